This design comes from an exercise in tuning for small area and a short achievable clock period on the open sky130 flow, not from production work.
In this exercise RTL edits were held to simulation tests only and were not proved equivalent to the original.
Order is by start time. A run may have started before the one above it ended, and the first run may already hold edits.
Some runs may be left out. An edit can pass the tests and still lose a function that they never use.
No activity file was given, so power comes from the tool's default toggle rates.

==> flow/design.v <==
package mcb_port_pkg;
  localparam logic [2:0] CMD_WRITE    = 3'b000;
  localparam logic [2:0] CMD_READ     = 3'b001;
  localparam logic [2:0] CMD_WRITE_PC = 3'b010;
  localparam logic [2:0] CMD_READ_PC  = 3'b011;
  localparam logic [2:0] CMD_REFRESH  = 3'b100;
  localparam int DATA_FIFO_DEPTH = 64;
  typedef enum logic [2:0] {
    ST_IDLE      = 3'd0,
    ST_WRITE     = 3'd1,
    ST_READ_WAIT = 3'd2,
    ST_READ      = 3'd3,
    ST_REFRESH   = 3'd4
  } exec_state_e;
  function automatic logic [31:0] merge_bytes(input logic [31:0] old_word,
                                              input logic [31:0] new_word,
                                              input logic [3:0]  keep);
    for (int i = 0; i < 4; i++) begin
      merge_bytes[8*i +: 8] = keep[i] ? old_word[8*i +: 8] : new_word[8*i +: 8];
    end
  endfunction
endpackage
module mcb_port_fifo #(
  parameter int WIDTH = 32,
  parameter int DEPTH = 64,
  localparam int AW   = $clog2(DEPTH),
  localparam int CW   = AW + 1
) (
  input  logic             clk,
  input  logic             rst,
  input  logic             push,
  input  logic [WIDTH-1:0] din,
  input  logic             pop,
  output logic [WIDTH-1:0] dout,
  output logic [CW-1:0]    count,
  output logic             full,
  output logic             empty,
  output logic             push_drop,
  output logic             pop_err
);
  logic [WIDTH-1:0] mem_r [DEPTH];
  logic [AW-1:0]    wr_ptr_r;
  logic [AW-1:0]    rd_ptr_r;
  logic [CW-1:0]    count_r;
  logic [CW-1:0]    count_nxt_s;
  logic             full_r;
  logic             empty_r;
  logic             push_ok_s;
  logic             pop_ok_s;
  always_comb begin
    pop_ok_s  = pop & ~empty_r;
    push_ok_s = push & (~full_r | pop_ok_s);
    push_drop = push & ~push_ok_s;
    pop_err   = pop & empty_r;
    case ({push_ok_s, pop_ok_s})
      2'b10:   count_nxt_s = count_r + CW'(1);
      2'b01:   count_nxt_s = count_r - CW'(1);
      default: count_nxt_s = count_r;
    endcase
  end
  always_ff @(posedge clk) begin
    if (push_ok_s) begin
      mem_r[wr_ptr_r] <= din;
    end
  end
  always_ff @(posedge clk or posedge rst) begin
    if (rst) begin
      wr_ptr_r <= {AW{1'b0}};
      rd_ptr_r <= {AW{1'b0}};
      count_r  <= {CW{1'b0}};
      full_r   <= 1'b0;
      empty_r  <= 1'b1;
    end else begin
      if (push_ok_s) begin
        wr_ptr_r <= wr_ptr_r + AW'(1);
      end
      if (pop_ok_s) begin
        rd_ptr_r <= rd_ptr_r + AW'(1);
      end
      count_r <= count_nxt_s;
      full_r  <= (count_nxt_s == CW'(DEPTH));
      empty_r <= (count_nxt_s == {CW{1'b0}});
    end
  end
  assign dout  = empty_r ? {WIDTH{1'b0}} : mem_r[rd_ptr_r];
  assign count = count_r;
  assign full  = full_r;
  assign empty = empty_r;
endmodule
module mcb_port_model #(
  parameter int MEM_AW         = 6,
  parameter int CMD_DEPTH      = 4,
  parameter int READ_LATENCY   = 4,
  parameter int REFRESH_CYCLES = 8
) (
  input  logic        clk,
  input  logic        rst,
  input  logic        cmd_en,
  input  logic [2:0]  cmd_instr,
  input  logic [5:0]  cmd_bl,
  input  logic [27:0] cmd_word_addr,
  output logic        cmd_empty,
  output logic        cmd_full,
  input  logic        wr_en,
  input  logic [3:0]  wr_mask,
  input  logic [31:0] wr_data,
  output logic        wr_full,
  output logic        wr_empty,
  output logic [6:0]  wr_count,
  output logic        wr_underrun,
  output logic        wr_error,
  input  logic        rd_en,
  output logic [31:0] rd_data,
  output logic        rd_full,
  output logic        rd_empty,
  output logic [6:0]  rd_count,
  output logic        rd_overflow,
  output logic        rd_error
);
  localparam int WR_W = 36;
  localparam int CMD_W = 37;
  localparam int CMD_CW = $clog2(CMD_DEPTH) + 1;
  logic [CMD_W-1:0]  cmd_head_s;
  logic [CMD_CW-1:0] cmd_count_s;
  logic              cmd_empty_s;
  logic              cmd_pop_s;
  logic              cmd_drop_s;
  logic              cmd_pop_err_s;
  logic [WR_W-1:0]   wr_din_s;
  logic [WR_W-1:0]   wr_head_s;
  logic              wr_empty_s;
  logic              wr_pop_s;
  logic              wr_drop_s;
  logic              wr_underrun_s;
  logic              rd_push_s;
  logic              rd_overflow_s;
  logic              rd_pop_err_s;
  logic              rd_drop_unused_s;
  logic [31:0]       ram_r [2**MEM_AW];
  logic [MEM_AW-1:0] addr_r;
  logic [5:0]        beat_r;
  logic [15:0]       wait_r;
  mcb_port_pkg::exec_state_e       state_r;
  logic              ram_we_s;
  logic [31:0]       wdata_s;
  logic [3:0]        wmask_s;
  logic              wr_underrun_r;
  logic              wr_error_r;
  logic              rd_overflow_r;
  logic              rd_error_r;
  assign wr_din_s = {wr_mask, wr_data};
  mcb_port_fifo #(.WIDTH(CMD_W), .DEPTH(CMD_DEPTH)) u_cmd_fifo (
    .clk       (clk),
    .rst       (rst),
    .push      (cmd_en),
    .din       ({cmd_instr, cmd_bl, cmd_word_addr}),
    .pop       (cmd_pop_s),
    .dout      (cmd_head_s),
    .count     (cmd_count_s),
    .full      (cmd_full),
    .empty     (cmd_empty_s),
    .push_drop (cmd_drop_s),
    .pop_err   (cmd_pop_err_s)
  );
  mcb_port_fifo #(.WIDTH(WR_W), .DEPTH(mcb_port_pkg::DATA_FIFO_DEPTH)) u_wr_fifo (
    .clk       (clk),
    .rst       (rst),
    .push      (wr_en),
    .din       (wr_din_s),
    .pop       (wr_pop_s),
    .dout      (wr_head_s),
    .count     (wr_count),
    .full      (wr_full),
    .empty     (wr_empty_s),
    .push_drop (wr_drop_s),
    .pop_err   (wr_underrun_s)
  );
  mcb_port_fifo #(.WIDTH(32), .DEPTH(mcb_port_pkg::DATA_FIFO_DEPTH)) u_rd_fifo (
    .clk       (clk),
    .rst       (rst),
    .push      (rd_push_s),
    .din       (ram_r[addr_r]),
    .pop       (rd_en),
    .dout      (rd_data),
    .count     (rd_count),
    .full      (rd_full),
    .empty     (rd_empty),
    .push_drop (rd_overflow_s),
    .pop_err   (rd_pop_err_s)
  );
  assign rd_drop_unused_s = 1'b0;
  always_comb begin
    cmd_pop_s = (state_r == mcb_port_pkg::ST_IDLE) & ~cmd_empty_s;
    wr_pop_s  = (state_r == mcb_port_pkg::ST_WRITE);
    ram_we_s  = (state_r == mcb_port_pkg::ST_WRITE);
    rd_push_s = (state_r == mcb_port_pkg::ST_READ);
    if (wr_empty_s) begin
      wdata_s = 32'h0000_0000;
      wmask_s = 4'b0000;
    end else begin
      wdata_s = wr_head_s[31:0];
      wmask_s = wr_head_s[35:32];
    end
  end
  always_ff @(posedge clk) begin
    if (ram_we_s) begin
      ram_r[addr_r] <= mcb_port_pkg::merge_bytes(ram_r[addr_r], wdata_s, wmask_s);
    end
  end
  always_ff @(posedge clk or posedge rst) begin
    if (rst) begin
      state_r <= mcb_port_pkg::ST_IDLE;
      addr_r  <= {MEM_AW{1'b0}};
      beat_r  <= 6'd0;
      wait_r  <= 16'd0;
    end else begin
      case (state_r)
        mcb_port_pkg::ST_IDLE: begin
          if (!cmd_empty_s) begin
            addr_r <= cmd_head_s[MEM_AW-1:0];
            beat_r <= cmd_head_s[33:28];
            wait_r <= 16'd0;
            case (cmd_head_s[36:34])
              mcb_port_pkg::CMD_WRITE, mcb_port_pkg::CMD_WRITE_PC: state_r <= mcb_port_pkg::ST_WRITE;
              mcb_port_pkg::CMD_READ, mcb_port_pkg::CMD_READ_PC:   state_r <= mcb_port_pkg::ST_READ_WAIT;
              mcb_port_pkg::CMD_REFRESH:             state_r <= mcb_port_pkg::ST_REFRESH;
              default:                 state_r <= mcb_port_pkg::ST_IDLE;
            endcase
          end
        end
        mcb_port_pkg::ST_WRITE, mcb_port_pkg::ST_READ: begin
          addr_r <= addr_r + MEM_AW'(1);
          if (beat_r == 6'd0) begin
            state_r <= mcb_port_pkg::ST_IDLE;
          end else begin
            beat_r <= beat_r - 6'd1;
          end
        end
        mcb_port_pkg::ST_READ_WAIT: begin
          if (wait_r == 16'(READ_LATENCY - 1)) begin
            state_r <= mcb_port_pkg::ST_READ;
          end else begin
            wait_r <= wait_r + 16'd1;
          end
        end
        mcb_port_pkg::ST_REFRESH: begin
          if (wait_r == 16'(REFRESH_CYCLES - 1)) begin
            state_r <= mcb_port_pkg::ST_IDLE;
          end else begin
            wait_r <= wait_r + 16'd1;
          end
        end
        default: state_r <= mcb_port_pkg::ST_IDLE;
      endcase
    end
  end
  always_ff @(posedge clk or posedge rst) begin
    if (rst) begin
      wr_underrun_r <= 1'b0;
      wr_error_r    <= 1'b0;
      rd_overflow_r <= 1'b0;
      rd_error_r    <= 1'b0;
    end else begin
      if (wr_underrun_s) begin
        wr_underrun_r <= 1'b1;
      end
      if (cmd_drop_s | wr_drop_s) begin
        wr_error_r <= 1'b1;
      end
      if (rd_overflow_s) begin
        rd_overflow_r <= 1'b1;
      end
      if (rd_pop_err_s) begin
        rd_error_r <= 1'b1;
      end
    end
  end
  assign cmd_empty   = cmd_empty_s;
  assign wr_empty    = wr_empty_s;
  assign wr_underrun = wr_underrun_r;
  assign wr_error    = wr_error_r;
  assign rd_overflow = rd_overflow_r;
  assign rd_error    = rd_error_r;
endmodule
==> flow/run.sh <==
#!/bin/bash
# synth_recipe.tcl (not shown) runs the flow's synth.tcl, then flattens the netlist and writes it again
# the make line also repeats each setting of config.mk as NAME=value (left out here)
make -C /OpenROAD-flow-scripts/flow DESIGN_CONFIG=/design/flow/config.mk WORK_HOME=/design/flow/orfs CLKGATE_MAP_FILE= SYNTH_SCRIPT=/design/flow/synth_recipe.tcl finish
==> flow/config.mk <==
export PLATFORM = sky130hd
export DESIGN_NAME = mcb_port_model
export DESIGN_NICKNAME = mcb_port_model
export VERILOG_FILES = /design/flow/design.v
export SDC_FILE = /design/flow/constraint.sdc
export NUM_CORES = 4
export LEC_CHECK = 0
export CAP_MARGIN = 20
export CORE_MARGIN = 2
export CORE_UTILIZATION = 40
export SLEW_MARGIN = 20
==> flow/constraint.sdc <==
create_clock -name core_clock -period 6.0 [get_ports {clk}]
set_input_delay 1.2000 -clock core_clock [delete_from_list [all_inputs] [get_ports {clk}]]
set_output_delay 1.2000 -clock core_clock [all_outputs]
set_load 0.01 [all_outputs]
==> flow_summary.ini, run 1 <==
[finish]
syn_to_final_growth_pct = 15.5
final_cell_count_no_fill = 20600
mostFrequentLayoutCell = edfxtp_1
drive_above_1_share_pct = 25.5
final_cell_mix = 6460 x edfxtp_1, 1281 x mux4_2, 1057 x a22oi_1
fin_nets = 12000

[power_and_ir_drop]
peakVddDrop_v = 0.00176
p_sw_mw = 56.9
netSwitchingFraction_pct = 34.3
total_power_mw = 166
pwr-share-comb_pct = 32.9
pwr-share-clk_pct = 24.4
internal_power_mw = 109
pwr-share-seq_pct = 42.6
power.leakage_nw = 86.4
cellPowerDensity_mw_per_mm2 = 582

[floorplanning]
num_rows = 288
dieArea_sq_mm = 0.622
die_x_um = 789
die-height_um = 789
core_sq_mm = 0.614
initial_utilization_pct = 40.1
io_pins = 134

[sta]
maxClockFrequency_mhz = 170
rsz0062_at_grt = yes
clock_skew_ns = 0.116
finalCritPeriodShare_pct = 98.0
drv_slew = 0
worst_slew_pin_slew_ns = 1.19
slew_headroom_pct = 19.9
fin_crit_ns = 5.88
finalHoldViolCount = 0
setup_viol = 0

[global_routing]
grt_pass1_vias = 125000
grt_overflow_total = 0
antenna_found_initial = 46
track_usage_pct = 21.8
grt_max_degree = 107
grt_pass1_wl_um = 968000

[setup_path]
crit_top_cell = mux4_2
worst_setup_path_start_kind = flop
max_stage_delay_ns = 0.61
cp_max_fo = 35
worstPathCellList = buf_12 -> buf_16 -> mux4_2 -> mux4_2 -> mux4_2 -> nor2b_1 -> clkdlybuf4s50_1
crit_buf_inv = 3
worstSetupEndpointType = output pin
cp_data_arrival_time_ns = 4.68
worstPathRequired_ns = 4.80
critPathTopFamily = multiplexers
worstSetupPathType = reg -> out
crit_path_top_delay_cell = mux4_2

[route]
dr.first_iter.drc_count = 17300
wl_per_cell_um = 34.0
ant_nets = 0
wl_um = 699000
dr.pass1.iters = 8
vias = 125000
vias_per_cell = 6.07
drc_errors = 0

[synthesis]
synth_area_per_cell_sq_um = 22.1
synth_edf_count = 6460
ys_warn_count = 4
syn-cell-area_sq_mm = 0.246
synth-seq-cells = 6546
yosysSeqAreaShare_pct = 79.6
syn_nets = 11300
synth_flop_cell = edfxtp_1
yosysUniqueCellTypes = 75
synthArstFlopShare_pct = 1.31
postSynthCellCount = 11200

[place]
place_congestion = 0.830
dp.final_hpwl_um = 402000
numPlacedInstances = 19300
io_buffers = 111

[cts]
holdBufCountCts = 0
htree_levels = 6
path_clk_slew_ns = 0.06
root_buffer = clkbuf_16
cts_buffers = 659
clkSinkCount = 6546
cts_tree = done
worst_skew_pair.late_latency_ns = 1.12
cts_buffer_depth = 4

[min_path]
hp-class = in -> async

[outcome]
status = finished clean

[flow_run]
drv_cap = 0
-- worst register-to-register path, delay by kind of cell, from the launching register on --
family                 cells  cell delay, ns
buffers and inverters      5            1.88
flip-flops                 1            0.87
AND/OR/NAND/NOR            2            0.23
multiplexers               2            0.47
AO/OA/AOI/OAI              3            1.11
-- repair_timing --
item,4_1_cts,5_1_grt
setup buffers,9,0
setup endpoints to repair,24,9
resized for setup,4,9
endpoints found under the hold margin,0,0
-- path summary, 6_finish.rpt --
path	end	slack, ns	startpoint	cells after the start
worst max-delay path	rd_data[9]	0.12	u_rd_fifo.rd_ptr_r[0]	7
worst min-delay path	u_wr_fifo.rd_ptr_r[3]	0.42	rst	2
worst max register to register	ram_r[42][23]	1.07	u_wr_fifo.rd_ptr_r[0]	12
worst min register to register	u_cmd_fifo.count_r[2]	0.47	u_cmd_fifo.count_r[2]	1
max in group asynchronous	u_rd_fifo.rd_ptr_r[0]	4.45	rst	3
min in group core_clock	u_cmd_fifo.count_r[2]	0.47	u_cmd_fifo.count_r[2]	1
-- routing by layer --
layer	vias up	GRT usage (%)	part of all wire, %
li1	49500	-	-
met1	66900	29.7	38
met2	7294	35.4	48
met3	1264	3.89	9.5
met4	31	7.80	4.0
met5	-	0.0763	0.034
-- stage by stage --
| stage | hold slack, ns | area (sq um) | setup TNS [ns] | setup slack [ns] | utilization (%) |
|---|---|---|---|---|---|
| floorplan | 0.446 | 246000 | 0 | 0.0486 | - |
| global placement | 0.455 | 263000 | 0 | 0.389 | 42.8 |
| detailed placement | 0.467 | 263000 | 0 | 0.620 | 42.8 |
| CTS | 0.360 | 285000 | 0 | 0.00254 | 46.3 |
| global route | 0.421 | 285000 | -0.0115 | -0.00876 | 46.3 |
| finish | 0.423 | 285000 | 0 | 0.121 | 46.3 |
-- registers in the layout (all words and copies together) (netlist names), 2 cells and up --
register             count
u_wr_fifo.wr_ptr_r       6
u_rd_fifo.rd_ptr_r       6
u_cmd_fifo.count_r       3
beat_r                   6
u_cmd_fifo.wr_ptr_r      2
u_wr_fifo.count_r        7
u_rd_fifo.count_r        7
wait_r                  16
u_wr_fifo.mem_r       2304
u_cmd_fifo.rd_ptr_r      2
addr_r                   6
ram_r                 2048
u_rd_fifo.mem_r       2048
state_r                  3
u_cmd_fifo.mem_r        60
u_rd_fifo.wr_ptr_r       6
u_wr_fifo.rd_ptr_r       6
-- final cells by class --
type | count | area, sq um
clock inverter | 379 | 3920
inverter | 32 | 129
clock buffer | 837 | 17400
fill | 49700 | 330000
multi-input combinational | 3929 | 49300
tap | 8120 | 10200
antenna | 19 | 47.5
sequential | 6546 | 196000
timing repair buffer | 708 | 7650
-- synthesized netlist by cell type, types with 56 or more instances --
| library cell | number | area share [%] |
|---|---|---|
| a21oi_1 | 65 | 0.13 |
| a22oi_1 | 1057 | 3.2 |
| a41oi_1 | 240 | 0.85 |
| buf_1 | 97 | 0.15 |
| buf_2 | 139 | 0.28 |
| clkbuf_1 | 350 | 0.53 |
| dfrtp_1 | 83 | 0.84 |
| edfxtp_1 | 6460 | 79 |
| mux2i_1 | 112 | 0.45 |
| mux4_2 | 1281 | 12 |
| nand2_1 | 167 | 0.25 |
| nor2_1 | 306 | 0.47 |
| nor2b_1 | 56 | 0.14 |
| nor4_1 | 68 | 0.17 |
-- logic make-up after synthesis --
logic type / Yosys count / share of synthesized area (%)
multiplexers: 1407 / 12.2
XOR/XNOR: 51 / 0.181
AO/OA/AOI/OAI: 1638 / 5.01
AND/OR/NAND/NOR: 809 / 1.56
adder cells (fa/ha/maj): 24 / 0.128
buffers and inverters: 698 / 1.30
flip-flops: 6546 / 79.6
-- power by group through the flow --
stage                     combinational, mW  clock [mW]  sequential [mW]
after floorplan                        28.3           0             69.6
after global placement                 52.4           0             71.4
after detailed placement               54.5           0             71.6
after CTS                              54.7        41.0             70.6
after global routing                   57.4        42.7             70.8
final                                  54.6        40.4             70.6
==> run 2, diff against run 1 <==
==> flow/design.v (replaced) <==
package mcb_port_pkg;
  localparam int DATA_FIFO_DEPTH = 64;
  localparam logic [1:0] CLS_WRITE   = 2'd0;
  localparam logic [1:0] CLS_READ    = 2'd1;
  localparam logic [1:0] CLS_REFRESH = 2'd2;
  localparam logic [1:0] CLS_INVALID = 2'd3;
  function automatic logic [1:0] instr_class(input logic [2:0] instr);
    if (instr[2]) instr_class = (instr[1:0] == 2'b00) ? CLS_REFRESH : CLS_INVALID;
    else          instr_class = instr[0] ? CLS_READ : CLS_WRITE;
  endfunction
  function automatic logic [32:0] pack_word(input logic [3:0] mask, input logic [31:0] data);
    logic [1:0] k;
    k = mask[0] ? 2'd0 : mask[1] ? 2'd1 : mask[2] ? 2'd2 : 2'd3;
    if (mask == 4'b0000) begin
      pack_word = {1'b0, data};
    end else begin
      pack_word[32]    = 1'b1;
      pack_word[7:0]   = {mask, k, 2'b00};
      pack_word[15:8]  = (k == 2'd1) ? data[7:0] : data[15:8];
      pack_word[23:16] = (k == 2'd2) ? data[7:0] : data[23:16];
      pack_word[31:24] = (k == 2'd3) ? data[7:0] : data[31:24];
    end
  endfunction
  function automatic logic [35:0] unpack_word(input logic [32:0] w);
    logic [1:0] k;
    logic [7:0] lane0;
    k = w[32] ? w[3:2] : 2'd0;
    case (k)
      2'd0: lane0 = w[7:0];
      2'd1: lane0 = w[15:8];
      2'd2: lane0 = w[23:16];
      default: lane0 = w[31:24];
    endcase
    unpack_word = {(w[32] ? w[7:4] : 4'b0000), w[31:8], lane0};
  endfunction
  function automatic logic [31:0] merge_bytes(input logic [31:0] old_word,
                                              input logic [31:0] new_word,
                                              input logic [3:0]  keep);
    for (int i = 0; i < 4; i++) begin
      merge_bytes[8*i +: 8] = keep[i] ? old_word[8*i +: 8] : new_word[8*i +: 8];
    end
  endfunction
endpackage
module mcb_port_fifo #(
  parameter int WIDTH = 32,
  parameter int DEPTH = 64,
  localparam int BD   = DEPTH - 1,
  localparam int BW   = $clog2(BD),
  localparam int CW   = $clog2(DEPTH) + 1
) (
  input  logic             clk,
  input  logic             rst,
  input  logic             push,
  input  logic [WIDTH-1:0] din,
  input  logic             pop,
  output logic [WIDTH-1:0] dout,
  output logic [CW-1:0]    count,
  output logic             full,
  output logic             empty,
  output logic             push_drop,
  output logic             pop_err
);
  logic [WIDTH-1:0] buf_r [BD];
  logic [WIDTH-1:0] head_r;
  logic [BW-1:0]    wr_ptr_r;
  logic [BW-1:0]    rd_ptr_r;
  logic [CW-1:0]    count_r;
  logic [CW-1:0]    count_nxt_s;
  logic             empty_r;
  logic             single_r;      
  logic             push_ok_s;
  logic             pop_ok_s;
  logic             head_din_s;
  logic             head_buf_s;
  logic             buf_push_s;
  logic [WIDTH-1:0] buf_head_s;
  always_comb begin
    buf_head_s = {WIDTH{1'b0}};
    for (int i = 0; i < BD; i++) begin
      buf_head_s = buf_head_s | (buf_r[i] & {WIDTH{rd_ptr_r == BW'(i)}});
    end
  end
  function automatic logic [BW-1:0] next_ptr(input logic [BW-1:0] p);
    next_ptr = (p == BW'(BD - 1)) ? {BW{1'b0}} : p + BW'(1);
  endfunction
  always_comb begin
    pop_ok_s    = pop & ~empty_r;
    push_ok_s   = push & (~count_r[CW-1] | pop_ok_s);
    push_drop   = push & ~push_ok_s;
    pop_err     = pop & empty_r;
    head_buf_s  = pop_ok_s & ~single_r;
    head_din_s  = push_ok_s & (empty_r | (pop_ok_s & single_r));
    buf_push_s  = push_ok_s & ~head_din_s;
    case ({push_ok_s, pop_ok_s})
      2'b10:   count_nxt_s = count_r + CW'(1);
      2'b01:   count_nxt_s = count_r - CW'(1);
      default: count_nxt_s = count_r;
    endcase
  end
  always_ff @(posedge clk) begin
    if (~count_r[CW-1] | pop) begin
      buf_r[wr_ptr_r] <= din;
    end
  end
  always_ff @(posedge clk or posedge rst) begin
    if (rst) begin
      head_r   <= {WIDTH{1'b0}};
      wr_ptr_r <= {BW{1'b0}};
      rd_ptr_r <= {BW{1'b0}};
      count_r  <= {CW{1'b0}};
      empty_r  <= 1'b1;
      single_r <= 1'b1;
    end else begin
      if (head_buf_s) begin
        head_r <= buf_head_s;
      end else if (head_din_s) begin
        head_r <= din;
      end else if (pop_ok_s) begin
        head_r <= {WIDTH{1'b0}};
      end
      if (buf_push_s) begin
        wr_ptr_r <= next_ptr(wr_ptr_r);
      end
      if (head_buf_s) begin
        rd_ptr_r <= next_ptr(rd_ptr_r);
      end
      count_r  <= count_nxt_s;
      empty_r  <= (count_nxt_s == {CW{1'b0}});
      single_r <= (count_nxt_s[CW-1:1] == {(CW-1){1'b0}});
    end
  end
  assign dout  = head_r;
  assign count = count_r;
  assign full  = count_r[CW-1];
  assign empty = empty_r;
endmodule
module mcb_port_model #(
  parameter int MEM_AW         = 6,
  parameter int CMD_DEPTH      = 4,
  parameter int READ_LATENCY   = 4,
  parameter int REFRESH_CYCLES = 8
) (
  input  logic        clk,
  input  logic        rst,
  input  logic        cmd_en,
  input  logic [2:0]  cmd_instr,
  input  logic [5:0]  cmd_bl,
  input  logic [27:0] cmd_word_addr,
  output logic        cmd_empty,
  output logic        cmd_full,
  input  logic        wr_en,
  input  logic [3:0]  wr_mask,
  input  logic [31:0] wr_data,
  output logic        wr_full,
  output logic        wr_empty,
  output logic [6:0]  wr_count,
  output logic        wr_underrun,
  output logic        wr_error,
  input  logic        rd_en,
  output logic [31:0] rd_data,
  output logic        rd_full,
  output logic        rd_empty,
  output logic [6:0]  rd_count,
  output logic        rd_overflow,
  output logic        rd_error
);
  localparam int CMD_W  = 2 + 6 + MEM_AW;
  localparam int CMD_CW = $clog2(CMD_DEPTH) + 1;
  localparam int WR_W   = 33;
  logic [CMD_W-1:0]  cmd_head_s;
  logic [CMD_CW-1:0] cmd_count_s;
  logic              cmd_empty_s;
  logic              cmd_pop_s;
  logic              cmd_drop_s;
  logic              cmd_pop_err_s;
  logic [WR_W-1:0]   wr_din_s;
  logic [WR_W-1:0]   wr_head_s;
  logic              wr_empty_s;
  logic              wr_pop_s;
  logic              wr_drop_s;
  logic              wr_underrun_s;
  logic              rd_push_s;
  logic              rd_overflow_s;
  logic              rd_pop_err_s;
  logic [31:0]       ram_r [2**MEM_AW];
  logic [31:0]       rdata_r;
  logic [31:0]       ram_rd_s;        
  logic [MEM_AW-1:0] addr_r;
  logic [5:0]        beat_r;
  logic [1:0]        wait_r;
  logic              st_write_r;
  logic              st_rwait_r;
  logic              st_read_r;
  logic              st_ref_r;
  logic              st_idle_s;
  logic [35:0]       wword_s;
  logic [31:0]       wdata_s;
  logic [3:0]        wmask_s;
  logic              wr_underrun_r;
  logic              wr_error_r;
  logic              rd_overflow_r;
  logic              rd_error_r;
  assign wr_din_s = mcb_port_pkg::pack_word(wr_mask, wr_data);
  mcb_port_fifo #(.WIDTH(CMD_W), .DEPTH(CMD_DEPTH)) u_cmd_fifo (
    .clk       (clk),
    .rst       (rst),
    .push      (cmd_en),
    .din       ({mcb_port_pkg::instr_class(cmd_instr), cmd_bl, cmd_word_addr[MEM_AW-1:0]}),
    .pop       (cmd_pop_s),
    .dout      (cmd_head_s),
    .count     (cmd_count_s),
    .full      (cmd_full),
    .empty     (cmd_empty_s),
    .push_drop (cmd_drop_s),
    .pop_err   (cmd_pop_err_s)
  );
  mcb_port_fifo #(.WIDTH(WR_W), .DEPTH(mcb_port_pkg::DATA_FIFO_DEPTH)) u_wr_fifo (
    .clk       (clk),
    .rst       (rst),
    .push      (wr_en),
    .din       (wr_din_s),
    .pop       (wr_pop_s),
    .dout      (wr_head_s),
    .count     (wr_count),
    .full      (wr_full),
    .empty     (wr_empty_s),
    .push_drop (wr_drop_s),
    .pop_err   (wr_underrun_s)
  );
  mcb_port_fifo #(.WIDTH(32), .DEPTH(mcb_port_pkg::DATA_FIFO_DEPTH)) u_rd_fifo (
    .clk       (clk),
    .rst       (rst),
    .push      (rd_push_s),
    .din       (rdata_r),
    .pop       (rd_en),
    .dout      (rd_data),
    .count     (rd_count),
    .full      (rd_full),
    .empty     (rd_empty),
    .push_drop (rd_overflow_s),
    .pop_err   (rd_pop_err_s)
  );
  assign st_idle_s = ~(st_write_r | st_rwait_r | st_read_r | st_ref_r);
  assign cmd_pop_s = st_idle_s & ~cmd_empty_s;
  assign wr_pop_s  = st_write_r;
  assign rd_push_s = st_read_r;
  assign wword_s   = mcb_port_pkg::unpack_word(wr_head_s);
  assign wdata_s   = wword_s[31:0];
  assign wmask_s   = wword_s[35:32];
  always_ff @(posedge clk) begin
    for (int i = 0; i < 2**MEM_AW; i++) begin
      for (int l = 0; l < 4; l++) begin
        if (st_write_r && addr_r == MEM_AW'(i) && !wmask_s[l]) begin
          ram_r[i][8*l +: 8] <= wdata_s[8*l +: 8];
        end
      end
    end
  end
  always_ff @(posedge clk) begin
    rdata_r <= ram_rd_s;
  end
  always_comb begin
    ram_rd_s = 32'h0000_0000;
    for (int i = 0; i < 2**MEM_AW; i++) begin
      ram_rd_s = ram_rd_s | (ram_r[i] & {32{addr_r == MEM_AW'(i)}});
    end
  end
  always_ff @(posedge clk or posedge rst) begin
    if (rst) begin
      st_write_r <= 1'b0;
      st_rwait_r <= 1'b0;
      st_read_r  <= 1'b0;
      st_ref_r   <= 1'b0;
      addr_r     <= {MEM_AW{1'b0}};
      beat_r     <= 6'd0;
      wait_r     <= 2'd0;
    end else begin
      if (st_idle_s) begin
        if (!cmd_empty_s) begin
          addr_r     <= cmd_head_s[MEM_AW-1:0];
          beat_r     <= (cmd_head_s[CMD_W-1 -: 2] == mcb_port_pkg::CLS_REFRESH)
                        ? 6'(REFRESH_CYCLES - 1) : cmd_head_s[MEM_AW +: 6];
          wait_r     <= 2'd0;
          st_write_r <= (cmd_head_s[CMD_W-1 -: 2] == mcb_port_pkg::CLS_WRITE);
          st_rwait_r <= (cmd_head_s[CMD_W-1 -: 2] == mcb_port_pkg::CLS_READ);
          st_ref_r   <= (cmd_head_s[CMD_W-1 -: 2] == mcb_port_pkg::CLS_REFRESH);
        end
      end
      if (st_write_r | st_read_r | st_ref_r) begin
        if (!st_ref_r) begin
          addr_r <= addr_r + MEM_AW'(1);
        end
        if (beat_r == 6'd0) begin
          st_write_r <= 1'b0;
          st_read_r  <= 1'b0;
          st_ref_r   <= 1'b0;
        end else begin
          beat_r <= beat_r - 6'd1;
        end
      end
      if (st_rwait_r) begin
        wait_r <= wait_r + 2'd1;
        if (wait_r == 2'(READ_LATENCY - 1)) begin
          st_rwait_r <= 1'b0;
          st_read_r  <= 1'b1;
          addr_r     <= addr_r + MEM_AW'(1);
        end
      end
    end
  end
  always_ff @(posedge clk or posedge rst) begin
    if (rst) begin
      wr_underrun_r <= 1'b0;
      wr_error_r    <= 1'b0;
      rd_overflow_r <= 1'b0;
      rd_error_r    <= 1'b0;
    end else begin
      if (wr_underrun_s) begin
        wr_underrun_r <= 1'b1;
      end
      if (cmd_drop_s | wr_drop_s) begin
        wr_error_r <= 1'b1;
      end
      if (rd_overflow_s) begin
        rd_overflow_r <= 1'b1;
      end
      if (rd_pop_err_s) begin
        rd_error_r <= 1'b1;
      end
    end
  end
  assign cmd_empty   = cmd_empty_s;
  assign wr_empty    = wr_empty_s;
  assign wr_underrun = wr_underrun_r;
  assign wr_error    = wr_error_r;
  assign rd_overflow = rd_overflow_r;
  assign rd_error    = rd_error_r;
endmodule
==> run 2 against run 1 <==
Effect of this change:
- still clean on timing, DRC and antenna
- area after synthesis fell by 6.0%
- global-route usage rose by 11 points
- clock power fell by 2%
- critical path type is now reg -> reg
- largest power group unchanged
- highest routed layer unchanged
==> flow_summary.ini, run 2 <==
[outcome]
status = finished clean

[finish]
multi_input_area_sq_mm = 0.0411
largest_reg_flops = 2079
fin_nets = 13800
largest-register = u_wr_fifo.buf_r
regArea_sq_mm = 0.190
syn_to_final_growth_pct = 16.6
final_cell_mix = 6185 x edfxtp_1, 1631 x a22oi_1, 705 x buf_4
design_area_sq_mm = 0.270
n_fill_cell = 48100
drive_above_1_share_pct = 15.8
mostFrequentLayoutCell = edfxtp_1
largestRegisters = u_wr_fifo.buf_r: 2079 flops, ram_r: 2048 flops, u_rd_fifo.buf_r: 2016 flops

[synthesis]
yosysSeqAreaShare_pct = 82.1
synth-compound-area-share_pct = 11.4
synthMuxAreaShare_pct = 0.265
syn_nets = 12900
synth.most_common_cell = edfxtp_1
postSynthCellCount = 12800
synth_area_leaders = edfxtp_1 80%, a22oi_1 5.3%, a22o_1 2.7%
syn-cell-area_sq_mm = 0.232
yosysTopAreaCell = edfxtp_1
synth_top_area_share_pct = 80.2
yosys.area_share.simple_pct = 4.62
synthAdderAreaFrac_pct = 0.199
yosysUniqueCellTypes = 77
synthArstFlopShare_pct = 2.39
synth_edf_count = 6185
synth_comb_area_leader = compound AO/OA/AOI/OAI gates
yosys-top-cells-count = 6185 x edfxtp_1, 1631 x a22oi_1, 706 x a22o_1
synth_xor_area_share_pct = 0.0643
synth_flop_cell = edfxtp_1
synth-seq-cells = 6369
ys_warn_count = 5
synth_area_per_cell_sq_um = 18.1

[floorplanning]
die_x_um = 765
core_sq_mm = 0.577
initial_utilization_pct = 40.2
die-height_um = 765
num_rows = 279
io_pins = 134
dieArea_sq_mm = 0.585

[power_and_ir_drop]
cellPowerDensity_mw_per_mm2 = 457
power.leakage_nw = 85.5
peakVddDrop_v = 0.000770

[setup_path]
r2r_end = u_wr_fifo.head_r[19]
reg2regPathDepth = 10
crit_buf_inv = 3
crit_path_top_delay_cell = nor4_1
cp_max_fo = 21
reg2reg_slack_ns = 1.24
worstSetupEndpointType = flop
crit_top_cell = buf_4
critPathTopFamily = simple AND/OR/NAND/NOR gates
r2r-start = u_wr_fifo.rd_ptr_r[2]
max_stage_delay_ns = 0.81
worstPathRequired_ns = 6.89
worstSetupPathType = reg -> reg
cp_data_arrival_time_ns = 5.64
worstPathCellList = buf_4 -> or2_1 -> buf_4 -> nor2_4 -> buf_4 -> a22o_1 -> a221oi_1 -> nand4_1 -> nor4_1 -> o21ai_0
worst_setup_path_start_kind = flop

[route]
vias_per_cell = 6.89
ant_nets = 0
vias = 152000
dr.first_iter.drc_count = 35500
wl_per_cell_um = 44.6
drc_errors = 0
dr.pass1.iters = 9
wl_um = 982000

[sta]
slew_headroom_pct = 13.0
finalHoldViolCount = 0
setup_viol = 0
clock_skew_ns = 0.107
setup_tns_ns = 0
drv_slew = 0
rsz0062_at_grt = no
fin_crit_ns = 4.76
maxClockFrequency_mhz = 210
worst_slew_pin_slew_ns = 1.30
finalCritPeriodShare_pct = 79.3

[global_routing]
track_usage_pct = 32.4
grt_pass1_vias = 137000
grt_max_degree = 67
antenna_found_initial = 63
grt_overflow_total = 0
grt_pass1_wl_um = 1270000

[cts]
cts_tree = done
cts_setup_buffers = 0
htree_levels = 6
cts_buffers = 640
root_buffer = clkbuf_16
worst_skew_pair.late_latency_ns = 1.18
holdBufCountCts = 0
path_clk_slew_ns = 0.06
clkSinkCount = 6369
cts_buffer_depth = 4
ctsResizeCount = 0

[place]
io_buffers = 111
place_congestion = 0.941
dp.final_hpwl_um = 568000
placedInstanceArea_sq_mm = 0.249

[flow_run]
drv_cap = 0

[min_path]
hp-start = rd_error_r
hp-class = reg -> reg
min_path_cells = 1
min_to = rd_error_r
[run 2: changes by cell type in the layout (fill, tap and decap cells not counted), sizes merged, moves of 88 or more]
| cell | change |
|---|---|
| a221oi | +658 |
| nand2 | +452 |
| mux4 | -1281 |
| nand4 | +355 |
| a22oi | +574 |
| nor2 | +368 |
| diode | +88 |
| a22o | +688 |
| mux2i | -89 |
| a41oi | -240 |
| edfxtp | -275 |
| buf | +168 |
[run 2: area by class of cell]
type | count | area share, %
Antenna cell | 107 | 0.0991
Sequential cell | 6369 | 70.4
Timing Repair Buffer | 909 | 3.07
Clock buffer | 827 | 6.35
Inverter | 43 | 0.0625
Multi-Input combinational cell | 5696 | 15.2
Clock inverter | 346 | 1.20
Tap cell | 7727 | 3.58
[run 2: worst max-delay path by stage]
stage / to / slack, ns / from / cells past startpoint
detailed placement: u_wr_fifo.empty_r / 1.34 / wr_en / 11
CTS: u_wr_fifo.head_r[19] / 1.54 / u_wr_fifo.rd_ptr_r[2] / 10
floorplan: u_rd_fifo.buf_r[48][0] / 0.54 / rd_en / 4
global placement: u_wr_fifo.empty_r / 1.22 / wr_en / 11
global route: u_wr_fifo.head_r[22] / 1.36 / u_wr_fifo.rd_ptr_r[2] / 10
finish: u_wr_fifo.head_r[19] / 1.24 / u_wr_fifo.rd_ptr_r[2] / 10
[run 2: kinds of logic after synthesis]
logic type | Yosys count
compound gates | 3352
buf+inv | 771
simple gates | 2235
xor+xnor | 17
fa+ha+maj | 35
mux | 57
flops | 6369
[run 2: metrics by stage]
| step | power, mW | std cells | util [%] | setup slack (ns) | hold slack [ns] |
|---|---|---|---|---|---|
| 2_1_floorplan | 68.7 | 12800 | - | 0.539 | 0.459 |
| 3_3_place_gp | 82.7 | 20700 | 43.2 | 1.22 | 0.444 |
| 3_5_place_dp | 83.2 | 20700 | 43.2 | 1.34 | 0.455 |
| 4_1_cts | 122 | 21900 | 46.8 | 1.54 | 0.470 |
| 5_1_grt | 125 | 22000 | 46.8 | 1.36 | 0.487 |
| 6_report | 123 | 22000 | 46.8 | 1.24 | 0.465 |
[run 2: report_power, final]
part	switching, mW	internal (mW)	total, mW
Clock	17.7	21.9	39.6
Combinational	19.4	5.25	24.6
Sequential	2.87	56.3	59.2
[run 2: routing by layer]
layer / share of wire, % / GRT usage [%]
met1: 33 / 41.9
met2: 42 / 47.2
met3: 17 / 11.5
met4: 7.4 / 19.0
met5: 0.047 / 0.138
==> run 3, diff against run 2 <==
--- a/flow/config.mk
+++ b/flow/config.mk
@@ -7,5 +7,5 @@
 export LEC_CHECK = 0
 export CAP_MARGIN = 20
 export CORE_MARGIN = 2
-export CORE_UTILIZATION = 40
+export CORE_UTILIZATION = 65
 export SLEW_MARGIN = 20
==> run 3 against run 2 <==
Effect of this change:
- cell count fell by 14%
- still clean
- highest routed layer unchanged
- die area down 38%
- clock-buffer cell count rose by 6
==> flow_summary.ini, run 3 <==
[outcome]
status = finished clean

[synthesis]
yosysSeqAreaShare_pct = 82.1
synth-seq-cells = 6369
synthArstFlopShare_pct = 2.39
syn_nets = 12900
ys_warn_count = 5
synth.most_common_cell = edfxtp_1
yosysTopAreaCell = edfxtp_1
yosys-top-cells-count = 6185 x edfxtp_1, 1631 x a22oi_1, 706 x a22o_1
yosysUniqueCellTypes = 77
synth_edf_count = 6185
synth_area_leaders = edfxtp_1 80%, a22oi_1 5.3%, a22o_1 2.7%
syn-cell-area_sq_mm = 0.232
synth_area_per_cell_sq_um = 18.1
synth_flop_cell = edfxtp_1
postSynthCellCount = 12800
synth_top_area_share_pct = 80.2

[finish]
design_area_sq_mm = 0.266
finalCoreUtilization_pct = 74.8
largest_reg_flops = 2079
syn_to_final_growth_pct = 14.7
fin_nets = 13800
drive_above_1_share_pct = 15.6
regArea_sq_mm = 0.190
final_cell_mix = 6185 x edfxtp_1, 1631 x a22oi_1, 723 x buf_4
mostFrequentLayoutCell = edfxtp_1
largest-register = u_wr_fifo.buf_r
final_cell_count_no_fill = 19000
largestRegisters = u_wr_fifo.buf_r: 2079 flops, ram_r: 2048 flops, u_rd_fifo.buf_r: 2016 flops
n_fill_cell = 20500
multi_input_area_sq_mm = 0.0411

[floorplanning]
io_pins = 134
die-height_um = 601
dieArea_sq_mm = 0.361
die_x_um = 601
num_rows = 219
initial_utilization_pct = 65.2
core_sq_mm = 0.355

[place]
placedInstanceArea_sq_mm = 0.246
dpl_worst_slack_ns = 1.24
io_buffers = 111
dp.final_hpwl_um = 554000
place_congestion = 0.996
numPlacedInstances = 17800

[power_and_ir_drop]
internal_power_mw = 83.5
peakVddDrop_v = 0.000567
netSwitchingFraction_pct = 31.6
p_sw_mw = 38.6
pwr-share-seq_pct = 48.5
cellPowerDensity_mw_per_mm2 = 459
total_power_mw = 122
pwr-share-comb_pct = 19.9
power.leakage_nw = 85.3
pwr-share-clk_pct = 31.6

[setup_path]
cp_data_arrival_time_ns = 6.14
crit_path_top_delay_cell = dfrtp_1
reg2regPathDepth = 9
r2r_end = u_wr_fifo.head_r[8]
r2r-start = u_wr_fifo.rd_ptr_r[5]
worst_setup_path_start_kind = flop
worstPathCellList = or3b_2 -> nor2_4 -> buf_4 -> buf_4 -> a22oi_1 -> nand4_1 -> or4_1 -> nor4_1 -> o21ai_0
cp_max_fo = 32
worstPathRequired_ns = 6.88
crit_top_cell = buf_4
reg2reg_slack_ns = 0.75
worstSetupPathType = reg -> reg
max_stage_delay_ns = 1.08
startpoint = u_wr_fifo.rd_ptr_r[5]
worstSetupEndpointType = flop
setup.worst_path.end = u_wr_fifo.head_r[8]

[global_routing]
grt_pass1_vias = 143000
grt_max_degree = 72
antenna_found_initial = 66
track_usage_pct = 52.6
grt_pass1_wl_um = 1250000
grt_overflow_total = 0

[cts]
cts_setup_buffers = 0
cts_buffer_depth = 4
worst_skew_pair.late_latency_ns = 1.14
cts_tree = done
cts_buffers = 617
ctsResizeCount = 0
holdBufCountCts = 0
root_buffer = clkbuf_16
clkSinkCount = 6369
path_clk_slew_ns = 0.07
htree_levels = 6

[sta]
setup_viol = 0
finalHoldViolCount = 0
worst_slew_pin_slew_ns = 1.34
maxClockFrequency_mhz = 190
finalWorstSetupSlack_ns = 0.745
finalCritPeriodShare_pct = 87.6
fin_crit_ns = 5.25
drv_slew = 0
slew_headroom_pct = 10.0
rsz0062_at_grt = no
whs_ns = 0.461
setup_tns_ns = 0
clock_skew_ns = 0.0603

[route]
vias_per_cell = 8.19
dr.pass1.iters = 9
drc_errors = 0
vias = 155000
wl_um = 962000
wl_per_cell_um = 50.7
dr.first_iter.drc_count = 40200
ant_nets = 0

[min_path]
hp-class = reg -> reg

[flow_run]
drv_cap = 0
[run 3: how the worst min path moves through the flow]
stage | start | end | slack (ns) | depth (start not counted)
floorplan | beat_r[5] | beat_r[5] | 0.46 | 1
global placement | wr_underrun_r | wr_underrun_r | 0.44 | 1
detailed placement | rd_error_r | rd_error_r | 0.45 | 1
CTS | rd_error_r | rd_error_r | 0.47 | 1
global route | rd_error_r | rd_error_r | 0.49 | 1
finish | rd_error_r | rd_error_r | 0.46 | 1
[run 3: metal layers]
| metal | global-route usage, % | vias up | share of wire, % | routed length [um] |
|---|---|---|---|---|
| li1 | - | 55300 | - | - |
| met1 | 67.1 | 75900 | 30 | 289000 |
| met2 | 72.6 | 19400 | 41 | 395000 |
| met3 | 22.0 | 4715 | 19 | 185000 |
| met4 | 38.7 | 46 | 9.5 | 91300 |
| met5 | 0.159 | - | 0.054 | 516 |
[run 3: layout make-up]
class,count,share of cell area (%)
Tap cell,4751,2.24
Sequential cell,6369,71.6
Multi-Input combinational cell,5696,15.5
Clock buffer,833,6.48
Timing Repair Buffer,926,3.15
Antenna cell,61,0.0574
Clock inverter,291,0.945
Inverter,43,0.0636
[run 3: cells by family after synthesis]
kind of cell / share of synthesized area (%)
multiplexers: 0.265
XOR/XNOR: 0.0643
flip-flops: 82.1
adder cells (fa/ha/maj): 0.199
AND/OR/NAND/NOR: 4.62
AO/OA/AOI/OAI: 11.4
buffers and inverters: 1.35
[run 3: power groups by stage]
stage	clock network (mW)	registers (mW)	logic [mW]
2_1_floorplan	0	59.7	8.96
3_3_place_gp	0	59.6	22.0
3_5_place_dp	0	59.9	22.5
4_1_cts	38.1	58.9	22.6
5_1_grt	39.8	59.3	23.9
6_report	38.6	59.2	24.3
[run 3: critical path, delay by kind of cell, from the launching register on]
family | cells | cell delay (ns)
AND/OR/NAND/NOR | 5 | 2.38
flip-flops | 1 | 1.08
AO/OA/AOI/OAI | 2 | 0.89
buffers and inverters | 2 | 0.67
==> run 4, diff against run 3 <==
--- a/flow/design.v
+++ b/flow/design.v
@@ -45,7 +45,6 @@
   parameter int WIDTH = 32,
   parameter int DEPTH = 64,
   localparam int BD   = DEPTH - 1,
-  localparam int BW   = $clog2(BD),
   localparam int CW   = $clog2(DEPTH) + 1
 ) (
   input  logic             clk,
@@ -62,14 +61,18 @@
 );
   logic [WIDTH-1:0] buf_r [BD];
   logic [WIDTH-1:0] head_r;
-  logic [BW-1:0]    wr_ptr_r;
-  logic [BW-1:0]    rd_ptr_r;
+  logic [BD-1:0]    wr_sel_r;      
+  logic [BD-1:0]    rd_sel_r;      
   logic [CW-1:0]    count_r;
-  logic [CW-1:0]    count_nxt_s;
-  logic             empty_r;
+  logic             empty_r;       
   logic             single_r;      
+  logic             full_s;
+  logic             is1_s;
+  logic             is2_s;
   logic             push_ok_s;
   logic             pop_ok_s;
+  logic             inc_s;
+  logic             dec_s;
   logic             head_din_s;
   logic             head_buf_s;
   logic             buf_push_s;
@@ -77,36 +80,33 @@
   always_comb begin
     buf_head_s = {WIDTH{1'b0}};
     for (int i = 0; i < BD; i++) begin
-      buf_head_s = buf_head_s | (buf_r[i] & {WIDTH{rd_ptr_r == BW'(i)}});
+      buf_head_s = buf_head_s | (buf_r[i] & {WIDTH{rd_sel_r[i]}});
     end
   end
-  function automatic logic [BW-1:0] next_ptr(input logic [BW-1:0] p);
-    next_ptr = (p == BW'(BD - 1)) ? {BW{1'b0}} : p + BW'(1);
-  endfunction
-  always_comb begin
-    pop_ok_s    = pop & ~empty_r;
-    push_ok_s   = push & (~count_r[CW-1] | pop_ok_s);
-    push_drop   = push & ~push_ok_s;
-    pop_err     = pop & empty_r;
-    head_buf_s  = pop_ok_s & ~single_r;
-    head_din_s  = push_ok_s & (empty_r | (pop_ok_s & single_r));
-    buf_push_s  = push_ok_s & ~head_din_s;
-    case ({push_ok_s, pop_ok_s})
-      2'b10:   count_nxt_s = count_r + CW'(1);
-      2'b01:   count_nxt_s = count_r - CW'(1);
-      default: count_nxt_s = count_r;
-    endcase
-  end
+  assign full_s     = count_r[CW-1];
+  assign is1_s      = (count_r == CW'(1));
+  assign is2_s      = (count_r == CW'(2));
+  assign pop_ok_s   = pop & ~empty_r;
+  assign push_ok_s  = push & (~full_s | pop);
+  assign push_drop  = push & ~push_ok_s;
+  assign pop_err    = pop & empty_r;
+  assign inc_s      = push_ok_s & ~pop_ok_s;
+  assign dec_s      = pop_ok_s & ~push_ok_s;
+  assign head_buf_s = pop_ok_s & ~single_r;
+  assign head_din_s = push_ok_s & single_r & (empty_r | pop);
+  assign buf_push_s = push_ok_s & ~head_din_s;
   always_ff @(posedge clk) begin
-    if (~count_r[CW-1] | pop) begin
-      buf_r[wr_ptr_r] <= din;
+    for (int i = 0; i < BD; i++) begin
+      if (wr_sel_r[i] && (~full_s | pop)) begin
+        buf_r[i] <= din;
+      end
     end
   end
   always_ff @(posedge clk or posedge rst) begin
     if (rst) begin
       head_r   <= {WIDTH{1'b0}};
-      wr_ptr_r <= {BW{1'b0}};
-      rd_ptr_r <= {BW{1'b0}};
+      wr_sel_r <= BD'(1);
+      rd_sel_r <= BD'(1);
       count_r  <= {CW{1'b0}};
       empty_r  <= 1'b1;
       single_r <= 1'b1;
@@ -119,19 +119,23 @@
         head_r <= {WIDTH{1'b0}};
       end
       if (buf_push_s) begin
-        wr_ptr_r <= next_ptr(wr_ptr_r);
+        wr_sel_r <= {wr_sel_r[BD-2:0], wr_sel_r[BD-1]};
       end
       if (head_buf_s) begin
-        rd_ptr_r <= next_ptr(rd_ptr_r);
+        rd_sel_r <= {rd_sel_r[BD-2:0], rd_sel_r[BD-1]};
+      end
+      if (inc_s) begin
+        count_r <= count_r + CW'(1);
+      end else if (dec_s) begin
+        count_r <= count_r - CW'(1);
       end
-      count_r  <= count_nxt_s;
-      empty_r  <= (count_nxt_s == {CW{1'b0}});
-      single_r <= (count_nxt_s[CW-1:1] == {(CW-1){1'b0}});
+      empty_r  <= (empty_r & ~push_ok_s) | (is1_s & dec_s);
+      single_r <= empty_r | (is1_s & ~inc_s) | (is2_s & dec_s);
     end
   end
   assign dout  = head_r;
   assign count = count_r;
-  assign full  = count_r[CW-1];
+  assign full  = full_s;
   assign empty = empty_r;
 endmodule
 module mcb_port_model #(
@@ -185,7 +189,7 @@
   logic [31:0]       ram_r [2**MEM_AW];
   logic [31:0]       rdata_r;
   logic [31:0]       ram_rd_s;        
-  logic [MEM_AW-1:0] addr_r;
+  logic [2**MEM_AW-1:0] asel_r;     
   logic [5:0]        beat_r;
   logic [1:0]        wait_r;
   logic              st_write_r;
@@ -250,7 +254,7 @@
   always_ff @(posedge clk) begin
     for (int i = 0; i < 2**MEM_AW; i++) begin
       for (int l = 0; l < 4; l++) begin
-        if (st_write_r && addr_r == MEM_AW'(i) && !wmask_s[l]) begin
+        if (st_write_r && asel_r[i] && !wmask_s[l]) begin
           ram_r[i][8*l +: 8] <= wdata_s[8*l +: 8];
         end
       end
@@ -262,7 +266,7 @@
   always_comb begin
     ram_rd_s = 32'h0000_0000;
     for (int i = 0; i < 2**MEM_AW; i++) begin
-      ram_rd_s = ram_rd_s | (ram_r[i] & {32{addr_r == MEM_AW'(i)}});
+      ram_rd_s = ram_rd_s | (ram_r[i] & {32{asel_r[i]}});
     end
   end
   always_ff @(posedge clk or posedge rst) begin
@@ -271,13 +275,13 @@
       st_rwait_r <= 1'b0;
       st_read_r  <= 1'b0;
       st_ref_r   <= 1'b0;
-      addr_r     <= {MEM_AW{1'b0}};
+      asel_r     <= {{(2**MEM_AW-1){1'b0}}, 1'b1};
       beat_r     <= 6'd0;
       wait_r     <= 2'd0;
     end else begin
       if (st_idle_s) begin
         if (!cmd_empty_s) begin
-          addr_r     <= cmd_head_s[MEM_AW-1:0];
+          asel_r     <= (2**MEM_AW)'(1) << cmd_head_s[MEM_AW-1:0];
           beat_r     <= (cmd_head_s[CMD_W-1 -: 2] == mcb_port_pkg::CLS_REFRESH)
                         ? 6'(REFRESH_CYCLES - 1) : cmd_head_s[MEM_AW +: 6];
           wait_r     <= 2'd0;
@@ -288,7 +292,7 @@
       end
       if (st_write_r | st_read_r | st_ref_r) begin
         if (!st_ref_r) begin
-          addr_r <= addr_r + MEM_AW'(1);
+          asel_r <= {asel_r[2**MEM_AW-2:0], asel_r[2**MEM_AW-1]};
         end
         if (beat_r == 6'd0) begin
           st_write_r <= 1'b0;
@@ -303,7 +307,7 @@
         if (wait_r == 2'(READ_LATENCY - 1)) begin
           st_rwait_r <= 1'b0;
           st_read_r  <= 1'b1;
-          addr_r     <= addr_r + MEM_AW'(1);
+          asel_r     <= {asel_r[2**MEM_AW-2:0], asel_r[2**MEM_AW-1]};
         end
       end
     end
--- a/flow/config.mk
+++ b/flow/config.mk
@@ -7,5 +7,8 @@
 export LEC_CHECK = 0
 export CAP_MARGIN = 20
 export CORE_MARGIN = 2
-export CORE_UTILIZATION = 65
+export CORE_UTILIZATION = 60
+export CTS_CLUSTER_DIAMETER = 70
+export CTS_CLUSTER_SIZE = 24
+export SETUP_SLACK_MARGIN = 3.2
 export SLEW_MARGIN = 20
==> run 4 against run 3 <==
Effect of this change:
- still clean on timing, DRC and antenna
- die area up 12%
- via count is 1.7% higher
- cell count down 0.27%
- setup slack gained 2.2 ns
==> flow_summary.ini, run 4 <==
[global_routing]
antenna_found_initial = 81
track_usage_pct = 50.5
grt_max_degree = 129
grt_pass1_vias = 141000
grt_pass1_wl_um = 1340000
grt_overflow_total = 0

[sta]
clock_skew_ns = 0.0785
drv_slew = 0
setup_viol = 0
rsz0062_at_grt = yes
maxClockFrequency_mhz = 323
slew_headroom_pct = 17.0
worst_slew_pin_slew_ns = 1.24
setup_tns_ns = 0
finalHoldViolCount = 0
finalCritPeriodShare_pct = 51.6
fin_crit_ns = 3.10

[synthesis]
yosysTopAreaCell = edfxtp_1
yosys-top-cells-count = 6185 x edfxtp_1, 1265 x a221oi_1, 1265 x a22o_1
synthArstFlopShare_pct = 6.61
ys_warn_count = 8
synth.most_common_cell = edfxtp_1
yosysUniqueCellTypes = 61
postSynthCellCount = 12800
synth_flop_cell = edfxtp_1
synth_top_area_share_pct = 77.1
syn-cell-area_sq_mm = 0.241
synth_area_per_cell_sq_um = 18.8
syn_nets = 12900
synth_edf_count = 6185
synth_area_leaders = edfxtp_1 77%, a221oi_1 4.6%, a22o_1 4.6%
yosysSeqAreaShare_pct = 82.0
synth-seq-cells = 6657

[route]
wl_per_cell_um = 55.3
vias_per_cell = 8.36
vias = 158000
dr.pass1.iters = 12
wl_um = 1050000
drc_errors = 0
dr.first_iter.drc_count = 37900
ant_nets = 0

[place]
numPlacedInstances = 17900
dp.final_hpwl_um = 561000
placedInstanceArea_sq_mm = 0.251
io_buffers = 111
place_congestion = 0.947

[setup_path]
worstPathRequired_ns = 6.95
worst_setup_path_start_kind = flop
worstSetupEndpointType = flop
r2r_end = u_wr_fifo.head_r[19]
worstPathCellList = buf_6 -> a22o_1 -> a221oi_1 -> nand4_1 -> nor4_4 -> o211ai_1
cp_max_fo = 18
worstSetupPathType = reg -> reg
reg2regPathDepth = 6
max_stage_delay_ns = 0.87
crit_path_top_delay_cell = nor4_4
r2r-start = u_wr_fifo.rd_sel_r[27]
cp_data_arrival_time_ns = 4.04
crit_buf_inv = 1
reg2reg_slack_ns = 2.90
critPathTopFamily = simple AND/OR/NAND/NOR gates

[floorplanning]
initial_utilization_pct = 60.3
io_pins = 134
core_sq_mm = 0.399
dieArea_sq_mm = 0.406
die-height_um = 637
num_rows = 232
die_x_um = 637

[power_and_ir_drop]
peakVddDrop_v = 0.000410
internal_power_mw = 72.7
total_power_mw = 107
pwr-share-comb_pct = 20.3
cellPowerDensity_mw_per_mm2 = 401
pwr-share-clk_pct = 25.6
pwr-share-seq_pct = 54.0
p_sw_mw = 34.4
netSwitchingFraction_pct = 32.1
power.leakage_nw = 86.9

[outcome]
status = finished clean

[min_path]
min_path_cells = 1
hp-class = reg -> reg
hp-start = rd_error_r
min_to = rd_error_r

[flow_run]
drv_cap = 0

[finish]
final_cell_mix = 6185 x edfxtp_1, 1263 x a22o_1, 1242 x a221oi_1
final_cell_count_no_fill = 18900
largest_reg_flops = 2079
drive_above_1_share_pct = 17.8
mostFrequentLayoutCell = edfxtp_1
fin_nets = 13400
design_area_sq_mm = 0.267
syn_to_final_growth_pct = 10.9
largestRegisters = u_wr_fifo.buf_r: 2079 flops, ram_r: 2048 flops, u_rd_fifo.buf_r: 2016 flops
largest-register = u_wr_fifo.buf_r

[cts]
path_clk_slew_ns = 0.10
holdBufCountCts = 0
cts_tree = done
cts_buffer_depth = 4
worst_skew_pair.late_latency_ns = 1.09
root_buffer = clkbuf_16
htree_levels = 5
cts_buffers = 351
clkSinkCount = 6657
[run 4: worst max path at each step]
stage / startpoint / depth (start not counted) / endpoint
CTS: u_wr_fifo.count_r[6] / 2 / wr_full
global placement: rd_en / 5 / u_rd_fifo.buf_r[56][13]
global route: u_wr_fifo.rd_sel_r[57] / 6 / u_wr_fifo.head_r[19]
floorplan: rst / 1 / asel_r[10]
finish: u_wr_fifo.rd_sel_r[27] / 6 / u_wr_fifo.head_r[19]
detailed placement: wr_mask[0] / 5 / u_wr_fifo.buf_r[35][24]
[run 4: per-stage QoR]
stage | setup slack [ns] | util (%) | hold WS (ns)
2_1_floorplan | -1.13 | - | 0.451
3_3_place_gp | 1.66 | 62.8 | 0.446
3_5_place_dp | 1.60 | 62.8 | 0.465
4_1_cts | 2.91 | 66.4 | 0.483
5_1_grt | 2.93 | 66.8 | 0.504
6_report | 2.90 | 66.8 | 0.484
[run 4: final cells by class]
type                    instances  area [sq um]
repair inverters                5          35.0
diodes                         98           245
flip-flops and latches       6657        198000
repair buffers               1045          9560
well taps                    5265          6590
clock inverters               130          1450
fillers                     26300        133000
multi-input cells            5199         41300
clock buffers                 475          9540
inverters                      44           191
[run 4: cell families after synthesis]
group           Yosys count  synth area share (%)
xor+xnor                 20                0.0728
flops                  6657                  82.0
buf+inv                 972                  1.70
simple gates           1489                  3.19
fa+ha+maj                21                 0.109
compound gates         3392                  11.9
mux                     230                  1.07
[run 4: worst reg2reg max path, cell delays in order (launching register included)]
cell	delay, ns
dfrtp_2	0.65
buf_6	0.36
a22o_1	0.30
a221oi_1	0.33
nand4_1	0.30
nor4_4	0.87
o211ai_1	0.16
[run 4: timing repair]
| item | 4_1_cts | 5_1_grt |
|---|---|---|
| setup buffers | 171 | 103 |
| setup endpoints to repair | 4852 | 1631 |
| pin swaps | 103 | 46 |
| gates cloned | 47 | 5 |
| gates resized for setup | 608 | 101 |
[run 4: per-layer routing]
metal | wire length (um) | GRT usage [%] | up-vias
met2 | 430000 | 69.7 | 18900
li1 | - | - | 54900
met4 | 94800 | 35.6 | 50
met3 | 199000 | 22.0 | 4564
met1 | 323000 | 64.2 | 79600
met5 | 350 | 0.425 | -
[run 4: power groups by stage]
stage                     Sequential, mW  Clock (mW)  Combinational (mW)
after CTS                           58.0        27.1                19.3
after floorplan                     57.4           0                8.39
after global routing                58.0        28.7                21.3
after global placement              59.0           0                18.1
final                               57.9        27.5                21.8
after detailed placement            59.2           0                18.3
==> run 5, diff against run 4 <==
--- a/flow/config.mk
+++ b/flow/config.mk
@@ -8,7 +8,5 @@
 export CAP_MARGIN = 20
 export CORE_MARGIN = 2
 export CORE_UTILIZATION = 60
-export CTS_CLUSTER_DIAMETER = 70
-export CTS_CLUSTER_SIZE = 24
 export SETUP_SLACK_MARGIN = 3.2
 export SLEW_MARGIN = 20
==> run 5 against run 4 <==
Effect of this change:
- register-to-register slack lost 0.03 ns
- setup slack got worse by 0.027 ns
- clock skew down 0.0051 ns
- final area is 3.6% higher
- global-route usage is 0.096 points lower
- die area stayed put
- core utilization is 2.4 points higher
- first-iteration DRC count decreased by 0.20%
- combinational power is essentially flat
- clock-buffer cell count rose by 424
- cell count grew 2.8%
- non-clock buffer count is 34 lower
==> flow_summary.ini, run 5 <==
[cts]
htree_levels = 6
cts_buffers = 654
root_buffer = clkbuf_16
cts_tree = done
cts_buffer_depth = 4
path_clk_slew_ns = 0.07
worst_skew_pair.late_latency_ns = 1.16
clkSinkCount = 6657
holdBufCountCts = 0

[min_path]
min_to = rd_overflow_r
min_path_cells = 1
hp-class = reg -> reg
hp-start = rd_overflow_r

[synthesis]
yosysUniqueCellTypes = 61
yosys-top-cells-count = 6185 x edfxtp_1, 1265 x a221oi_1, 1265 x a22o_1
yosysTopAreaCell = edfxtp_1
synth_flop_cell = edfxtp_1
synth_edf_count = 6185
ys_warn_count = 8
yosysSeqAreaShare_pct = 82.0
synthArstFlopShare_pct = 6.61
synth_area_per_cell_sq_um = 18.8
synth-seq-cells = 6657
synth_area_leaders = edfxtp_1 77%, a221oi_1 4.6%, a22o_1 4.6%
syn-cell-area_sq_mm = 0.241
postSynthCellCount = 12800
synth_top_area_share_pct = 77.1
syn_nets = 12900
synth.most_common_cell = edfxtp_1

[place]
place_congestion = 0.947
dp.final_hpwl_um = 561000
io_buffers = 111
dpl_worst_slack_ns = 1.60
numPlacedInstances = 17900
placedInstanceArea_sq_mm = 0.251

[setup_path]
worst_setup_path_start_kind = flop
worstPathRequired_ns = 7.00
reg2reg_slack_ns = 2.88
r2r_end = u_wr_fifo.head_r[19]
worstSetupEndpointType = flop
cp_max_fo = 20
reg2regPathDepth = 6
r2r-start = u_wr_fifo.rd_sel_r[22]
cp_data_arrival_time_ns = 4.12
worstSetupPathType = reg -> reg

[sta]
drv_slew = 0
whs_ns = 0.511
clock_skew_ns = 0.0733
worst_slew_pin_slew_ns = 1.32
setup_tns_ns = 0
finalWorstSetupSlack_ns = 2.88
maxClockFrequency_mhz = 320
slew_headroom_pct = 12.3
fin_crit_ns = 3.12
finalCritPeriodShare_pct = 52.1
setup_viol = 0
rsz0062_at_grt = yes
finalHoldViolCount = 0

[finish]
largest-register = u_wr_fifo.buf_r
largest_reg_flops = 2079
design_area_sq_mm = 0.276
drive_above_1_share_pct = 19.7
syn_to_final_growth_pct = 14.8
n_fill_cell = 25400
fin_nets = 13700
largestRegisters = u_wr_fifo.buf_r: 2079 flops, ram_r: 2048 flops, u_rd_fifo.buf_r: 2016 flops
final_cell_count_no_fill = 19500
mostFrequentLayoutCell = edfxtp_1
final_cell_mix = 6185 x edfxtp_1, 1263 x a22o_1, 1235 x a221oi_1
finalCoreUtilization_pct = 69.2

[global_routing]
grtUsageMet2_pct = 69.7
antenna_found_initial = 80
grt_overflow_total = 0
use_met1_pct = 64.4
grt_use_met3_pct = 21.7
grt-busiest-layer = met2
track_usage_pct = 50.4
grt_max_degree = 129
grt_pass1_vias = 144000
grt_pass1_wl_um = 1340000

[route]
vias = 160000
ant_nets = 0
vias_per_cell = 8.21
dr.first_iter.drc_count = 37800
wl_per_cell_um = 53.8
drc_errors = 0
dr.pass1.iters = 22
wl_um = 1050000

[floorplanning]
initial_utilization_pct = 60.3
num_rows = 232
io_pins = 134
core_sq_mm = 0.399
die-height_um = 637
dieArea_sq_mm = 0.406
die_x_um = 637

[power_and_ir_drop]
peakVddDrop_v = 0.000433
cellPowerDensity_mw_per_mm2 = 436
power.leakage_nw = 91.5
total_power_mw = 120

[outcome]
status = finished clean

[flow_run]
drv_cap = 0
-- run 5: cell types whose count changed in the layout (fill, tap and decap cells not counted), sizes merged --
cell,previous run,this run
dlygate4sd2,1,0
bufinv,9,42
and2,182,172
clkinv,43,222
dlymetal6s2s,1,2
clkinvlp,24,25
diode,98,90
clkbuf,475,899
buf,990,956
inv,103,51
-- run 5: cells by family (layout without fill, tap and decap cells) --
logic type / Yosys count / in the layout / synth area share, %
AOI/OAI and AO/OA: 3392 / 3392 / 11.9
xor gates and xnor gates: 20 / 20 / 0.0728
adders and majority gates: 21 / 21 / 0.109
buffers and inverters: 972 / 2250 / 1.70
DFF: 6657 / 6657 / 82.0
muxes: 230 / 230 / 1.07
other: 0 / 90 / 0
and+or+nand+nor: 1489 / 1526 / 3.19
-- run 5: worst max path at each step --
stage	startpoint	end
2_1_floorplan	rst	asel_r[10]
3_3_place_gp	rd_en	u_rd_fifo.buf_r[56][13]
3_5_place_dp	wr_mask[0]	u_wr_fifo.buf_r[35][24]
4_1_cts	u_wr_fifo.count_r[6]	wr_full
5_1_grt	u_wr_fifo.empty_r	wr_empty
6_report	u_wr_fifo.rd_sel_r[22]	u_wr_fifo.head_r[19]
-- run 5: power by group --
part,internal [mW],switching (mW),leakage [nW]
logic,5.51,16.1,19.2
registers,55.3,2.82,62.2
clock network,23.1,17.6,10.2
-- run 5: worst max-delay path, stage by stage, from the launching register on --
cell,delay [ns]
dfrtp_4,0.72
buf_6,0.34
a22o_1,0.27
a221oi_1,0.27
nand4_1,0.28
nor4_4,0.87
o211ai_1,0.15
-- run 5: layout make-up --
type	instances	area, sq um	share of cell area [%]
Clock buffer	899	18300	6.63
Multi-Input combinational cell	5189	41300	14.9
Timing Repair inverter	5	32.5	0.0118
Inverter	44	193	0.0697
Timing Repair Buffer	1011	9280	3.36
Sequential cell	6657	198000	71.6
Antenna cell	90	225	0.0815
Clock inverter	291	2500	0.906
Tap cell	5265	6590	2.38
-- run 5: timing repair --
action	in CTS	in global routing
endpoints found under the setup margin	4423	2026
gates cloned	34	8
setup buffers	157	82
hold endpoints to repair	0	0
pin swaps	91	50
gates resized for setup	593	116
-- run 5: metal layers --
layer  part of all wire (%)  vias to the layer above
li1                       -                    55800
met1                     31                    80200
met2                     41                    18800
met3                     19                     4855
met4                    9.2                       50
met5                  0.060                        -
==> run 6, diff against run 5 <==
--- a/flow/design.v
+++ b/flow/design.v
@@ -45,6 +45,7 @@
   parameter int WIDTH = 32,
   parameter int DEPTH = 64,
   localparam int BD   = DEPTH - 1,
+  localparam int BW   = $clog2(BD),
   localparam int CW   = $clog2(DEPTH) + 1
 ) (
   input  logic             clk,
@@ -61,7 +62,7 @@
 );
   logic [WIDTH-1:0] buf_r [BD];
   logic [WIDTH-1:0] head_r;
-  logic [BD-1:0]    wr_sel_r;      
+  logic [BW-1:0]    wr_ptr_r;      
   logic [BD-1:0]    rd_sel_r;      
   logic [CW-1:0]    count_r;
   logic             empty_r;       
@@ -97,7 +98,7 @@
   assign buf_push_s = push_ok_s & ~head_din_s;
   always_ff @(posedge clk) begin
     for (int i = 0; i < BD; i++) begin
-      if (wr_sel_r[i] && (~full_s | pop)) begin
+      if (wr_ptr_r == BW'(i) && (~full_s | pop)) begin
         buf_r[i] <= din;
       end
     end
@@ -105,7 +106,7 @@
   always_ff @(posedge clk or posedge rst) begin
     if (rst) begin
       head_r   <= {WIDTH{1'b0}};
-      wr_sel_r <= BD'(1);
+      wr_ptr_r <= {BW{1'b0}};
       rd_sel_r <= BD'(1);
       count_r  <= {CW{1'b0}};
       empty_r  <= 1'b1;
@@ -119,7 +120,7 @@
         head_r <= {WIDTH{1'b0}};
       end
       if (buf_push_s) begin
-        wr_sel_r <= {wr_sel_r[BD-2:0], wr_sel_r[BD-1]};
+        wr_ptr_r <= (wr_ptr_r == BW'(BD - 1)) ? {BW{1'b0}} : wr_ptr_r + BW'(1);
       end
       if (head_buf_s) begin
         rd_sel_r <= {rd_sel_r[BD-2:0], rd_sel_r[BD-1]};
--- a/flow/config.mk
+++ b/flow/config.mk
@@ -8,5 +8,7 @@
 export CAP_MARGIN = 20
 export CORE_MARGIN = 2
 export CORE_UTILIZATION = 60
-export SETUP_SLACK_MARGIN = 3.2
+export CTS_CLUSTER_DIAMETER = 60
+export CTS_CLUSTER_SIZE = 20
+export SETUP_SLACK_MARGIN = 3.3
 export SLEW_MARGIN = 20
==> run 6 against run 5 <==
Effect of this change:
- cell count down 1.5%
- critical path depth down 5
- clock skew down 0.010 ns
- register-to-register slack better by 0.23 ns
- final area down 1.6%
- first-iteration DRC count up 1.1%
- core utilization up 0.070 points
- critical path type is now reg -> out
- clock power down 17%
- setup slack better by 0.068 ns
- combinational power up 39%
- non-clock buffer count up 266
- largest cell class unchanged
- synthesized cell count down 1.4%
==> flow_summary.ini, run 6 <==
[route]
drc_errors = 0
dr.first_iter.drc_count = 38200
wl_per_cell_um = 53.3
ant_nets = 0
dr.pass1.iters = 6
wl_um = 1020000
vias = 157000
vias_per_cell = 8.21

[synthesis]
synth.most_common_cell = edfxtp_1
synth_edf_count = 6185
yosysTopAreaCell = edfxtp_1
synthArstFlopShare_pct = 4.97
postSynthCellCount = 12600
yosysUniqueCellTypes = 65
yosys-top-cells-count = 6185 x edfxtp_1, 1278 x a22o_1, 1263 x a221oi_1
synth-seq-cells = 6542
synth_top_area_share_pct = 78.5
syn_nets = 12700
yosysSeqAreaShare_pct = 82.2
syn-cell-area_sq_mm = 0.237
synth_area_per_cell_sq_um = 18.8
synth_area_leaders = edfxtp_1 78%, a22o_1 4.7%, a221oi_1 4.7%
synth_flop_cell = edfxtp_1
ys_warn_count = 8

[finish]
fin_nets = 13600
largestRegisters = u_wr_fifo.buf_r: 2079 flops, ram_r: 2048 flops, u_rd_fifo.buf_r: 2016 flops
mostFrequentLayoutCell = edfxtp_1
finalCoreUtilization_pct = 69.3
drive_above_1_share_pct = 21.0
n_fill_cell = 25100
final_cell_mix = 6185 x edfxtp_1, 1269 x a22o_1, 1206 x a221oi_1
largest-register = u_wr_fifo.buf_r
largest_reg_flops = 2079
syn_to_final_growth_pct = 14.9

[sta]
finalCritPeriodShare_pct = 50.9
fin_crit_ns = 3.06
worst_slew_pin_slew_ns = 1.14
drv_slew = 0
setup_viol = 0
finalHoldViolCount = 0
maxClockFrequency_mhz = 327
clock_skew_ns = 0.0631
slew_headroom_pct = 24.0
rsz0062_at_grt = yes

[floorplanning]
core_sq_mm = 0.393
initial_utilization_pct = 60.3
die_x_um = 632
num_rows = 230
io_pins = 134
dieArea_sq_mm = 0.399
die-height_um = 632

[setup_path]
max_stage_delay_ns = 0.66
worstPathCellList = buf_6
worstPathRequired_ns = 4.80
crit_buf_inv = 1
critPathTopFamily = flip-flops
worstSetupPathType = reg -> out
worst_setup_path_start_kind = flop
worstSetupEndpointType = output pin
crit_path_top_delay_cell = dfstp_2
cp_max_fo = 2
cp_data_arrival_time_ns = 1.86

[cts]
htree_levels = 5
root_buffer = clkbuf_16
cts_buffer_depth = 4
cts_buffers = 466
worst_skew_pair.late_latency_ns = 1.11
path_clk_slew_ns = 0.07
cts_tree = done
clkSinkCount = 6542

[global_routing]
grt_overflow_total = 0
grt_pass1_wl_um = 1320000
grt_pass1_vias = 142000
antenna_found_initial = 63
grt_max_degree = 111
track_usage_pct = 50.5

[flow_run]
drv_cap = 0

[outcome]
status = finished clean

[power_and_ir_drop]
cellPowerDensity_mw_per_mm2 = 453
total_power_mw = 123
power.leakage_nw = 88.0
peakVddDrop_v = 0.00102

[place]
place_congestion = 1.03
dp.final_hpwl_um = 565000
io_buffers = 111

[min_path]
hp-class = reg -> reg
## run 6: path summary, 6_finish.rpt
kind,startpoint,end,slack [ns],cells past startpoint
setup / recovery,u_rd_fifo.empty_r,rd_empty,2.94,1
hold / removal,wait_r[0],wait_r[0],0.51,1
setup reg to reg,st_write_r,ram_r[6][7],3.11,4
hold reg to reg,wait_r[0],wait_r[0],0.51,1
max in group asynchronous,rst,u_wr_fifo.head_r[23],3.83,3
min in group asynchronous,rst,u_rd_fifo.rd_sel_r[45],0.68,2
## run 6: kinds of logic (layout without fill, tap and decap cells)
| group | after synthesis | after routing | synth area share, % |
|---|---|---|---|
| compound gates | 3418 | 3418 | 12.1 |
| xor+xnor | 17 | 17 | 0.0629 |
| fa+ha+maj | 29 | 29 | 0.153 |
| buf+inv | 944 | 2188 | 1.69 |
| flops | 6542 | 6542 | 82.2 |
| mux | 103 | 103 | 0.489 |
| other cells | 0 | 82 | 0 |
| simple gates | 1551 | 1557 | 3.26 |
## run 6: worst reg2reg max path, cell delays in order, from the launching register on
cell and delay (ns):
dfrtp_4 0.64, buf_4 0.20, buf_12 0.35, nand2_2 0.57, nor2_2 0.76
## run 6: through the flow
stage | setup TNS [ns] | hold WS [ns] | std cells | instance area, sq um | worst slack (ns)
3_3_place_gp | -0.323 | 0.444 | 17700 | 248000 | -0.323
5_1_grt | 0 | 0.536 | 19100 | 272000 | 2.94
6_report | 0 | 0.506 | 19200 | 272000 | 2.94
4_1_cts | 0 | 0.461 | 18900 | 270000 | 2.92
3_5_place_dp | 0 | 0.448 | 17700 | 248000 | 1.20
2_1_floorplan | 0 | 0.460 | 12600 | 237000 | 0.471
## run 6: routing by layer
metal	global-route usage, %	wire [um]	vias up
met5	0.362	1010	-
met4	36.1	91600	57
met3	20.0	192000	4390
met2	69.6	420000	19100
met1	65.4	317000	78600
li1	-	-	55200
## run 6: cell type report
class / count / area, sq um / share of cell area (%)
well taps: 5220 / 6530 / 2.40
inverters: 36 / 140 / 0.0515
clock buffers: 558 / 12300 / 4.54
clock inverters: 317 / 3530 / 1.30
flip-flops and latches: 6542 / 195000 / 71.8
repair buffers: 1277 / 12800 / 4.71
diodes: 82 / 205 / 0.0755
multi-input cells: 5124 / 41200 / 15.1
## run 6: timing repair
action,in CTS,in global routing
setup buffers,318,142
resized for setup,931,194
hold buffers,0,0
setup endpoints to repair,6813,1758
endpoints found under the hold margin,0,0
pin swaps,125,43
cloned,4,2
## run 6: where the power goes
| group | switching [mW] | internal (mW) |
|---|---|---|
| logic | 22.6 | 7.45 |
| clock network | 17.1 | 16.7 |
| registers | 2.54 | 56.8 |
==> run 7, diff against run 6 <==
--- a/flow/config.mk
+++ b/flow/config.mk
@@ -8,7 +8,7 @@
 export CAP_MARGIN = 20
 export CORE_MARGIN = 2
 export CORE_UTILIZATION = 60
-export CTS_CLUSTER_DIAMETER = 60
-export CTS_CLUSTER_SIZE = 20
+export CTS_CLUSTER_DIAMETER = 70
+export CTS_CLUSTER_SIZE = 24
 export SETUP_SLACK_MARGIN = 3.3
 export SLEW_MARGIN = 20
==> run 7 against run 6 <==
Effect of this change:
- still clean on timing, DRC and antenna
- area after synthesis unchanged
- maximum frequency decreased by 0.98%
- sequential share of layout area increased by 1.4 points
==> flow_summary.ini, run 7 <==
[min_path]
hp-start = wait_r[0]
min_path_cells = 1
min_to = wait_r[0]
hp-class = reg -> reg

[finish]
mostFrequentLayoutCell = edfxtp_1
drive_above_1_share_pct = 18.8
design_area_sq_mm = 0.267
fin_nets = 13400
largest_reg_flops = 2079
largestRegisters = u_wr_fifo.buf_r: 2079 flops, ram_r: 2048 flops, u_rd_fifo.buf_r: 2016 flops
syn_to_final_growth_pct = 12.7
final_cell_mix = 6185 x edfxtp_1, 1269 x a22o_1, 1207 x a221oi_1
final_cell_count_no_fill = 18900
largest-register = u_wr_fifo.buf_r

[synthesis]
synth-seq-cells = 6542
synth_edf_count = 6185
ys_warn_count = 8
postSynthCellCount = 12600
yosys-top-cells-count = 6185 x edfxtp_1, 1278 x a22o_1, 1263 x a221oi_1
yosysSeqAreaShare_pct = 82.2
synthArstFlopShare_pct = 4.97
syn-cell-area_sq_mm = 0.237
synth.most_common_cell = edfxtp_1
synth_area_per_cell_sq_um = 18.8
syn_nets = 12700
synth_flop_cell = edfxtp_1
synth_area_leaders = edfxtp_1 78%, a22o_1 4.7%, a221oi_1 4.7%
yosysTopAreaCell = edfxtp_1
yosysUniqueCellTypes = 65
synth_top_area_share_pct = 78.5

[power_and_ir_drop]
pwr-share-comb_pct = 25.6
internal_power_mw = 76.1
pwr-share-clk_pct = 23.3
peakVddDrop_v = 0.000988
cellPowerDensity_mw_per_mm2 = 436
p_sw_mw = 40.2
power.leakage_nw = 85.4
pwr-share-seq_pct = 51.1
netSwitchingFraction_pct = 34.6

[sta]
slew_headroom_pct = 25.7
finalCritPeriodShare_pct = 51.4
maxClockFrequency_mhz = 324
finalHoldViolCount = 0
rsz0062_at_grt = yes
whs_ns = 0.515
clock_skew_ns = 0.0702
drv_slew = 0
fin_crit_ns = 3.09
finalWorstSetupSlack_ns = 2.91
setup_viol = 0
worst_slew_pin_slew_ns = 1.11

[setup_path]
worst_setup_path_start_kind = flop
worstSetupPathType = reg -> reg
cp_max_fo = 16
cp_data_arrival_time_ns = 3.96
max_stage_delay_ns = 0.94
worstPathRequired_ns = 6.87
reg2reg_slack_ns = 2.91
crit_path_top_delay_cell = nor4_4
r2r_end = u_wr_fifo.head_r[0]
r2r-start = u_wr_fifo.rd_sel_r[44]
worstPathCellList = a22o_1 -> a221oi_1 -> nand4_1 -> nor4_4 -> o221ai_1
reg2regPathDepth = 5
worstSetupEndpointType = flop

[cts]
root_buffer = clkbuf_16
cts_buffers = 346
clkSinkCount = 6542
cts_tree = done
worst_skew_pair.late_latency_ns = 1.04
htree_levels = 5
holdBufCountCts = 0
path_clk_slew_ns = 0.10
cts_buffer_depth = 4

[route]
drc_errors = 0
dr.first_iter.drc_count = 37700
wl_per_cell_um = 53.9
vias_per_cell = 8.27
wl_um = 1020000
dr.pass1.iters = 15
vias = 156000
ant_nets = 0

[flow_run]
drv_cap = 0

[global_routing]
grt_pass1_wl_um = 1310000
grt_pass1_vias = 140000
grt_max_degree = 111
grt_overflow_total = 0
track_usage_pct = 50.3
antenna_found_initial = 73

[floorplanning]
core_sq_mm = 0.393
num_rows = 230
io_pins = 134
dieArea_sq_mm = 0.399
die-height_um = 632
initial_utilization_pct = 60.3
die_x_um = 632

[place]
numPlacedInstances = 17700
dpl_worst_slack_ns = 1.20
place_congestion = 1.03
placedInstanceArea_sq_mm = 0.248
dp.final_hpwl_um = 565000
io_buffers = 111

[outcome]
status = finished clean
==> run 7: cell counts after synthesis <==
Identical to the previous run, type by type.
==> run 7: worst max-delay path by stage <==
stage,endpoint,startpoint,slack [ns],cells after the start
5_1_grt,rd_full,u_rd_fifo.count_r[6],3.00,3
3_3_place_gp,wr_error_r,wr_en,-0.32,3
3_5_place_dp,u_rd_fifo.buf_r[15][9],rd_en,1.20,5
4_1_cts,rd_empty,u_rd_fifo.empty_r,2.96,1
2_1_floorplan,asel_r[10],rst,0.47,1
6_report,u_wr_fifo.head_r[0],u_wr_fifo.rd_sel_r[44],2.91,5
==> run 7: timing repair <==
action                      CTS  global route
gates resized for setup     928           123
setup buffers               333           108
pin swaps                   130            32
gates cloned                  5             1
setup endpoints to repair  6969          1082
hold endpoints to repair      0             0
==> run 7: power by group through the flow <==
stage / clock network [mW] / logic [mW] / registers (mW)
after floorplan: 0 / 8.99 / 59.7
after global placement: 0 / 23.6 / 60.6
after detailed placement: 0 / 24.0 / 60.8
after CTS: 26.8 / 27.2 / 59.3
after global routing: 28.3 / 28.9 / 59.5
final: 27.1 / 29.8 / 59.4
==> run 7: kinds of logic (layout without fill, tap and decap cells) <==
family | count (synthesis) | in the layout | synth area share [%]
AO/OA/AOI/OAI | 3418 | 3418 | 12.1
XOR/XNOR | 17 | 17 | 0.0629
adder cells (fa/ha/maj) | 29 | 29 | 0.153
buffers and inverters | 944 | 1899 | 1.69
flip-flops | 6542 | 6542 | 82.2
multiplexers | 103 | 103 | 0.489
other | 0 | 93 | 0
AND/OR/NAND/NOR | 1551 | 1557 | 3.26
==> run 7: worst max-delay path: cells and delay by family, from the launching register on <==
| kind | cells | cell delay, ns |
|---|---|---|
| AOI/OAI and AO/OA | 3 | 0.91 |
| DFF | 1 | 0.76 |
| and+or+nand+nor | 2 | 1.21 |
==> run 7: per-stage QoR <==
step                utilization [%]  setup TNS (ns)  total power, mW
floorplan                         -               0             68.7
global placement               63.1          -0.323             84.2
detailed placement             63.2               0             84.8
CTS                            67.5               0              113
global route                   67.9               0              117
finish                         67.9               0              116
==> run 7: cell type report <==
cell class / count / area [sq um]
antenna: 93 / 233
clock buffer: 474 / 9410
clock inverter: 132 / 1500
fill: 25800 / 126000
inverter: 36 / 140
multi-input combinational: 5124 / 41000
sequential: 6542 / 195000
tap: 5220 / 6530
timing repair buffer: 1257 / 12600
==> run 7: per-layer routing <==
layer	vias up	routed length [um]	global-route usage (%)
li1	54700	-	-
met1	78800	318000	65.4
met2	18400	419000	69.7
met3	4252	189000	19.9
met4	67	90700	34.6
met5	-	1150	0.676

==> port drivers added, routing unchanged <==
The flow's constraints put no driver on any port. The routed layouts listed below were extracted and timed again, unchanged, in two steps. Step 1, drivers: a clkbuf_16 drives clk and a buf_2 each remaining input, both assumed. Step 2 adds t to the input delays and takes it off the output delays; t is the mean of the earliest and latest rising clock arrival at the registers after step 1. Input paths then give back, and output paths get back, about the clock's delay inside the block. a / b / c = no drivers / after step 1 / after step 2; a / b = the first two.
run | t, ns | slack for setup (ns) | worst register clock-pin slew, ns
run 1 | 1.194 | 0.121 / -0.011 / 0.526 | 0.07 / 0.07
run 2 | 1.254 | 1.244 / 1.244 / 0.983 | 0.07 / 0.07
run 3 | 1.232 | 0.745 / 0.745 / 0.745 | 0.07 / 0.07
run 4 | 1.175 | 2.903 / 2.863 / 2.078 | 0.10 / 0.10
run 5 | 1.250 | 2.876 / 2.814 / 1.922 | 0.07 / 0.07
run 6 | 1.196 | 2.945 / 2.820 / 2.227 | 0.09 / 0.09
run 7 | 1.135 | 2.915 / 2.878 / 2.327 | 0.10 / 0.10
After both steps every run listed still meets setup and hold. The setup slack of run 5, which loses most, moves by -0.062 ns with the drivers and by -0.954 ns with both steps.
